This is an optimization exercise on Yosys and OpenROAD, whose aim is small area, a short achievable clock period and few clock cycles, not a production implementation.
Only simulation tests tie the RTL to the original design; equivalence was not proved.
Order is by start time. A run may have started before the one above it ended, and the first run may already hold edits.
The series may have gaps, and a smaller design here may also do less where the tests do not look.
Power and IR drop assume default switching activity.

### design.v
package cluster_feature_pkg;
    localparam int COORD_BITS       = 5;                         
    localparam int LABEL_BITS       = 6;                         
    localparam int NUM_BANKS        = 4;
    localparam int BANK_SEL_BITS    = $clog2(NUM_BANKS);         
    localparam int INDEX_BITS       = LABEL_BITS - BANK_SEL_BITS;
    localparam int BANK_DEPTH       = 1 << INDEX_BITS;
    localparam int SIZE_BITS        = 12;                        
    localparam int MIN_CLUSTER_SIZE = 8;
    localparam int COUNT_BITS       = 7;
    typedef enum logic [1:0] {
        OP_IDLE  = 2'd0,
        OP_ADD   = 2'd1,
        OP_CLEAR = 2'd2
    } bank_op_e;
    typedef struct packed {
        logic                  last;    
        logic [LABEL_BITS-1:0] label;
        logic [COORD_BITS-1:0] x;
        logic [COORD_BITS-1:0] y;
        logic [COORD_BITS-1:0] z;
    } voxel_t;
    typedef struct packed {
        bank_op_e              op;
        logic [INDEX_BITS-1:0] index;   
        logic [COORD_BITS-1:0] x;
        logic [COORD_BITS-1:0] y;
        logic [COORD_BITS-1:0] z;
    } bank_cmd_t;
    typedef struct packed {
        logic [SIZE_BITS-1:0]  size;
        logic [COORD_BITS-1:0] min_x;
        logic [COORD_BITS-1:0] max_x;
        logic [COORD_BITS-1:0] min_y;
        logic [COORD_BITS-1:0] max_y;
        logic [COORD_BITS-1:0] min_z;
        logic [COORD_BITS-1:0] max_z;
    } cluster_stats_t;
    typedef struct packed {
        logic                  found;           
        logic [COUNT_BITS-1:0] cluster_count;
        logic [SIZE_BITS-1:0]  size;            
        logic [COORD_BITS-1:0] centroid_x;
        logic [COORD_BITS-1:0] centroid_y;
        logic [COORD_BITS-1:0] centroid_z;
        logic [COORD_BITS-1:0] dim_x;
        logic [COORD_BITS-1:0] dim_y;
        logic [COORD_BITS-1:0] dim_z;
    } feature_t;
    localparam int CMD_W   = 2 + INDEX_BITS + 3 * COORD_BITS;
    localparam int STATS_W = SIZE_BITS + 6 * COORD_BITS;
endpackage
`timescale 1ns/1ps
module voxel_dispatch (
    input  logic                              clk,
    input  logic                              rst_n,
    input  logic                              voxel_valid,
    output logic                              voxel_ready,
    input  cluster_feature_pkg::voxel_t       voxel,
    input  logic                              result_taken,
    output logic [cluster_feature_pkg::NUM_BANKS*cluster_feature_pkg::CMD_W-1:0] bank_cmd,   
    output logic                              scan_start
);
    typedef enum logic [1:0] {
        ACCUMULATE,
        WAIT_RESULT,
        CLEAR
    } dispatch_state_e;
    dispatch_state_e                           state;
    logic                                      accept;
    logic                                      last_cmd;    
    cluster_feature_pkg::bank_op_e [cluster_feature_pkg::NUM_BANKS-1:0] op_q;
    logic [cluster_feature_pkg::INDEX_BITS-1:0] cmd_index;
    logic [cluster_feature_pkg::COORD_BITS-1:0] cmd_x;
    logic [cluster_feature_pkg::COORD_BITS-1:0] cmd_y;
    logic [cluster_feature_pkg::COORD_BITS-1:0] cmd_z;
    assign voxel_ready = (state != WAIT_RESULT);
    assign accept      = voxel_valid && voxel_ready;
    always_ff @(posedge clk or negedge rst_n) begin
        if (!rst_n) begin
            state <= ACCUMULATE;
        end else begin
            case (state)
                ACCUMULATE, CLEAR: state <= (accept && voxel.last) ? WAIT_RESULT : ACCUMULATE;
                WAIT_RESULT:       if (result_taken) state <= CLEAR;
                default:           state <= ACCUMULATE;
            endcase
        end
    end
    always_ff @(posedge clk or negedge rst_n) begin
        if (!rst_n) begin
            for (int b = 0; b < cluster_feature_pkg::NUM_BANKS; b++) begin
                op_q[b] <= cluster_feature_pkg::OP_IDLE;
            end
            last_cmd   <= 1'b0;
            scan_start <= 1'b0;
        end else begin
            last_cmd   <= accept && voxel.last;
            scan_start <= last_cmd;                  
            for (int b = 0; b < cluster_feature_pkg::NUM_BANKS; b++) begin
                op_q[b] <= cluster_feature_pkg::OP_IDLE;
            end
            if (accept && voxel.label != '0) begin
                op_q[voxel.label[cluster_feature_pkg::BANK_SEL_BITS-1:0]] <=
                    cluster_feature_pkg::OP_ADD;
            end
            if (state == WAIT_RESULT && result_taken) begin
                for (int b = 0; b < cluster_feature_pkg::NUM_BANKS; b++) begin
                    op_q[b] <= cluster_feature_pkg::OP_CLEAR;
                end
            end
        end
    end
    always_ff @(posedge clk) begin
        if (accept) begin
            cmd_index <= voxel.label[cluster_feature_pkg::LABEL_BITS-1:
                                     cluster_feature_pkg::BANK_SEL_BITS];
            cmd_x     <= voxel.x;
            cmd_y     <= voxel.y;
            cmd_z     <= voxel.z;
        end
    end
    always_comb begin
        for (int b = 0; b < cluster_feature_pkg::NUM_BANKS; b++) begin
            bank_cmd[b*cluster_feature_pkg::CMD_W +: cluster_feature_pkg::CMD_W] =
                {op_q[b], cmd_index, cmd_x, cmd_y, cmd_z};
        end
    end
endmodule
`timescale 1ns/1ps
module cluster_bank (
    input  logic                                   clk,
    input  logic                                   rst_n,
    input  cluster_feature_pkg::bank_cmd_t         cmd,
    input  logic [cluster_feature_pkg::INDEX_BITS-1:0] scan_index,
    output cluster_feature_pkg::cluster_stats_t    scan_entry
);
    logic [cluster_feature_pkg::BANK_DEPTH-1:0] entry_used;     
    logic [cluster_feature_pkg::STATS_W-1:0]    entry_mem [0:cluster_feature_pkg::BANK_DEPTH-1];   
    cluster_feature_pkg::cluster_stats_t        cur_entry;
    cluster_feature_pkg::cluster_stats_t        upd_entry;
    function automatic logic [cluster_feature_pkg::COORD_BITS-1:0] coord_min(
        input logic [cluster_feature_pkg::COORD_BITS-1:0] a,
        input logic [cluster_feature_pkg::COORD_BITS-1:0] b
    );
        coord_min = (a < b) ? a : b;
    endfunction
    function automatic logic [cluster_feature_pkg::COORD_BITS-1:0] coord_max(
        input logic [cluster_feature_pkg::COORD_BITS-1:0] a,
        input logic [cluster_feature_pkg::COORD_BITS-1:0] b
    );
        coord_max = (a > b) ? a : b;
    endfunction
    always_comb begin
        cur_entry = entry_mem[cmd.index];
        upd_entry = cur_entry;
        if (!entry_used[cmd.index]) begin
            upd_entry.size  = (cluster_feature_pkg::SIZE_BITS)'(1);
            upd_entry.min_x = cmd.x;
            upd_entry.max_x = cmd.x;
            upd_entry.min_y = cmd.y;
            upd_entry.max_y = cmd.y;
            upd_entry.min_z = cmd.z;
            upd_entry.max_z = cmd.z;
        end else begin
            if (cur_entry.size != '1) upd_entry.size = cur_entry.size + 1'b1;   
            upd_entry.min_x = coord_min(cmd.x, cur_entry.min_x);
            upd_entry.max_x = coord_max(cmd.x, cur_entry.max_x);
            upd_entry.min_y = coord_min(cmd.y, cur_entry.min_y);
            upd_entry.max_y = coord_max(cmd.y, cur_entry.max_y);
            upd_entry.min_z = coord_min(cmd.z, cur_entry.min_z);
            upd_entry.max_z = coord_max(cmd.z, cur_entry.max_z);
        end
    end
    always_ff @(posedge clk or negedge rst_n) begin
        if (!rst_n) begin
            entry_used <= '0;
        end else begin
            case (cmd.op)
                cluster_feature_pkg::OP_ADD:   entry_used[cmd.index] <= 1'b1;
                cluster_feature_pkg::OP_CLEAR: entry_used <= '0;
                default:                       entry_used <= entry_used;
            endcase
        end
    end
    always_ff @(posedge clk) begin
        if (cmd.op == cluster_feature_pkg::OP_ADD) begin
            entry_mem[cmd.index] <= upd_entry;
        end
    end
    assign scan_entry = entry_used[scan_index] ? entry_mem[scan_index] : '0;
endmodule
`timescale 1ns/1ps
module cluster_select (
    input  logic                                   clk,
    input  logic                                   rst_n,
    input  logic                                   scan_start,
    output logic [cluster_feature_pkg::INDEX_BITS-1:0] scan_index,
    input  logic [cluster_feature_pkg::NUM_BANKS*cluster_feature_pkg::STATS_W-1:0] scan_entry,   
    output logic                                   result_valid,
    output cluster_feature_pkg::feature_t          result,
    output cluster_feature_pkg::cluster_stats_t    best
);
    logic                                       scanning;
    logic [cluster_feature_pkg::COUNT_BITS-1:0] count_q;
    logic [cluster_feature_pkg::COUNT_BITS-1:0] count_next;
    cluster_feature_pkg::cluster_stats_t        best_q;
    cluster_feature_pkg::cluster_stats_t        best_next;
    cluster_feature_pkg::cluster_stats_t        cand;
    always_comb begin
        count_next = count_q;
        best_next  = best_q;
        cand       = '0;
        for (int b = 0; b < cluster_feature_pkg::NUM_BANKS; b++) begin
            cand = scan_entry[b*cluster_feature_pkg::STATS_W +: cluster_feature_pkg::STATS_W];
            if (cand.size >= cluster_feature_pkg::MIN_CLUSTER_SIZE) begin
                count_next = count_next + 1'b1;
                if (cand.size > best_next.size) begin
                    best_next = cand;
                end
            end
        end
    end
    always_ff @(posedge clk or negedge rst_n) begin
        if (!rst_n) begin
            scanning     <= 1'b0;
            scan_index   <= '0;
            count_q      <= '0;
            best_q       <= '0;
            result_valid <= 1'b0;
        end else begin
            result_valid <= 1'b0;
            if (scan_start) begin
                scanning   <= 1'b1;
                scan_index <= '0;
                count_q    <= '0;
                best_q     <= '0;
            end else if (scanning) begin
                count_q    <= count_next;
                best_q     <= best_next;
                scan_index <= scan_index + 1'b1;         
                if (scan_index == cluster_feature_pkg::BANK_DEPTH - 1) begin
                    scanning     <= 1'b0;
                    result_valid <= 1'b1;
                end
            end
        end
    end
    assign best = best_q;
    always_comb begin
        result               = '0;                       
        result.found         = (count_q != '0);
        result.cluster_count = count_q;
        result.size          = best_q.size;
    end
endmodule
`timescale 1ns/1ps
module feature_encoder (
    input  logic                                clk,
    input  logic                                rst_n,
    input  logic                                result_valid,
    input  cluster_feature_pkg::feature_t       result,
    input  cluster_feature_pkg::cluster_stats_t best,
    output logic                                feature_valid,
    input  logic                                feature_ready,
    output cluster_feature_pkg::feature_t       feature,
    output logic                                result_taken
);
    cluster_feature_pkg::feature_t rec_next;
    function automatic logic [cluster_feature_pkg::COORD_BITS-1:0] midpoint(
        input logic [cluster_feature_pkg::COORD_BITS-1:0] lo,
        input logic [cluster_feature_pkg::COORD_BITS-1:0] hi
    );
        logic [cluster_feature_pkg::COORD_BITS:0] sum;
        sum = {1'b0, lo} + {1'b0, hi};
        midpoint = sum[cluster_feature_pkg::COORD_BITS:1];
    endfunction
    always_comb begin
        rec_next = result;
        if (result.found) begin
            rec_next.centroid_x = midpoint(best.min_x, best.max_x);
            rec_next.centroid_y = midpoint(best.min_y, best.max_y);
            rec_next.centroid_z = midpoint(best.min_z, best.max_z);
            rec_next.dim_x      = best.max_x - best.min_x;      
            rec_next.dim_y      = best.max_y - best.min_y;
            rec_next.dim_z      = best.max_z - best.min_z;
        end
    end
    assign result_taken = feature_valid && feature_ready;
    always_ff @(posedge clk or negedge rst_n) begin
        if (!rst_n) begin
            feature_valid <= 1'b0;
        end else if (result_valid) begin
            feature_valid <= 1'b1;
        end else if (result_taken) begin
            feature_valid <= 1'b0;                          
        end
    end
    always_ff @(posedge clk) begin
        if (result_valid) feature <= rec_next;
    end
endmodule
`timescale 1ns/1ps
module cluster_feature_top (
    input  logic                          clk,
    input  logic                          rst_n,
    input  logic                          voxel_valid,
    output logic                          voxel_ready,
    input  logic [21:0]                   voxel,       
    output logic                          feature_valid,
    input  logic                          feature_ready,
    output logic [49:0]                   feature      
);
    logic [cluster_feature_pkg::NUM_BANKS*cluster_feature_pkg::CMD_W-1:0]   bank_cmd;
    logic [cluster_feature_pkg::NUM_BANKS*cluster_feature_pkg::STATS_W-1:0] scan_entry;
    logic [cluster_feature_pkg::INDEX_BITS-1:0] scan_index;
    logic                                       scan_start;
    logic                                       result_valid;
    logic                                       result_taken;
    cluster_feature_pkg::feature_t              result;
    cluster_feature_pkg::cluster_stats_t        best;
    voxel_dispatch dispatch_i (
        .clk          (clk),
        .rst_n        (rst_n),
        .voxel_valid  (voxel_valid),
        .voxel_ready  (voxel_ready),
        .voxel        (voxel),
        .result_taken (result_taken),
        .bank_cmd     (bank_cmd),
        .scan_start   (scan_start)
    );
    for (genvar g = 0; g < cluster_feature_pkg::NUM_BANKS; g++) begin : g_bank
        cluster_bank bank_i (
            .clk        (clk),
            .rst_n      (rst_n),
            .cmd        (bank_cmd[g*cluster_feature_pkg::CMD_W +: cluster_feature_pkg::CMD_W]),
            .scan_index (scan_index),
            .scan_entry (scan_entry[g*cluster_feature_pkg::STATS_W +: cluster_feature_pkg::STATS_W])
        );
    end
    cluster_select select_i (
        .clk          (clk),
        .rst_n        (rst_n),
        .scan_start   (scan_start),
        .scan_index   (scan_index),
        .scan_entry   (scan_entry),
        .result_valid (result_valid),
        .result       (result),
        .best         (best)
    );
    feature_encoder encoder_i (
        .clk           (clk),
        .rst_n         (rst_n),
        .result_valid  (result_valid),
        .result        (result),
        .best          (best),
        .feature_valid (feature_valid),
        .feature_ready (feature_ready),
        .feature       (feature),
        .result_taken  (result_taken)
    );
endmodule
### run.sh
#!/bin/bash
# synth_recipe.tcl (not shown) runs the flow's synth.tcl, then flattens the netlist and writes it again
# the make line also repeats each setting of config.mk as NAME=value (left out here)
make -C /OpenROAD-flow-scripts/flow DESIGN_CONFIG=/design/flow/config.mk WORK_HOME=/design/flow/orfs CLKGATE_MAP_FILE= SYNTH_SCRIPT=/design/flow/synth_recipe.tcl finish
### config.mk
export PLATFORM = sky130hd
export DESIGN_NAME = cluster_feature_top
export DESIGN_NICKNAME = cluster_feature_top
export VERILOG_FILES = /design/flow/design.v
export SDC_FILE = /design/flow/constraint.sdc
export NUM_CORES = 4
export LEC_CHECK = 0
export CAP_MARGIN = 20
export CORE_MARGIN = 2
export CORE_UTILIZATION = 40
export SLEW_MARGIN = 20
### constraint.sdc
create_clock -name core_clock -period 10.0 [get_ports {clk}]
set_input_delay 2.0000 -clock core_clock [delete_from_list [all_inputs] [get_ports {clk}]]
set_output_delay 2.0000 -clock core_clock [all_outputs]
set_load 0.01 [all_outputs]
==> results of run 1 <==
==> repair_timing <==
action,in CTS,in global routing
setup buffers,4,5
gates resized for setup,0,16
endpoints found under the setup margin,2,42
cloned,0,0
pin swaps,1,1
==> per-stage QoR <==
stage	TNS [ps]	hold slack, ps	instance area [sq um]
floorplan	0	331.2	139900
global placement	0	363.8	147000
detailed placement	0	340.1	147100
CTS	0	375.6	157300
global route	-24.10	382.7	157400
finish	0	377.5	157500
==> per-layer routing <==
metal | part of all wire [%] | wire [um] | global-route usage, % | up-vias
met1 | 39 | 166300 | 32.84 | 42447
met5 | 0.019 | 80 | 0 | -
met2 | 48 | 200400 | 37.73 | 3680
met4 | 4.0 | 16810 | 8.344 | 12
met3 | 8.9 | 37530 | 4.415 | 770
li1 | - | - | - | 31115
==> cell type report <==
| type | instances | area share (%) |
|---|---|---|
| tap | 4599 | 3.655 |
| clock inverter | 180 | 1.148 |
| clock buffer | 391 | 5.321 |
| sequential | 2890 | 54.70 |
| antenna | 6 | 0.009536 |
| timing repair buffer | 355 | 1.981 |
| inverter | 181 | 0.4363 |
| multi-input combinational | 3679 | 32.75 |
==> logic make-up (layout without fill, tap and decap cells) <==
group | Yosys count | count (layout) | synth area share (%)
DFF | 2890 | 2890 | 61.55
muxes | 1855 | 1855 | 28.29
and+or+nand+nor | 965 | 965 | 3.153
buffers and inverters | 676 | 1107 | 2.022
other | 0 | 6 | 0
adders and majority gates | 212 | 212 | 1.928
xor gates and xnor gates | 62 | 62 | 0.4213
AOI/OAI and AO/OA | 585 | 585 | 2.636
==> cells in the mapped netlist, types with 12 or more instances <==
| cell | number |
|---|---|
| nand4_1 | 39 |
| buf_1 | 79 |
| edfxtp_1 | 2757 |
| nor3_1 | 28 |
| o31ai_1 | 12 |
| nor2b_1 | 44 |
| mux4_2 | 1654 |
| nor2_1 | 351 |
| ha_1 | 206 |
| and3_1 | 57 |
| buf_2 | 113 |
| nand3_1 | 40 |
| and2_1 | 30 |
| xor2_1 | 26 |
| buf_4 | 23 |
| a211oi_1 | 30 |
| nand2_1 | 283 |
| a31oi_1 | 19 |
| xnor2_1 | 33 |
| a21boi_0 | 15 |
| o21ai_0 | 148 |
| nand2b_1 | 45 |
| clkbuf_1 | 273 |
| a22oi_1 | 25 |
| a311oi_1 | 20 |
| o21a_1 | 29 |
| inv_1 | 180 |
| dfrtp_1 | 129 |
| a21o_1 | 53 |
| a21oi_1 | 167 |
| mux2i_1 | 72 |
| mux2_2 | 119 |
==> final timing paths <==
path                                        startpoint                      end  slack [ps]
worst max-delay path            select_i.scan_index[0]       select_i.best_q[7]         490
worst min-delay path               dispatch_i.last_cmd    dispatch_i.scan_start         380
worst max register to register  select_i.scan_index[0]       select_i.best_q[7]         490
worst min register to register     dispatch_i.last_cmd    dispatch_i.scan_start         380
max in group asynchronous                        rst_n   select_i.scan_index[0]        7380
min in group asynchronous                        rst_n  encoder_i.feature_valid        1080
==> sequential cells by signal, summed over array words and instances (netlist names), 5 cells and up, named ones only <==
name / flops
dispatch_i.cmd_x: 5
dispatch_i.cmd_y: 5
dispatch_i.cmd_z: 5
dispatch_i.op_q: 5
encoder_i.feature: 50
g_bank.bank_i.entry_mem: 2688
g_bank.bank_i.entry_used: 64
select_i.best_q: 42
select_i.count_q: 7
==> worst max-delay path: cells and delay by family, from the launching register on <==
family,cells,cell delay (ps)
AOI/OAI and AO/OA,18,3290
adders and majority gates,4,1330
buffers and inverters,8,1450
DFF,1,520
muxes,3,1250
and+or+nand+nor,8,1530
==> impl_metrics.ini, run 1 <==
[status]
status = timing/DRC/antenna clean

[floorplanning]
ios = 78
std_cell_rows = 217
start_util_pct = 40.13
die_y_um = 595.4
dieArea_sq_um = 354500
coreArea_sq_um = 348600
die_x_um = 595.4

[synthesis]
seq_area_frac_synth_pct = 61.55
syn_avg_cell_area_sq_um = 19.31
synth_top_area_share_pct = 59.18
postSynthCellCount = 7245
synth_edf_count = 2757
ys_async_sr_fraction_pct = 4.464
ys_warn_count = 4
synth_ff_type = edfxtp_1
synth_fp_nets = 7483
ys_seq_elements = 2890
synth_cell_type_count = 82
yosys.area.top_type = edfxtp_1
synth_area_sq_um = 139900
synthTopCellsByArea = edfxtp_1 (59%), mux4_2 (27%), dfrtp_1 (2.3%), ha_1 (1.8%), mux2_2 (0.96%)

[place]
finalWeightedCongestion = 0.9078
pre_cts_ws_ps = 44.79
hpwl_mm = 245.7
io_buffers = 77
dp.cells = 11694

[clock_tree]
cts_hold_buf = 0
root_buffer = clkbuf_16
cts_tree = built
cts_max_level = 5
clk_pin_slew_ps = 60
clkLatencyLatePin_ps = 930
clock_sinks = 2890
cts_buffers = 318
clockBufferDepth = 4

[worst_setup_path]
cp_data_required_time_ps = 10830
crit_type = flip-flop to flip-flop
startpoint_type = flip-flop
slowest_stage = dfrtp_4
cp-end-kind = flip-flop
r2r_cells = 41
worstPathArrival_ps = 10340
crit_path_max_incr_delay_ps = 520
crit_fanout = 74

[timing]
setup_viol = 0
max_slew_margin_pct = 24.05
finClkSkew_ps = 38.98
period_share_pct = 95.09
finalHoldViolCount = 0
fin_ws_ps = 490.7
fmax_mhz = 105.2
final-max-slew-violation-count = 0
fin_crit_ps = 9509
worst_pin_slew_ps = 1139

[layout]
area_growth_pct = 12.56
multi_input_area_sq_um = 51560
drive_above_1_share_pct = 34.18
fillCellCount = 29368
fin_cells = 12281
mostFrequentLayoutCells = edfxtp_1 (2757), mux4_2 (1654), clkbuf_16 (323)
final_core_util_pct = 45.16
mostFrequentLayoutCell = edfxtp_1
nets = 7663
seqCellArea_sq_um = 86130

[global_route]
overflow = 0
grt_pass1_wl_mm = 603.4
grt_max_degree = 125
grt_pass1_vias = 80635
grt_antenna_before_repair = 27
track_usage_pct = 23.71

[detailed_routing]
drcViolationCount = 0
wirelength_mm = 421.1
vias_per_cell = 6.353
ant_nets = 0
vias = 78024
wl_per_cell_um = 34.29
drt_iter0_markers = 9238
first_pass_iters = 5

[run]
cap_violations = 0

[hold_path]
worstHoldPathCells = 0
hp-class = flip-flop to flip-flop
Testbench counts, summed over its fixed seeds: cycles 14,839.
Power of run 1 is not shown: the default activity estimate is doubtful for this run.
==> run 2, diff against run 1 <==
==> design.v (replaced) <==
package cluster_feature_pkg;
    localparam int COORD_BITS       = 5;                         
    localparam int LABEL_BITS       = 6;                         
    localparam int NUM_BANKS        = 4;
    localparam int BANK_SEL_BITS    = $clog2(NUM_BANKS);         
    localparam int INDEX_BITS       = LABEL_BITS - BANK_SEL_BITS;
    localparam int BANK_DEPTH       = 1 << INDEX_BITS;
    localparam int SIZE_BITS        = 12;                        
    localparam int MIN_CLUSTER_SIZE = 8;
    localparam int COUNT_BITS       = 7;
    typedef enum logic [1:0] {
        OP_IDLE  = 2'd0,
        OP_ADD   = 2'd1,
        OP_CLEAR = 2'd2
    } bank_op_e;
    typedef struct packed {
        logic                  last;    
        logic [LABEL_BITS-1:0] label;
        logic [COORD_BITS-1:0] x;
        logic [COORD_BITS-1:0] y;
        logic [COORD_BITS-1:0] z;
    } voxel_t;
    typedef struct packed {
        bank_op_e              op;
        logic [INDEX_BITS-1:0] index;   
        logic [COORD_BITS-1:0] x;
        logic [COORD_BITS-1:0] y;
        logic [COORD_BITS-1:0] z;
    } bank_cmd_t;
    typedef struct packed {
        logic [SIZE_BITS-1:0]  size;
        logic [COORD_BITS-1:0] min_x;
        logic [COORD_BITS-1:0] max_x;
        logic [COORD_BITS-1:0] min_y;
        logic [COORD_BITS-1:0] max_y;
        logic [COORD_BITS-1:0] min_z;
        logic [COORD_BITS-1:0] max_z;
    } cluster_stats_t;
    typedef struct packed {
        logic                  found;           
        logic [COUNT_BITS-1:0] cluster_count;
        logic [SIZE_BITS-1:0]  size;            
        logic [COORD_BITS-1:0] centroid_x;
        logic [COORD_BITS-1:0] centroid_y;
        logic [COORD_BITS-1:0] centroid_z;
        logic [COORD_BITS-1:0] dim_x;
        logic [COORD_BITS-1:0] dim_y;
        logic [COORD_BITS-1:0] dim_z;
    } feature_t;
    localparam int CMD_W   = 2 + INDEX_BITS + 3 * COORD_BITS;
    localparam int STATS_W = SIZE_BITS + 6 * COORD_BITS;
endpackage
`timescale 1ns/1ps
module cluster_feature_top (
    input  logic        clk,
    input  logic        rst_n,
    input  logic        voxel_valid,
    output logic        voxel_ready,
    input  logic [21:0] voxel,       
    output logic        feature_valid,
    input  logic        feature_ready,
    output logic [49:0] feature
);
    localparam int NL = 64;
    logic       ready_q;
    logic [1:0] owed_q;
    logic       accept, handoff;
    logic [1:0] owed_d;
    assign voxel_ready = ready_q;
    assign accept      = voxel_valid & ready_q;
    assign handoff     = feature_valid & feature_ready;
    always_comb begin
        owed_d = owed_q;
        if (accept & voxel[21]) owed_d = owed_d + 2'd1;
        if (handoff)            owed_d = owed_d - 2'd1;
    end
    always_ff @(posedge clk or negedge rst_n) begin
        if (!rst_n) begin
            owed_q  <= 2'd0;
            ready_q <= 1'b1;
        end else begin
            owed_q  <= owed_d;
            ready_q <= ~owed_d[1];
        end
    end
    logic       vq_v;
    logic       vq_last;
    logic [5:0] vq_l;
    logic [4:0] vq_x, vq_y, vq_z;
    always_ff @(posedge clk or negedge rst_n) begin
        if (!rst_n) vq_v <= 1'b0;
        else        vq_v <= accept;
    end
    always_ff @(posedge clk) begin
        {vq_last, vq_l, vq_x, vq_y, vq_z} <= voxel;
    end
    logic [41:0]   mem [1:NL-1];
    logic [NL-1:1] used_q;
    logic          fresh_q;      
    logic          we, clr;
    logic [41:0]   cur, upd;
    logic          cv, sat;
    logic [11:0]   cs;
    assign we  = vq_v & (vq_l != 6'd0);
    assign clr = vq_v & vq_last;
    always_comb begin
        cur = (vq_l == 6'd0) ? 42'd0 : mem[vq_l];
        cv  = (vq_l != 6'd0) & used_q[vq_l] & ~fresh_q;
        cs  = cv ? cur[41:30] : 12'd0;
        sat = cv & (cur[41:30] == 12'hfff);
        if (!cv) begin
            upd = {12'd1, vq_x, vq_x, vq_y, vq_y, vq_z, vq_z};
        end else begin
            upd[41:30] = sat ? cur[41:30] : cur[41:30] + 12'd1;
            upd[29:25] = (vq_x < cur[29:25]) ? vq_x : cur[29:25];
            upd[24:20] = (vq_x > cur[24:20]) ? vq_x : cur[24:20];
            upd[19:15] = (vq_y < cur[19:15]) ? vq_y : cur[19:15];
            upd[14:10] = (vq_y > cur[14:10]) ? vq_y : cur[14:10];
            upd[9:5]   = (vq_z < cur[9:5])   ? vq_z : cur[9:5];
            upd[4:0]   = (vq_z > cur[4:0])   ? vq_z : cur[4:0];
        end
    end
    always_ff @(posedge clk) begin
        for (int i = 1; i < NL; i++) begin
            if (we && vq_l == i) mem[i] <= upd;
        end
    end
    always_ff @(posedge clk) begin
        for (int i = 1; i < NL; i++) begin
            used_q[i] <= ~clr & ((used_q[i] & ~fresh_q) | (we && vq_l == i));
        end
    end
    always_ff @(posedge clk or negedge rst_n) begin
        if (!rst_n) fresh_q <= 1'b1;
        else        fresh_q <= clr | (fresh_q & ~we);
    end
    logic [5:0]  best_l;
    logic [11:0] best_size, best_m1;
    logic [29:0] best_box;
    logic [6:0]  count_q;
    logic        hit, take;
    assign hit  = ~fresh_q & (vq_l == best_l);
    assign take = we & (hit | (~sat & (fresh_q | (cs == best_size) |
                                       ((cs == best_m1) & (vq_l < best_l)))));
    always_ff @(posedge clk) begin
        if (take) begin
            best_l   <= vq_l;
            best_box <= upd[29:0];
            if (!sat) begin
                best_size <= upd[41:30];
                best_m1   <= cs;
            end
        end
        if (vq_v) begin
            count_q <= fresh_q ? 7'd0 : count_q + {6'd0, we & (cs == 12'd7)};
        end
    end
    logic        rec_pend;
    logic        load;
    logic        found;
    logic [49:0] rec;
    logic [5:0]  sx, sy, sz;
    assign found = (count_q != 7'd0);
    assign load  = rec_pend & (~feature_valid | feature_ready);
    always_comb begin
        sx  = {1'b0, best_box[29:25]} + {1'b0, best_box[24:20]};
        sy  = {1'b0, best_box[19:15]} + {1'b0, best_box[14:10]};
        sz  = {1'b0, best_box[9:5]}   + {1'b0, best_box[4:0]};
        rec = {found, count_q, best_size, sx[5:1], sy[5:1], sz[5:1],
               best_box[24:20] - best_box[29:25],
               best_box[14:10] - best_box[19:15],
               best_box[4:0]   - best_box[9:5]};
        if (!found) rec = 50'd0;
    end
    always_ff @(posedge clk or negedge rst_n) begin
        if (!rst_n) begin
            rec_pend      <= 1'b0;
            feature_valid <= 1'b0;
        end else begin
            rec_pend      <= clr | (rec_pend & ~load);
            feature_valid <= load | (feature_valid & ~feature_ready);
        end
    end
    always_ff @(posedge clk) begin
        if (load) feature <= rec;
    end
endmodule
==> run 2 against run 1 <==
Net effect: highest routed layer unchanged; non-clock buffer count grew 67; via count down 6.4%; critical endpoint is now mem[33][4]; still clean on timing, DRC and antenna; first-iteration DRC count grew 78%; wire length increased by 7.1%; clock skew rose by 21 ps.
==> impl_metrics.ini, run 2 <==
[status]
status = timing/DRC/antenna clean

[worst_setup_path]
r2r-end = mem[33][4]
cp_data_required_time_ps = 10630
r2r-start = vq_l[0]
startpoint_type = flip-flop
cp_top_family = simple AND/OR/NAND/NOR gates
slowest_stage = dfxtp_1
cp-end-kind = flip-flop
worstPathArrival_ps = 9050
crit_type = flip-flop to flip-flop
crit_fanout = 64
crit_path_max_incr_delay_ps = 840
crit_buf_inv = 5
r2r_slack_ps = 1580
path_cells = clkinv_1, ha_1, and2_2, buf_4, a32oi_1, a32oi_1, nor3_2, nand3_4, buf_4, nand3_1, o211ai_1, ha_1, nor2b_1, o21a_1, o21ai_0, nand2b_1, a21oi_1, a31oi_1, nor2_1, buf_4, mux2i_4, buf_4
path_common_cell = buf_4
r2r_cells = 22

[floorplanning]
dieArea_sq_um = 273200
std_cell_rows = 190
start_util_pct = 40.17
die_x_um = 522.7
coreArea_sq_um = 267900
die_y_um = 522.7
ios = 78

[power_and_ir_drop]
p_clk_share_pct = 40.9
vdd_drop_max_mv = 0.1690
p_int_w = 0.02003
p_seq_share_pct = 52.3
p_switching_w = 0.006011
switching_share_pct = 23.08
p_leak_nw = 40.28
powerDensity_nw_per_um2 = 209.3
pwr-share-comb_pct = 6.8

[detailed_routing]
ant_nets = 0
vias = 73022
wl_per_cell_um = 42.89
wirelength_mm = 450.9
first_pass_iters = 6
vias_per_cell = 6.947
drcViolationCount = 0
drt_iter0_markers = 16432

[clock_tree]
clockBufferDepth = 4
cts_hold_buf = 0
cts_resized = 0
cts_setup_buffers = 0
cts_buffers = 295
cts_max_level = 5
root_buffer = clkbuf_16
cts_tree = built
clock_sinks = 2855
clkLatencyLatePin_ps = 960
clk_pin_slew_ps = 60

[layout]
fillCellCount = 22493
drive_above_1_share_pct = 14.29
mostFrequentLayoutCell = edfxtp_1
largest_register_ffs = 2646
multi_input_area_sq_um = 22130
seqCellArea_sq_um = 84860
largestRegisters = mem (2646), used_q (63), feature (50)
mostFrequentLayoutCells = edfxtp_1 (2763), a22oi_1 (968), nand3_1 (368)
regMostFlops = mem
area_growth_pct = 15.59
nets = 6845

[run]
cap_violations = 0

[synthesis]
yosys.area.top_type = edfxtp_1
synth_edf_count = 2763
ys_seq_elements = 2855
muxShareOfSynthArea_pct = 0.8719
synth_compound_area_share_pct = 9.513
ys_async_sr_fraction_pct = 0.2452
yosys.area_share.simple_pct = 7.613
synthTopCellsByArea = edfxtp_1 (77%), a22oi_1 (6.8%), nand3_1 (1.7%), dfxtp_1 (1.6%), nand4_1 (1.2%)
synth_ff_type = edfxtp_1
yosysMostFrequentCell = edfxtp_1
synth_fp_nets = 6521
ys_warn_count = 44
seq_area_frac_synth_pct = 78.83
synthTopCellsByCount = edfxtp_1 (2763), a22oi_1 (968), nand3_1 (368)
yosys.area_share.xor_xnor_pct = 0.3918
synth_area_sq_um = 107600
syn_avg_cell_area_sq_um = 16.76
postSynthCellCount = 6421
synthAdderAreaFrac_pct = 0.9021
synth_comb_area_leader = compound AO/OA/AOI/OAI gates
synth_cell_type_count = 102
synth_top_area_share_pct = 77.09

[place]
hpwl_mm = 243.1
finalWeightedCongestion = 0.9191
io_buffers = 77

[timing]
fin_crit_ps = 8419
fmax_mhz = 118.8
finClkSkew_ps = 60.36
final-max-slew-violation-count = 0
setup_tns_ps = 0
worst_pin_slew_ps = 1304
max_slew_margin_pct = 13.07
setup_viol = 0
rsz0062_at_grt = no
hold_slack_ps = 453.1
period_share_pct = 84.19
finalHoldViolCount = 0

[global_route]
grt_max_degree = 66
grt_pass1_wl_mm = 595.1
overflow = 0
track_usage_pct = 32.31
grt_pass1_vias = 66467
grt_antenna_before_repair = 18

[hold_path]
worstHoldStart = rec_pend
holdPathEnd = feature_valid
worstHoldPathCells = 2
hp-class = flip-flop to flip-flop
run 2: cell count changes after synthesis, sizes merged, moves of 124 or more:
cell | previous run | this run
dfrtp | 129 | 5
a22oi | 25 | 968
ha | 206 | 68
mux4 | 1664 | 17
nand4 | 39 | 208
nand3 | 40 | 370
run 2: power groups by stage:
stage	registers (W)	clock network (W)	logic [W]
after floorplan	0.0139	0	0.000876
after global placement	0.0139	0	0.00166
after detailed placement	0.0139	0	0.00170
after CTS	0.0136	0.0106	0.00170
after global routing	0.0136	0.0111	0.00183
final	0.0136	0.0107	0.00176
run 2: layout make-up:
cell class,count,share of cell area [%]
timing repair buffer,422,2.971
inverter,64,0.1931
antenna,10,0.02011
multi-input combinational,3107,17.79
tap,3552,3.572
sequential,2855,68.21
clock buffer,377,6.362
clock inverter,125,0.8900
run 2: cell families after synthesis:
family	after synthesis
AOI/OAI and AO/OA	1373
buffers and inverters	459
DFF	2855
xor gates and xnor gates	46
adders and majority gates	74
muxes	71
and+or+nand+nor	1543
run 2: tightest hold or removal path: cells and delay by family, from the launching register on:
kind	cells	cell delay, ps
AND/OR/NAND/NOR	1	50
flip-flops	1	330
buffers and inverters	1	50
run 2: how the worst max path moves through the flow:
stage | startpoint | endpoint | cells after the start
after global placement | vq_l[0] | mem[35][0] | 19
final | vq_l[0] | mem[33][4] | 22
after detailed placement | vq_l[0] | mem[19][0] | 20
after CTS | vq_l[0] | mem[8][0] | 20
after floorplan | vq_l[0] | best_box[20] | 22
after global routing | vq_l[0] | mem[63][4] | 22
run 2: layer usage:
metal	vias up	part of all wire [%]	routed length, um	GRT usage [%]
met2	7678	41	187100	46.32
li1	26850	-	-	-
met4	18	8.0	36150	20.00
met1	36627	33	150700	41.74
met5	-	0.057	259	0.06930
met3	1849	17	76670	11.66
run 2: metrics by stage:
| stage | utilization (%) | area, sq um | power (W) | worst slack, ps | instances |
|---|---|---|---|---|---|
| 2_1_floorplan | - | 107600 | 0.01474 | 2650 | 6421 |
| 3_3_place_gp | 43.01 | 115200 | 0.01553 | 1509 | 9995 |
| 3_5_place_dp | 43.04 | 115300 | 0.01557 | 1365 | 9998 |
| 4_1_cts | 46.41 | 124300 | 0.02594 | 1272 | 10500 |
| 5_1_grt | 46.43 | 124400 | 0.02654 | 1259 | 10502 |
| 6_report | 46.44 | 124400 | 0.02604 | 1581 | 10512 |
Testbench counts for the RTL of run 2, summed over its fixed seeds: cycles 13,583.
==> run 3, diff against run 2 <==
--- a/design.v
+++ b/design.v
@@ -97,37 +97,62 @@
     logic [41:0]   mem [1:NL-1];
     logic [NL-1:1] used_q;
     logic          fresh_q;      
+    logic          s2_v, s2_last;
+    logic [5:0]    s2_l;
+    logic [4:0]    s2_x, s2_y, s2_z;
+    logic [41:0]   s2_cur;
+    logic          s2_cv;
     logic          we, clr;
-    logic [41:0]   cur, upd;
-    logic          cv, sat;
-    logic [11:0]   cs;
-    assign we  = vq_v & (vq_l != 6'd0);
-    assign clr = vq_v & vq_last;
-    always_comb begin
-        cur = (vq_l == 6'd0) ? 42'd0 : mem[vq_l];
-        cv  = (vq_l != 6'd0) & used_q[vq_l] & ~fresh_q;
-        cs  = cv ? cur[41:30] : 12'd0;
-        sat = cv & (cur[41:30] == 12'hfff);
-        if (!cv) begin
-            upd = {12'd1, vq_x, vq_x, vq_y, vq_y, vq_z, vq_z};
+    logic [41:0]   upd;
+    assign we  = s2_v & (s2_l != 6'd0);
+    assign clr = s2_v & s2_last;
+    logic          fwd;
+    logic [41:0]   rd;
+    logic          rd_used;
+    assign fwd = we & (s2_l == vq_l);
+    always_comb begin
+        rd      = (vq_l == 6'd0) ? 42'd0 : mem[vq_l];
+        rd_used = (vq_l != 6'd0) & used_q[vq_l] & ~fresh_q;
+        if (fwd) begin
+            rd      = upd;
+            rd_used = 1'b1;
+        end
+        if (clr) rd_used = 1'b0;     
+    end
+    always_ff @(posedge clk or negedge rst_n) begin
+        if (!rst_n) s2_v <= 1'b0;
+        else        s2_v <= vq_v;
+    end
+    always_ff @(posedge clk) begin
+        {s2_last, s2_l, s2_x, s2_y, s2_z} <= {vq_last, vq_l, vq_x, vq_y, vq_z};
+        s2_cur <= rd;
+        s2_cv  <= rd_used;
+    end
+    logic        sat;
+    logic [11:0] cs;
+    always_comb begin
+        cs  = s2_cv ? s2_cur[41:30] : 12'd0;
+        sat = s2_cv & (s2_cur[41:30] == 12'hfff);
+        if (!s2_cv) begin
+            upd = {12'd1, s2_x, s2_x, s2_y, s2_y, s2_z, s2_z};
         end else begin
-            upd[41:30] = sat ? cur[41:30] : cur[41:30] + 12'd1;
-            upd[29:25] = (vq_x < cur[29:25]) ? vq_x : cur[29:25];
-            upd[24:20] = (vq_x > cur[24:20]) ? vq_x : cur[24:20];
-            upd[19:15] = (vq_y < cur[19:15]) ? vq_y : cur[19:15];
-            upd[14:10] = (vq_y > cur[14:10]) ? vq_y : cur[14:10];
-            upd[9:5]   = (vq_z < cur[9:5])   ? vq_z : cur[9:5];
-            upd[4:0]   = (vq_z > cur[4:0])   ? vq_z : cur[4:0];
+            upd[41:30] = sat ? s2_cur[41:30] : s2_cur[41:30] + 12'd1;
+            upd[29:25] = (s2_x < s2_cur[29:25]) ? s2_x : s2_cur[29:25];
+            upd[24:20] = (s2_x > s2_cur[24:20]) ? s2_x : s2_cur[24:20];
+            upd[19:15] = (s2_y < s2_cur[19:15]) ? s2_y : s2_cur[19:15];
+            upd[14:10] = (s2_y > s2_cur[14:10]) ? s2_y : s2_cur[14:10];
+            upd[9:5]   = (s2_z < s2_cur[9:5])   ? s2_z : s2_cur[9:5];
+            upd[4:0]   = (s2_z > s2_cur[4:0])   ? s2_z : s2_cur[4:0];
         end
     end
     always_ff @(posedge clk) begin
         for (int i = 1; i < NL; i++) begin
-            if (we && vq_l == i) mem[i] <= upd;
+            if (we && s2_l == i) mem[i] <= upd;
         end
     end
     always_ff @(posedge clk) begin
         for (int i = 1; i < NL; i++) begin
-            used_q[i] <= ~clr & ((used_q[i] & ~fresh_q) | (we && vq_l == i));
+            used_q[i] <= ~clr & ((used_q[i] & ~fresh_q) | (we && s2_l == i));
         end
     end
     always_ff @(posedge clk or negedge rst_n) begin
@@ -139,19 +164,19 @@
     logic [29:0] best_box;
     logic [6:0]  count_q;
     logic        hit, take;
-    assign hit  = ~fresh_q & (vq_l == best_l);
+    assign hit  = ~fresh_q & (s2_l == best_l);
     assign take = we & (hit | (~sat & (fresh_q | (cs == best_size) |
-                                       ((cs == best_m1) & (vq_l < best_l)))));
+                                       ((cs == best_m1) & (s2_l < best_l)))));
     always_ff @(posedge clk) begin
         if (take) begin
-            best_l   <= vq_l;
+            best_l   <= s2_l;
             best_box <= upd[29:0];
             if (!sat) begin
                 best_size <= upd[41:30];
                 best_m1   <= cs;
             end
         end
-        if (vq_v) begin
+        if (s2_v) begin
             count_q <= fresh_q ? 7'd0 : count_q + {6'd0, we & (cs == 12'd7)};
         end
     end
==> flow/run.sh (new file) <==
#!/bin/bash
set -euo pipefail
MARGIN=6.4
bash standard.sh SETUP_SLACK_MARGIN=$MARGIN finish > standard_flow.log 2>&1
==> standard.sh (new file) <==
#!/bin/bash
# synth_recipe.tcl (not shown) runs the flow's synth.tcl, then flattens the netlist and writes it again
# the make line also repeats each setting of config.mk as NAME=value (left out here)
make -C /OpenROAD-flow-scripts/flow DESIGN_CONFIG=/design/flow/config.mk WORK_HOME=/design/flow/orfs CLKGATE_MAP_FILE= SYNTH_SCRIPT=/design/flow/synth_recipe.tcl "${@:-finish}"
--- a/config.mk
+++ b/config.mk
@@ -7,5 +7,5 @@
 export LEC_CHECK = 0
 export CAP_MARGIN = 20
 export CORE_MARGIN = 2
-export CORE_UTILIZATION = 40
+export CORE_UTILIZATION = 55
 export SLEW_MARGIN = 20
removed: run.sh
==> run 3 against run 2 <==
Net effect: register-to-register slack improved by 4600 ps; sequential share of layout area rose by 0.58 points; die area fell by 26%; combinational power fell by 9%; largest cell class unchanged; clock power rose by 5%; area after synthesis rose by 1.3%; sequential cell count rose by 66; fmax rose by 120%; via count rose by 5.2%; hold slack got worse by 140 ps.
==> impl_metrics.ini, run 3 <==
[floorplanning]
die_y_um = 449.3
ios = 78
start_util_pct = 55.30
coreArea_sq_um = 197200
dieArea_sq_um = 201900
std_cell_rows = 163
die_x_um = 449.3

[synthesis]
synth_area_sq_um = 109100
ys_async_sr_fraction_pct = 0.2739
synth_cell_type_count = 75
synth_top_area_share_pct = 76.08
synthTopCellsByCount = edfxtp_1 (2763), a22oi_1 (964), and3_1 (506)
seq_area_frac_synth_pct = 79.02
yosys.area.top_type = edfxtp_1
ys_seq_elements = 2921
syn_avg_cell_area_sq_um = 16.80
postSynthCellCount = 6493
synth_fp_nets = 6593
yosysMostFrequentCell = edfxtp_1
synth_edf_count = 2763
synth_ff_type = edfxtp_1
ys_warn_count = 44
synthTopCellsByArea = edfxtp_1 (76%), a22oi_1 (6.6%), and3_1 (2.9%), dfxtp_1 (2.8%), a2111oi_0 (1.3%)

[hold_path]
worstHoldStart = vq_y[3]
hp-class = flip-flop to flip-flop

[global_route]
grt_max_degree = 78
grt_pass1_wl_mm = 634.9
overflow = 0
track_usage_pct = 47.72
grt_antenna_before_repair = 59
grt_pass1_vias = 67956

[timing]
fmax_mhz = 264.8
final-max-slew-violation-count = 0
max_slew_margin_pct = 12.61
finalHoldViolCount = 0
hold_slack_ps = 315.7
setup_viol = 0
setup_tns_ps = 0
finClkSkew_ps = 59.07
period_share_pct = 37.77
fin_crit_ps = 3777
worst_pin_slew_ps = 1311
rsz0062_at_grt = yes

[power_and_ir_drop]
switching_share_pct = 23.09
pwr-share-comb_pct = 6.0
powerDensity_nw_per_um2 = 214.3
p_leak_nw = 42.59
vdd_drop_max_mv = 0.2032
p_seq_share_pct = 52.1
p_int_w = 0.02065
p_clk_share_pct = 41.9
p_switching_w = 0.006198

[detailed_routing]
wirelength_mm = 488.5
vias_per_cell = 7.899
drcViolationCount = 0
first_pass_iters = 8
wl_per_cell_um = 50.26
ant_nets = 0
drt_iter0_markers = 19253
vias = 76790

[layout]
mostFrequentLayoutCells = edfxtp_1 (2763), a22oi_1 (964), and3_1 (504)
nets = 6891
area_growth_pct = 14.89
regMostFlops = mem
fin_cells = 9721
mostFrequentLayoutCell = edfxtp_1
largest_register_ffs = 2646
largestRegisters = mem (2646), used_q (63), feature (50)
drive_above_1_share_pct = 14.34
final_core_util_pct = 63.53

[clock_tree]
cts_buffers = 309
root_buffer = clkbuf_16
clockBufferDepth = 4
cts_max_level = 5
cts_hold_buf = 0
clk_pin_slew_ps = 70
clkLatencyLatePin_ps = 980
clock_sinks = 2921
cts_tree = built

[place]
finalWeightedCongestion = 0.9469
hpwl_mm = 259.9
io_buffers = 77
dp.cells = 9086

[status]
status = timing/DRC/antenna clean

[worst_setup_path]
crit_path_max_incr_delay_ps = 940
r2r-start = vq_l[4]
worstSetupStartpoint = vq_l[4]
path_common_cell = buf_4
cp_top_family = simple AND/OR/NAND/NOR gates
crit_type = flip-flop to flip-flop
slowest_stage = nor3b_2
crit_buf_inv = 3
cp_data_required_time_ps = 10920
worstPathArrival_ps = 4700
cp-end-kind = flip-flop
path_cells = buf_4, nor3b_2, buf_4, buf_4, and3_1, a2111oi_1, nand3_1, nor4_1, a21boi_0, a211o_1
startpoint_type = flip-flop
crit_fanout = 27

[run]
cap_violations = 0
run 3: cells by family (layout without fill, tap and decap cells):
family	Yosys count	count (layout)	share of synthesized area, %
other	0	61	0
adder cells (fa/ha/maj)	74	74	0.8903
multiplexers	53	53	0.7136
flip-flops	2921	2921	79.02
AND/OR/NAND/NOR	1476	1477	7.486
AO/OA/AOI/OAI	1369	1369	9.412
buffers and inverters	540	1066	1.994
XOR/XNOR	60	60	0.4819
run 3: layout make-up:
type	instances	area (sq um)
repair buffers	380	3333
flip-flops and latches	2921	86180
diodes	61	152.6
well taps	2640	3303
inverters	146	643.1
clock inverters	131	1185
clock buffers	409	8448
fillers	14148	71920
multi-input cells	3033	22050
run 3: repair_timing:
| item | 4_1_cts | 5_1_grt |
|---|---|---|
| pin swaps | 17 | 3 |
| setup endpoints to repair | 523 | 1051 |
| setup buffers | 32 | 0 |
| gates cloned | 1 | 0 |
| gates resized for setup | 216 | 110 |
run 3: power groups by stage:
stage | sequential [W] | combinational [W] | clock, W
after global routing | 0.0140 | 0.00165 | 0.0117
final | 0.0140 | 0.00161 | 0.0112
after floorplan | 0.0141 | 0.000793 | 0
after detailed placement | 0.0142 | 0.00151 | 0
after global placement | 0.0142 | 0.00148 | 0
after CTS | 0.0140 | 0.00151 | 0.0112
run 3: metal layers:
metal	global-route usage [%]	up-vias	part of all wire, %
met1	62.50	37767	32
met5	0	-	0.043
met3	20.93	2312	20
met4	30.34	32	8.5
met2	64.98	9649	40
li1	-	27030	-
run 3: metrics by stage:
| step | total power [W] | cell area, sq um | worst slack (ps) |
|---|---|---|---|
| after detailed placement | 0.01573 | 114500 | 5541 |
| after floorplan | 0.01491 | 109100 | 5491 |
| after global routing | 0.02729 | 125200 | 6289 |
| after CTS | 0.02665 | 124700 | 6201 |
| after global placement | 0.01571 | 114500 | 5567 |
| final | 0.02685 | 125300 | 6223 |
run 3: path summary, 6_finish.rpt:
check	end	slack (ps)	cells after the start
max reg2reg	s2_cur[20]	6220	10
min	s2_y[3]	320	0
max	s2_cur[20]	6220	10
max in group asynchronous	ready_q	8330	1
min in group asynchronous	s2_v	1350	1
min reg2reg	s2_y[3]	320	0
Testbench counts for the RTL of run 3, summed over its fixed seeds: cycles 13,591.
==> run 4, diff against run 3 <==
--- a/design.v
+++ b/design.v
@@ -91,8 +91,12 @@
         if (!rst_n) vq_v <= 1'b0;
         else        vq_v <= accept;
     end
+    logic [NL-1:1] vq_oh;
+    logic          vq_fwd;
     always_ff @(posedge clk) begin
         {vq_last, vq_l, vq_x, vq_y, vq_z} <= voxel;
+        for (int i = 1; i < NL; i++) vq_oh[i] <= (voxel[20:15] == i);
+        vq_fwd <= vq_v & (vq_l != 6'd0) & (voxel[20:15] == vq_l);
     end
     logic [41:0]   mem [1:NL-1];
     logic [NL-1:1] used_q;
@@ -102,6 +106,7 @@
     logic [4:0]    s2_x, s2_y, s2_z;
     logic [41:0]   s2_cur;
     logic          s2_cv;
+    logic [NL-1:1] s2_oh;
     logic          we, clr;
     logic [41:0]   upd;
     assign we  = s2_v & (s2_l != 6'd0);
@@ -109,10 +114,15 @@
     logic          fwd;
     logic [41:0]   rd;
     logic          rd_used;
-    assign fwd = we & (s2_l == vq_l);
-    always_comb begin
-        rd      = (vq_l == 6'd0) ? 42'd0 : mem[vq_l];
-        rd_used = (vq_l != 6'd0) & used_q[vq_l] & ~fresh_q;
+    assign fwd = vq_fwd;
+    always_comb begin
+        rd      = 42'd0;
+        rd_used = 1'b0;
+        for (int i = 1; i < NL; i++) begin
+            rd      = rd | ({42{vq_oh[i]}} & mem[i]);
+            rd_used = rd_used | (vq_oh[i] & used_q[i]);
+        end
+        rd_used = rd_used & ~fresh_q;
         if (fwd) begin
             rd      = upd;
             rd_used = 1'b1;
@@ -125,6 +135,7 @@
     end
     always_ff @(posedge clk) begin
         {s2_last, s2_l, s2_x, s2_y, s2_z} <= {vq_last, vq_l, vq_x, vq_y, vq_z};
+        s2_oh  <= vq_oh;
         s2_cur <= rd;
         s2_cv  <= rd_used;
     end
@@ -147,12 +158,12 @@
     end
     always_ff @(posedge clk) begin
         for (int i = 1; i < NL; i++) begin
-            if (we && s2_l == i) mem[i] <= upd;
+            if (s2_v && s2_oh[i]) mem[i] <= upd;
         end
     end
     always_ff @(posedge clk) begin
         for (int i = 1; i < NL; i++) begin
-            used_q[i] <= ~clr & ((used_q[i] & ~fresh_q) | (we && s2_l == i));
+            used_q[i] <= ~clr & ((used_q[i] & ~fresh_q) | (s2_v & s2_oh[i]));
         end
     end
     always_ff @(posedge clk or negedge rst_n) begin
@@ -164,9 +175,14 @@
     logic [29:0] best_box;
     logic [6:0]  count_q;
     logic        hit, take;
-    assign hit  = ~fresh_q & (s2_l == best_l);
-    assign take = we & (hit | (~sat & (fresh_q | (cs == best_size) |
-                                       ((cs == best_m1) & (s2_l < best_l)))));
+    logic        m1_zero;    
+    logic        lower;
+    assign hit   = ~fresh_q & (s2_l == best_l);
+    assign lower = (s2_l < best_l);
+    assign take  = we & (hit | fresh_q |
+                         (s2_cv ? (~sat & ((s2_cur[41:30] == best_size) |
+                                           ((s2_cur[41:30] == best_m1) & lower)))
+                                : (m1_zero & lower)));
     always_ff @(posedge clk) begin
         if (take) begin
             best_l   <= s2_l;
@@ -174,10 +190,11 @@
             if (!sat) begin
                 best_size <= upd[41:30];
                 best_m1   <= cs;
+                m1_zero   <= (cs == 12'd0);
             end
         end
         if (s2_v) begin
-            count_q <= fresh_q ? 7'd0 : count_q + {6'd0, we & (cs == 12'd7)};
+            count_q <= fresh_q ? 7'd0 : count_q + {6'd0, we & s2_cv & (s2_cur[41:30] == 12'd7)};
         end
     end
     logic        rec_pend;
==> flow/run.sh (replaced) <==
#!/bin/bash
set -euo pipefail
MARGIN=6.45
bash standard.sh SETUP_SLACK_MARGIN=$MARGIN finish > standard_flow.log 2>&1
==> run 4 against run 3 <==
Net effect: global-route usage is 0.75 points lower; via count is 5.9% lower; area after synthesis is 0.65% lower; sequential cell count is 128 higher; largest cell class unchanged; hold slack better by 14 ps; highest routed layer unchanged; critical path type is now flip-flop to primary output; critical path depth is 9 lower; still clean; first-iteration DRC count is 8.8% lower; sequential share of layout area is 3.8 points higher; worst setup slack better by 200 ps; count of clock-buffer cells in the layout is 17 higher.
==> impl_metrics.ini, run 4 <==
[worst_setup_path]
cp-end-kind = primary output
startpoint_type = flip-flop
crit_path_max_incr_delay_ps = 520
path_cells = clkbuf_2
worstPathArrival_ps = 1580
crit_fanout = 2
crit_buf_inv = 1
r2r_slack_ps = 6490
cp_data_required_time_ps = 8000
crit_type = flip-flop to primary output
slowest_stage = dfstp_2
cp_top_family = flip-flops

[clock_tree]
cts_buffers = 317
cts_tree = built
clkLatencyLatePin_ps = 980
cts_max_level = 5
clockBufferDepth = 4
clock_sinks = 3049
cts_hold_buf = 0
clk_pin_slew_ps = 60
root_buffer = clkbuf_16

[global_route]
grt_util_met1_pct = 62.00
met3_usage_pct = 18.23
grt_max_degree = 68
overflow = 0
busiest_layer = met2
grt_pass1_wl_mm = 610.5
grt_pass1_vias = 64403
track_usage_pct = 46.97
grt_util_met2_pct = 65.63
grt_antenna_before_repair = 34

[timing]
finalHoldViolCount = 0
worst_pin_slew_ps = 1316
fin_crit_ps = 3576
finClkSkew_ps = 56.40
setup_viol = 0
hold_slack_ps = 329.7
period_share_pct = 35.76
setup_tns_ps = 0
final-max-slew-violation-count = 0
fmax_mhz = 279.7
rsz0062_at_grt = yes
max_slew_margin_pct = 12.28

[layout]
nets = 6327
drive_above_1_share_pct = 13.01
design_area_sq_um = 122600
largest_register_ffs = 2646
area_growth_pct = 13.18
regMostFlops = mem
mostFrequentLayoutCells = edfxtp_1 (2764), a22oi_1 (1178), clkbuf_16 (321)
final_core_util_pct = 62.75
mostFrequentLayoutCell = edfxtp_1

[floorplanning]
coreArea_sq_um = 195400
die_y_um = 447.8
die_x_um = 447.8
dieArea_sq_um = 200600
std_cell_rows = 162
start_util_pct = 55.45
ios = 78

[place]
hpwl_mm = 241.0
placed_area_sq_um = 112900
io_buffers = 77
finalWeightedCongestion = 0.9101

[synthesis]
synth_edf_count = 2764
synth_cell_type_count = 59
ys_seq_elements = 3049
seq_area_frac_synth_pct = 81.91
synth_fp_nets = 6134
yosys.area.top_type = edfxtp_1
synth_ff_type = edfxtp_1
postSynthCellCount = 6039
syn_avg_cell_area_sq_um = 17.94
synth_top_area_share_pct = 76.61
synthTopCellsByCount = edfxtp_1 (2764), a22oi_1 (1178), clkbuf_1 (337)
synthTopCellsByArea = edfxtp_1 (77%), a22oi_1 (8.2%), dfxtp_1 (5.1%), nand4_1 (1.8%), clkbuf_1 (1.2%)
ys_warn_count = 2
yosysMostFrequentCell = edfxtp_1
synth_area_sq_um = 108300
ys_async_sr_fraction_pct = 0.2624

[detailed_routing]
first_pass_iters = 6
vias = 72241
wl_per_cell_um = 51.81
drcViolationCount = 0
vias_per_cell = 7.916
wirelength_mm = 472.8
ant_nets = 0
drt_iter0_markers = 17550

[power_and_ir_drop]
vdd_drop_max_mv = 0.1395
powerDensity_nw_per_um2 = 221.0
p_leak_nw = 38.00
finalPower_w = 0.02709

[run]
cap_violations = 0

[status]
status = timing/DRC/antenna clean

[hold_path]
hp-class = flip-flop to flip-flop
==> run 4: cell count changes after synthesis, sizes merged, moves of 114 or more <==
cell,previous run,this run
nand2,154,40
and3,506,2
nand4,153,305
nand3,255,66
dfxtp,150,277
a22oi,964,1178
a2111oi,169,0
==> run 4: path summary, 6_finish.rpt <==
kind	startpoint	endpoint	cells after the start
min in group asynchronous	rst_n	owed_q[1]	1
worst max-delay path	ready_q	voxel_ready	1
worst min-delay path	vq_y[1]	s2_y[1]	0
max in group asynchronous	rst_n	fresh_q	1
worst min register to register	vq_y[1]	s2_y[1]	0
worst max register to register	s2_cur[30]	s2_cur[34]	6
==> run 4: final cells by class <==
type | instances | area, sq um
repair buffers | 256 | 1894
clock buffers | 426 | 8607
flip-flops and latches | 3049 | 88990
fillers | 13878 | 72780
inverters | 74 | 284.0
multi-input cells | 2534 | 18270
clock inverters | 133 | 1212
well taps | 2624 | 3283
diodes | 30 | 75.07
==> run 4: layer usage <==
metal  vias up  wire length, um
met5         -              219
li1      25285                -
met3      2028            86530
met1     36321           152900
met4        32            36540
met2      8575           196600
==> run 4: worst reg2reg max path, stage by stage, from the launching register on <==
cell	delay, ps
dfxtp_1	510
ha_1	290
nand2_1	330
nor4_4	640
nor3b_1	140
mux2_4	700
a2bb2oi_1	720
==> run 4: timing repair <==
action,4_1_cts,5_1_grt
pin swaps,1,0
setup endpoints to repair,76,8
endpoints found under the hold margin,0,0
resized for setup,205,9
setup buffers,1,0
==> run 4: power breakdown <==
part	internal [W]	switching, W	total (W)
Clock	0.00658	0.00493	0.0115
Combinational	0.000332	0.000921	0.00125
Sequential	0.0141	0.000214	0.0143
==> run 4: cells by family (layout without fill, tap and decap cells) <==
kind of cell	after synthesis	count (layout)	synth area share (%)
adder cells (fa/ha/maj)	69	69	0.8384
flip-flops	3049	3049	81.91
multiplexers	28	28	0.2899
XOR/XNOR	56	56	0.4527
buffers and inverters	456	889	1.599
AO/OA/AOI/OAI	1563	1563	10.71
AND/OR/NAND/NOR	818	818	4.194
other	0	30	0
==> run 4: per-stage QoR <==
stage / worst slack (ps) / instances
6_report: 6424 / 9126
5_1_grt: 6378 / 9097
4_1_cts: 6241 / 9096
3_5_place_dp: 6030 / 8536
3_3_place_gp: 6047 / 8535
2_1_floorplan: 6601 / 6039
Testbench counts for the RTL of run 4, summed over its fixed seeds: cycles 13,591.
==> run 5, diff against run 4 <==
==> flow/run.sh (replaced) <==
#!/bin/bash
set -euo pipefail
MARGIN=6.55
bash standard.sh SETUP_SLACK_MARGIN=$MARGIN \
    "BUFFER_PORTS_ARGS=-buffer_cell sky130_fd_sc_hd__buf_4" \
    finish > standard_flow.log 2>&1
==> run 5 against run 4 <==
Net effect: critical endpoint is now feature[30]; largest power group unchanged; die area stayed put; sequential cell count unchanged; synthesized cell count unchanged; area after synthesis unchanged; hold slack better by 3.5 ps.
==> impl_metrics.ini, run 5 <==
[status]
status = timing/DRC/antenna clean

[worst_setup_path]
crit_path_max_incr_delay_ps = 510
cp-end-kind = primary output
slowest_stage = edfxtp_1
crit_type = flip-flop to primary output
path_cells = buf_6
worstPathArrival_ps = 1650
r2r_slack_ps = 6570
crit_fanout = 1
r2r_cells = 4
r2r-end = s2_cur[30]
cp_top_family = flip-flops
crit_buf_inv = 1
cp_data_required_time_ps = 8000
startpoint_type = flip-flop
r2r-start = vq_fwd

[global_route]
grt_util_met1_pct = 60.10
grt_antenna_before_repair = 33
grt_pass1_vias = 64311
grt_max_degree = 68
met3_usage_pct = 17.56
overflow = 0
grt_pass1_wl_mm = 602.8
track_usage_pct = 46.29
grt_util_met2_pct = 65.83
busiest_layer = met2

[layout]
mostFrequentLayoutCells = edfxtp_1 (2764), a22oi_1 (1178), clkbuf_16 (323)
final_core_util_pct = 62.86
mostFrequentLayoutCell = edfxtp_1
fillCellCount = 13812
design_area_sq_um = 122800
drive_above_1_share_pct = 13.33
largest_register_ffs = 2646
regMostFlops = mem
nets = 6340
area_growth_pct = 13.37

[run]
cap_violations = 0

[timing]
setup_tns_ps = 0
period_share_pct = 36.47
fmax_mhz = 274.2
rsz0062_at_grt = yes
fin_crit_ps = 3647
setup_viol = 0
worst_pin_slew_ps = 1287
finalHoldViolCount = 0
hold_slack_ps = 333.2
max_slew_margin_pct = 14.21
finClkSkew_ps = 62.87
final-max-slew-violation-count = 0

[place]
placed_area_sq_um = 112800
io_buffers = 77
finalWeightedCongestion = 0.9489
hpwl_mm = 242.0

[clock_tree]
cts_buffers = 318
clockBufferDepth = 4
root_buffer = clkbuf_16
cts_max_level = 5
clkLatencyLatePin_ps = 980
cts_tree = built
clk_pin_slew_ps = 60
clock_sinks = 3049

[synthesis]
synthTopCellsByCount = edfxtp_1 (2764), a22oi_1 (1178), clkbuf_1 (337)
yosys.area_share.simple_pct = 4.194
yosysMostFrequentCell = edfxtp_1
synthTopCellsByArea = edfxtp_1 (77%), a22oi_1 (8.2%), dfxtp_1 (5.1%), nand4_1 (1.8%), clkbuf_1 (1.2%)
postSynthCellCount = 6039
synth_cell_type_count = 59
synth_ff_type = edfxtp_1
synth_area_sq_um = 108300
synth_edf_count = 2764
synth_compound_area_share_pct = 10.71
ys_warn_count = 2
muxShareOfSynthArea_pct = 0.2899
synth_comb_area_leader = compound AO/OA/AOI/OAI gates
ys_seq_elements = 3049
seq_area_frac_synth_pct = 81.91
ys_async_sr_fraction_pct = 0.2624
yosys.area.top_type = edfxtp_1
synth_fp_nets = 6134
yosys.area_share.xor_xnor_pct = 0.4527
syn_avg_cell_area_sq_um = 17.94
synth_top_area_share_pct = 76.61
synthAdderAreaFrac_pct = 0.8384

[detailed_routing]
wl_per_cell_um = 51.18
wirelength_mm = 467.1
ant_nets = 0
first_pass_iters = 9
vias = 71897
drt_iter0_markers = 16588
vias_per_cell = 7.879
drcViolationCount = 0

[hold_path]
worstHoldStart = vq_last
hp-class = flip-flop to flip-flop
holdPathEnd = s2_last
worstHoldPathCells = 0

[floorplanning]
die_y_um = 447.8
start_util_pct = 55.45
ios = 78
die_x_um = 447.8
std_cell_rows = 162
dieArea_sq_um = 200600
coreArea_sq_um = 195400

[power_and_ir_drop]
p_leak_nw = 38.14
vdd_drop_max_mv = 0.2154
powerDensity_nw_per_um2 = 220.0
[run 5: cell families after synthesis]
kind of cell,Yosys count
compound gates,1563
xor+xnor,56
fa+ha+maj,69
buf+inv,456
flops,3049
mux,28
simple gates,818
[run 5: layout make-up]
class | instances | area, sq um | share of cell area (%)
tap | 2624 | 3283 | 2.673
clock inverter | 120 | 957.2 | 0.7793
timing repair buffer | 268 | 2297 | 1.870
antenna | 32 | 80.08 | 0.06519
clock buffer | 424 | 8682 | 7.068
inverter | 74 | 280.3 | 0.2282
multi-input combinational | 2534 | 18260 | 14.86
sequential | 3049 | 88990 | 72.45
[run 5: stage by stage]
| step | worst slack, ps | total power [W] | std cells |
|---|---|---|---|
| floorplan | 6601 | 0.01515 | 6039 |
| global placement | 5917 | 0.01579 | 8541 |
| detailed placement | 5952 | 0.01581 | 8543 |
| CTS | 6313 | 0.02681 | 9087 |
| global route | 6337 | 0.02746 | 9096 |
| finish | 6353 | 0.02703 | 9125 |
[run 5: worst max path at each step]
stage	from	depth (start not counted)	slack [ps]	to
floorplan	s2_cur[39]	4	6600	best_size[6]
global placement	s2_v	9	5920	count_q[6]
detailed placement	s2_v	9	5950	count_q[6]
CTS	feature[30]	1	6310	feature[30]
global route	feature[30]	1	6340	feature[30]
finish	feature[30]	1	6350	feature[30]
[run 5: timing repair]
| item | CTS | global route |
|---|---|---|
| setup buffers | 0 | 5 |
| pin swaps | 0 | 2 |
| hold buffers | 0 | 0 |
| resized for setup | 42 | 14 |
| endpoints found under the setup margin | 629 | 81 |
[run 5: power breakdown]
part / internal, W / leakage (nW) / switching, W
logic: 0.000375 / 7.15 / 0.000970
clock network: 0.00647 / 4.73 / 0.00487
registers: 0.0141 / 26.3 / 0.000221
total: 0.0210 / 38.1 / 0.00606
[run 5: routing by layer]
metal / part of all wire, % / routed length (um)
met3: 18 / 82020
met2: 42 / 197000
met4: 7.9 / 37080
met5: 0.032 / 148
met1: 32 / 150800
==> run 6, diff against run 5 <==
--- a/design.v
+++ b/design.v
@@ -75,13 +75,11 @@
         if (handoff)            owed_d = owed_d - 2'd1;
     end
     always_ff @(posedge clk or negedge rst_n) begin
-        if (!rst_n) begin
-            owed_q  <= 2'd0;
-            ready_q <= 1'b1;
-        end else begin
-            owed_q  <= owed_d;
-            ready_q <= ~owed_d[1];
-        end
+        if (!rst_n) owed_q <= 2'd0;
+        else        owed_q <= owed_d;
+    end
+    always_ff @(posedge clk) begin
+        ready_q <= ~owed_d[1];
     end
     logic       vq_v;
     logic       vq_last;
@@ -223,7 +221,8 @@
             feature_valid <= load | (feature_valid & ~feature_ready);
         end
     end
-    always_ff @(posedge clk) begin
-        if (load) feature <= rec;
+    always_ff @(posedge clk or negedge rst_n) begin
+        if (!rst_n)    feature <= 50'd0;
+        else if (load) feature <= rec;
     end
 endmodule
==> flow/run.sh (replaced) <==
#!/bin/bash
set -euo pipefail
MARGIN=6.6
bash standard.sh SETUP_SLACK_MARGIN=$MARGIN finish > standard_flow.log 2>&1
--- a/config.mk
+++ b/config.mk
@@ -8,4 +8,6 @@
 export CAP_MARGIN = 20
 export CORE_MARGIN = 2
 export CORE_UTILIZATION = 55
+export CTS_CLUSTER_DIAMETER = 60
+export CTS_CLUSTER_SIZE = 30
 export SLEW_MARGIN = 20
==> run 6 against run 5 <==
Net effect: now fails the layout checks on max-capacitance violations, max-slew violations; sequential power hardly changed; area after synthesis hardly changed; power is 9.6% lower; synthesized cell count is 0.60% higher; sequential cell count stayed put; global-route usage is 1.3 points lower; hold slack better by 0.63 ps; core utilization is 1.5 points lower; fmax is 1.5% higher; wire length is 2.7% lower; critical endpoint is now mem[43][19].
==> impl_metrics.ini, run 6 <==
[worst_setup_path]
crit_fanout = 41
worstPathArrival_ps = 4110
path_common_cell = buf_4
crit_type = flip-flop to flip-flop
r2r_cells = 3
cp-end-kind = flip-flop
r2r-end = mem[43][19]
slowest_stage = and2_4
r2r-start = s2_v
cp_data_required_time_ps = 10520
crit_path_max_incr_delay_ps = 960
path_cells = buf_4, and2_4, buf_4
r2r_slack_ps = 6410
startpoint_type = flip-flop

[timing]
hold_slack_ps = 333.9
period_share_pct = 35.95
fmax_mhz = 278.2
finalHoldViolCount = 0
finClkSkew_ps = 46.34
setup_viol = 0
setup_tns_ps = 0
max_slew_margin_pct = -7.986
final-max-slew-violation-count = 3
worst_pin_slew_ps = 1605
fin_crit_ps = 3595
rsz0062_at_grt = yes

[detailed_routing]
wirelength_mm = 454.3
first_pass_iters = 8
ant_nets = 0
vias_per_cell = 7.796
wl_per_cell_um = 50.40
drcViolationCount = 0
drt_iter0_markers = 15384
vias = 70271

[floorplanning]
die_x_um = 447.8
dieArea_sq_um = 200500
coreArea_sq_um = 195400
ios = 78
start_util_pct = 55.44
std_cell_rows = 162
die_y_um = 447.8

[synthesis]
postSynthCellCount = 6075
synth_area_sq_um = 108300
synth_edf_count = 2714
yosys.area.top_type = edfxtp_1
synthTopCellsByArea = edfxtp_1 (75%), a22oi_1 (8.5%), dfxtp_1 (5.1%), nand4_1 (1.8%), dfrtp_1 (1.3%)
synth_cell_type_count = 60
synth_top_area_share_pct = 75.23
yosysMostFrequentCell = edfxtp_1
syn_avg_cell_area_sq_um = 17.83
synthTopCellsByCount = edfxtp_1 (2714), a22oi_1 (1221), clkbuf_1 (368)
ys_seq_elements = 3049
ys_async_sr_fraction_pct = 1.869
synth_ff_type = edfxtp_1
synth_fp_nets = 6170
seq_area_frac_synth_pct = 81.69
ys_warn_count = 2

[layout]
seqCellArea_sq_um = 88740
fillCellCount = 14051
multi_input_area_sq_um = 18530
regMostFlops = mem
drive_above_1_share_pct = 13.21
area_growth_pct = 10.68
nets = 6301
mostFrequentLayoutCells = edfxtp_1 (2714), a22oi_1 (1221), nand4_1 (309)
mostFrequentLayoutCell = edfxtp_1
largest_register_ffs = 2646

[clock_tree]
clkLatencyLatePin_ps = 910
clk_pin_slew_ps = 90
clockBufferDepth = 3
clock_sinks = 3049
cts_tree = built
root_buffer = clkbuf_16
cts_max_level = 4
cts_buffers = 175

[hold_path]
worstHoldStart = vq_last
holdPathEnd = s2_last
hp-class = flip-flop to flip-flop
worstHoldPathCells = 0

[status]
status = complete, but fails checks
failed_checks = max-capacitance violations, max-slew violations

[place]
io_buffers = 77
hpwl_mm = 239.5
finalWeightedCongestion = 0.8981

[power_and_ir_drop]
p_leak_nw = 36.89
finalPower_w = 0.02442
powerDensity_nw_per_um2 = 203.7
vdd_drop_max_mv = 0.2509

[global_route]
grt_pass1_vias = 62595
overflow = 0
grt_antenna_before_repair = 32
grt_max_degree = 66
track_usage_pct = 45.01
grt_pass1_wl_mm = 587.0

[run]
cap_violations = 1
run 6: cell types whose count changed after synthesis, sizes merged, moves of 20 or more:
cell    change
a221oi     -20
nor2b      -20
edfxtp     -50
a22oi      +43
dfrtp      +50
buf        -32
nand2      +31
clkbuf     +31
run 6: repair_timing:
item	in CTS	in global routing
endpoints found under the setup margin	77	137
hold buffers	0	0
resized for setup	215	18
gates cloned	0	1
setup buffers	26	15
run 6: worst max-delay path by stage:
stage                         to  slack, ps     startpoint
floorplan           best_size[8]       6660     s2_cur[30]
global placement     feature[27]       5320  feature_ready
detailed placement    feature[2]       5300  feature_ready
CTS                  feature[19]       6350    feature[19]
global route          s2_cur[32]       6490          s2_cv
finish               mem[43][19]       6410           s2_v
run 6: area by class of cell:
cell class              count  area share, %
multi-input cells        2578          15.45
clock buffers             192          3.828
clock inverters           139          1.530
repair buffers            334          2.168
well taps                2624          2.738
flip-flops and latches   3049          74.01
inverters                  68         0.2160
diodes                     30        0.06261
run 6: report_power, final:
part	internal (W)	switching (W)	leakage, nW
logic	0.000536	0.000962	7.38
registers	0.0141	0.000262	26.4
clock network	0.00375	0.00481	3.08
total	0.0184	0.00603	36.9
run 6: cell families (layout without fill, tap and decap cells):
group | Yosys count | in the layout | share of synthesized area (%)
flip-flops | 3049 | 3049 | 81.69
AO/OA/AOI/OAI | 1593 | 1594 | 10.89
AND/OR/NAND/NOR | 815 | 815 | 4.119
buffers and inverters | 449 | 733 | 1.569
adder cells (fa/ha/maj) | 69 | 69 | 0.8385
XOR/XNOR | 61 | 61 | 0.4932
multiplexers | 39 | 39 | 0.4031
other | 0 | 30 | 0
run 6: critical path, delay by kind of cell (launching register included):
| family | cells | cell delay, ps |
|---|---|---|
| flip-flops | 1 | 620 |
| buffers and inverters | 2 | 1530 |
| AND/OR/NAND/NOR | 1 | 960 |
run 6: routing by layer:
metal  wire [um]  share of wire (%)  GRT usage, %  vias up
met5         250              0.055        0.5861        -
met1      148400                 33         59.00    35720
li1            -                  -             -    25209
met3       77740                 17         15.86     1679
met4       34120                7.5         27.65       32
met2      193900                 43         64.60     7631
run 6: per-stage QoR:
step                      cells  setup WS, ps  utilization [%]  cell area [sq um]
after floorplan            6075          6662                -             108300
after global placement     8609          5318            57.88             113100
after detailed placement   8610          5300            57.90             113100
after CTS                  8967          6354            61.17             119500
after global routing       8990          6494            61.33             119800
final                      9014          6405            61.36             119900
Testbench counts for the RTL of run 6, summed over its fixed seeds: cycles 13,591.
==> run 7, diff against run 6 <==
==> flow/run.sh (replaced) <==
#!/bin/bash
set -euo pipefail
MARGIN=6.55
bash standard.sh SETUP_SLACK_MARGIN=$MARGIN finish > standard_flow.log 2>&1
--- a/config.mk
+++ b/config.mk
@@ -8,6 +8,4 @@
 export CAP_MARGIN = 20
 export CORE_MARGIN = 2
 export CORE_UTILIZATION = 55
-export CTS_CLUSTER_DIAMETER = 60
-export CTS_CLUSTER_SIZE = 30
 export SLEW_MARGIN = 20
==> run 7 against run 6 <==
Net effect: now clean on timing, DRC and antenna; non-clock buffer count up 4; synthesized cell count unchanged; final cell count increased by 2.6%.
==> impl_metrics.ini, run 7 <==
[timing]
setup_tns_ps = 0
final-max-slew-violation-count = 0
rsz0062_at_grt = yes
max_slew_margin_pct = 13.35
setup_viol = 0
worst_pin_slew_ps = 1300
fin_crit_ps = 3611
fmax_mhz = 276.9
period_share_pct = 36.11
finClkSkew_ps = 69.68
finalHoldViolCount = 0
fin_ws_ps = 6389

[synthesis]
synthTopCellsByCount = edfxtp_1 (2714), a22oi_1 (1221), clkbuf_1 (368)
synth_ff_type = edfxtp_1
synth_fp_nets = 6170
yosys.area.top_type = edfxtp_1
synth_cell_type_count = 60
synth_top_area_share_pct = 75.23
syn_avg_cell_area_sq_um = 17.83
yosysMostFrequentCell = edfxtp_1
ys_warn_count = 2
postSynthCellCount = 6075
synth_edf_count = 2714
ys_seq_elements = 3049
synthTopCellsByArea = edfxtp_1 (75%), a22oi_1 (8.5%), dfxtp_1 (5.1%), nand4_1 (1.8%), dfrtp_1 (1.3%)
seq_area_frac_synth_pct = 81.69
ys_async_sr_fraction_pct = 1.869
synth_area_sq_um = 108300

[global_route]
grt_max_degree = 66
grt_pass1_wl_mm = 593.8
track_usage_pct = 45.43
overflow = 0
grt_pass1_vias = 63871
grt_antenna_before_repair = 29

[layout]
nets = 6447
mostFrequentLayoutCells = edfxtp_1 (2714), a22oi_1 (1221), clkbuf_16 (327)
area_growth_pct = 13.84
final_core_util_pct = 63.11
drive_above_1_share_pct = 14.41
fin_cells = 9248
design_area_sq_um = 123300
largest_register_ffs = 2646
regMostFlops = mem
mostFrequentLayoutCell = edfxtp_1

[power_and_ir_drop]
powerDensity_nw_per_um2 = 221.4
pwr-share-comb_pct = 5.5
p_switching_w = 0.006109
vdd_drop_max_mv = 0.2118
p_clk_share_pct = 41.8
p_leak_nw = 38.61
switching_share_pct = 22.38
p_seq_share_pct = 52.7
p_int_w = 0.02119

[detailed_routing]
first_pass_iters = 8
drt_iter0_markers = 15998
vias = 71596
vias_per_cell = 7.742
wirelength_mm = 458.4
drcViolationCount = 0
wl_per_cell_um = 49.57
ant_nets = 0

[worst_setup_path]
crit_type = flip-flop to flip-flop
startpoint_type = flip-flop
path_cells = buf_4, and2_4, buf_4
cp_data_required_time_ps = 10560
crit_fanout = 41
worstPathArrival_ps = 4170
path_common_cell = buf_4
cp-end-kind = flip-flop
crit_path_max_incr_delay_ps = 970
slowest_stage = and2_4

[clock_tree]
cts_tree = built
clockBufferDepth = 4
cts_hold_buf = 0
cts_max_level = 5
clock_sinks = 3049
clk_pin_slew_ps = 50
clkLatencyLatePin_ps = 970
root_buffer = clkbuf_16
cts_buffers = 318

[floorplanning]
ios = 78
coreArea_sq_um = 195400
std_cell_rows = 162
start_util_pct = 55.44
die_x_um = 447.8
dieArea_sq_um = 200500
die_y_um = 447.8

[place]
pre_cts_ws_ps = 5300
dp.cells = 8610
io_buffers = 77
placed_area_sq_um = 113100
hpwl_mm = 239.5
finalWeightedCongestion = 0.8981

[run]
cap_violations = 0

[status]
status = timing/DRC/antenna clean

[hold_path]
hp-class = flip-flop to flip-flop
run 7: cell counts after synthesis:
No cell type changed its count.
run 7: path summary, 6_finish.rpt:
path | to | depth (start not counted) | startpoint | slack [ps]
worst max-delay path | mem[43][8] | 3 | s2_v | 6390
worst max register to register | mem[43][8] | 3 | s2_v | 6390
min in group asynchronous | feature[46] | 2 | rst_n | 1210
worst min-delay path | s2_last | 0 | vq_last | 330
max in group asynchronous | s2_v | 2 | rst_n | 8270
worst min register to register | s2_last | 0 | vq_last | 330
run 7: routing by layer:
layer	vias up	track usage, %	share of wire, %
li1	25538	-	-
met1	36203	59.01	32
met2	8012	64.82	42
met3	1829	17.07	18
met4	14	28.37	7.7
met5	-	0	0.030
run 7: area by class of cell:
type | instances | area (sq um)
Timing Repair Buffer | 338 | 2653
Tap cell | 2624 | 3283
Clock inverter | 105 | 830.8
Clock buffer | 449 | 8945
Antenna cell | 38 | 95.09
Sequential cell | 3049 | 88740
Multi-Input combinational cell | 2577 | 18510
Inverter | 68 | 259.0
Fill cell | 13791 | 72080
run 7: worst max-delay path: cells and delay by family, from the launching register on:
family                 cells  cell delay, ps
buffers and inverters      2            1530
flip-flops                 1             610
AND/OR/NAND/NOR            1             970
run 7: power groups by stage:
| stage | combinational [W] | sequential [W] | clock, W |
|---|---|---|---|
| floorplan | 0.000701 | 0.0146 | 0 |
| global route | 0.00159 | 0.0144 | 0.0118 |
| finish | 0.00150 | 0.0144 | 0.0114 |
| CTS | 0.00138 | 0.0144 | 0.0113 |
| detailed placement | 0.00139 | 0.0146 | 0 |
| global placement | 0.00138 | 0.0146 | 0 |
run 7: what timing repair did:
| item | CTS | global route |
|---|---|---|
| setup buffers | 27 | 17 |
| gates resized for setup | 213 | 20 |
| setup endpoints to repair | 76 | 121 |
run 7: kinds of logic after synthesis:
| logic type | after synthesis | synth area share [%] |
|---|---|---|
| AOI/OAI and AO/OA | 1593 | 10.89 |
| xor gates and xnor gates | 61 | 0.4932 |
| adders and majority gates | 69 | 0.8385 |
| buffers and inverters | 449 | 1.569 |
| and+or+nand+nor | 815 | 4.119 |
| muxes | 39 | 0.4031 |
| DFF | 3049 | 81.69 |
run 7: stage by stage:
| step | hold slack, ps | total power [W] |
|---|---|---|
| 6_report | 329.0 | 0.02730 |
| 3_5_place_dp | 312.1 | 0.01603 |
| 2_1_floorplan | 309.6 | 0.01526 |
| 3_3_place_gp | 314.8 | 0.01601 |
| 4_1_cts | 330.7 | 0.02709 |
| 5_1_grt | 342.0 | 0.02781 |
==> run 8, diff against run 7 <==
--- a/config.mk
+++ b/config.mk
@@ -7,5 +7,5 @@
 export LEC_CHECK = 0
 export CAP_MARGIN = 20
 export CORE_MARGIN = 2
-export CORE_UTILIZATION = 55
+export CORE_UTILIZATION = 62
 export SLEW_MARGIN = 20
==> run 8 against run 7 <==
Net effect: worst setup slack worse by 7.8 ps; count of clock-buffer cells in the layout shrank 8; largest cell class unchanged; sequential share of layout area up 0.50 points; die area decreased by 11%.
==> impl_metrics.ini, run 8 <==
[global_route]
grt_pass1_vias = 64343
track_usage_pct = 50.30
grt_pass1_wl_mm = 588.3
grt_antenna_before_repair = 44
grt_max_degree = 66
overflow = 0

[worst_setup_path]
crit_type = flip-flop to flip-flop
crit_fanout = 42
crit_end = mem[37][38]
cp-end-kind = flip-flop
r2r-end = mem[37][38]
startpoint_type = flip-flop
cp_data_required_time_ps = 10550
r2r_cells = 4
worstSetupStartpoint = s2_v
r2r-start = s2_v
r2r_slack_ps = 6380
worstPathArrival_ps = 4170

[timing]
fin_ws_ps = 6381
worst_pin_slew_ps = 1378
finClkSkew_ps = 60.07
period_share_pct = 36.19
setup_viol = 0
finalHoldViolCount = 0
max_slew_margin_pct = 8.110
final-max-slew-violation-count = 0
fmax_mhz = 276.3
setup_tns_ps = 0
rsz0062_at_grt = yes
fin_crit_ps = 3619

[detailed_routing]
vias_per_cell = 8.069
drcViolationCount = 0
wirelength_mm = 452.3
vias = 71819
drt_iter0_markers = 17550
first_pass_iters = 9
ant_nets = 0
wl_per_cell_um = 50.82

[clock_tree]
clk_pin_slew_ps = 60
root_buffer = clkbuf_16
cts_buffers = 310
clockBufferDepth = 4
clkLatencyLatePin_ps = 960
clock_sinks = 3049
cts_hold_buf = 0
cts_tree = built
cts_max_level = 5

[synthesis]
yosysMostFrequentCell = edfxtp_1
synth_ff_type = edfxtp_1
synth_fp_nets = 6170
synthTopCellsByArea = edfxtp_1 (75%), a22oi_1 (8.5%), dfxtp_1 (5.1%), nand4_1 (1.8%), dfrtp_1 (1.3%)
synth_cell_type_count = 60
synth_area_sq_um = 108300
synth_edf_count = 2714
yosys.area.top_type = edfxtp_1
postSynthCellCount = 6075
seq_area_frac_synth_pct = 81.69
synth_top_area_share_pct = 75.23
ys_seq_elements = 3049
ys_async_sr_fraction_pct = 1.869
ys_warn_count = 2
syn_avg_cell_area_sq_um = 17.83
synthTopCellsByCount = edfxtp_1 (2714), a22oi_1 (1221), clkbuf_1 (368)

[layout]
mostFrequentLayoutCell = edfxtp_1
largest_register_ffs = 2646
fin_cells = 8901
fillCellCount = 11158
design_area_sq_um = 122500
area_growth_pct = 13.05
regMostFlops = mem
drive_above_1_share_pct = 13.75
seqCellArea_sq_um = 88730
nets = 6413
multi_input_area_sq_um = 18500
mostFrequentLayoutCells = edfxtp_1 (2714), a22oi_1 (1221), clkbuf_16 (318)

[hold_path]
hp-class = flip-flop to flip-flop

[power_and_ir_drop]
powerDensity_nw_per_um2 = 220.9
vdd_drop_max_mv = 0.1867
p_leak_nw = 38.38

[floorplanning]
ios = 78
std_cell_rows = 153
die_y_um = 422.0
die_x_um = 422.0
dieArea_sq_um = 178100
coreArea_sq_um = 173800
start_util_pct = 62.32

[place]
hpwl_mm = 234.8
pre_cts_ws_ps = 5722
placed_area_sq_um = 112700
io_buffers = 77
finalWeightedCongestion = 0.9159
dp.cells = 8289

[run]
cap_violations = 0

[status]
status = timing/DRC/antenna clean
-- run 8: what timing repair did --
action	CTS	global route
setup buffers	26	14
endpoints found under the setup margin	439	62
gates resized for setup	209	8
pin swaps	1	0
-- run 8: final cells by class --
cell class              count  share of cell area (%)
inverters                  68                  0.2105
flip-flops and latches   3049                   72.46
multi-input cells        2577                   15.11
clock buffers             441                   7.089
clock inverters            99                  0.6774
repair buffers            312                   2.020
diodes                     30                 0.06130
well taps                2325                   2.376
-- run 8: cell families after synthesis --
group / share of synthesized area, %
buffers and inverters: 1.569
AO/OA/AOI/OAI: 10.89
adder cells (fa/ha/maj): 0.8385
multiplexers: 0.4031
AND/OR/NAND/NOR: 4.119
flip-flops: 81.69
XOR/XNOR: 0.4932
-- run 8: worst min-delay path by stage --
| stage | startpoint | endpoint | slack [ps] | depth (start not counted) |
|---|---|---|---|---|
| 2_1_floorplan | vq_last | s2_last | 310 | 0 |
| 3_3_place_gp | vq_x[3] | s2_x[3] | 320 | 0 |
| 3_5_place_dp | vq_last | s2_last | 310 | 0 |
| 4_1_cts | vq_x[1] | s2_x[1] | 330 | 0 |
| 5_1_grt | vq_x[0] | s2_x[0] | 350 | 0 |
| 6_report | vq_x[1] | s2_x[1] | 330 | 0 |
-- run 8: worst max-delay path, cell delays in order, from the launching register on --
cell     delay (ps)
dfrtp_2         330
buf_4           490
buf_6           610
and2_4          830
buf_4           810
-- run 8: where the power goes --
part / leakage (nW) / internal, W / total (W) / switching [W]
clock network: 4.66 / 0.00639 / 0.0112 / 0.00477
registers: 26.4 / 0.0141 / 0.0144 / 0.000301
logic: 7.29 / 0.000520 / 0.00147 / 0.000953
-- run 8: per-stage QoR --
stage	power (W)	hold WS (ps)	util [%]
floorplan	0.01526	309.6	-
global placement	0.01603	320.2	64.73
detailed placement	0.01605	312.8	64.82
CTS	0.02681	332.1	70.26
global route	0.02753	349.1	70.41
finish	0.02705	328.8	70.45
-- run 8: routing by layer --
metal	part of all wire (%)	GRT usage, %
met1	32	67.14
met4	8.2	32.37
met5	0.076	0
met2	41	69.14
met3	19	19.87
==> run 9, diff against run 8 <==
--- a/design.v
+++ b/design.v
@@ -133,7 +133,7 @@
     end
     always_ff @(posedge clk) begin
         {s2_last, s2_l, s2_x, s2_y, s2_z} <= {vq_last, vq_l, vq_x, vq_y, vq_z};
-        s2_oh  <= vq_oh;
+        s2_oh  <= vq_oh & {(NL-1){vq_v}};    
         s2_cur <= rd;
         s2_cv  <= rd_used;
     end
@@ -156,12 +156,12 @@
     end
     always_ff @(posedge clk) begin
         for (int i = 1; i < NL; i++) begin
-            if (s2_v && s2_oh[i]) mem[i] <= upd;
+            if (s2_oh[i]) mem[i] <= upd;
         end
     end
     always_ff @(posedge clk) begin
         for (int i = 1; i < NL; i++) begin
-            used_q[i] <= ~clr & ((used_q[i] & ~fresh_q) | (s2_v & s2_oh[i]));
+            used_q[i] <= ~clr & ((used_q[i] & ~fresh_q) | s2_oh[i]);
         end
     end
     always_ff @(posedge clk or negedge rst_n) begin
==> flow/run.sh (replaced) <==
#!/bin/bash
set -euo pipefail
MARGIN=6.55
bash standard.sh SETUP_SLACK_MARGIN=$MARGIN SKIP_GATE_CLONING=1 finish > standard_flow.log 2>&1
--- a/config.mk
+++ b/config.mk
@@ -7,5 +7,7 @@
 export LEC_CHECK = 0
 export CAP_MARGIN = 20
 export CORE_MARGIN = 2
-export CORE_UTILIZATION = 62
+export CORE_UTILIZATION = 55
+export CTS_CLUSTER_DIAMETER = 60
+export CTS_CLUSTER_SIZE = 30
 export SLEW_MARGIN = 20
==> run 9 against run 8 <==
Net effect: wire length is 1.9% higher; global-route usage is 4.7 points lower; critical path depth is 1 lower; die area is 13% higher; highest routed layer unchanged.
==> impl_metrics.ini, run 9 <==
[layout]
mostFrequentLayoutCells = edfxtp_1 (2714), a22oi_1 (1100), nand4_1 (291)
final_core_util_pct = 60.92
mostFrequentLayoutCell = edfxtp_1
drive_above_1_share_pct = 12.82
regMostFlops = mem
area_growth_pct = 10.41
fillCellCount = 14284
nets = 6294
largest_register_ffs = 2646

[synthesis]
postSynthCellCount = 6080
yosys.area_share.simple_pct = 4.100
synth_edf_count = 2714
synth_ff_type = edfxtp_1
synth_fp_nets = 6175
synth_area_sq_um = 108600
yosys.area.top_type = edfxtp_1
synth_cell_type_count = 68
syn_avg_cell_area_sq_um = 17.86
yosysMostFrequentCell = edfxtp_1
ys_seq_elements = 3049
synth_comb_area_leader = compound AO/OA/AOI/OAI gates
seq_area_frac_synth_pct = 81.49
synthAdderAreaFrac_pct = 0.8365
synth_top_area_share_pct = 75.05
synthTopCellsByArea = edfxtp_1 (75%), a22oi_1 (7.6%), dfxtp_1 (5.1%), nand4_1 (1.7%), dfrtp_1 (1.3%)
synth_compound_area_share_pct = 11.17
muxShareOfSynthArea_pct = 0.2374
yosys.area_share.xor_xnor_pct = 0.4436
synthTopCellsByCount = edfxtp_1 (2714), a22oi_1 (1100), nand4_1 (291)
ys_warn_count = 2
ys_async_sr_fraction_pct = 1.869

[timing]
rsz0062_at_grt = no
worst_pin_slew_ps = 1290
fmax_mhz = 287.5
setup_viol = 0
final-max-slew-violation-count = 0
period_share_pct = 34.78
fin_crit_ps = 3478
setup_tns_ps = 0
finalHoldViolCount = 0
fin_ws_ps = 6522
max_slew_margin_pct = 13.99
finClkSkew_ps = 44.15

[floorplanning]
std_cell_rows = 163
dieArea_sq_um = 201000
start_util_pct = 55.17
die_x_um = 448.3
die_y_um = 448.3
coreArea_sq_um = 196800
ios = 78

[worst_setup_path]
path_cells = nand4_2, nor4_4, o22a_2
worstPathArrival_ps = 4000
crit_path_max_incr_delay_ps = 990
crit_fanout = 65
cp_data_required_time_ps = 10520
startpoint_type = flip-flop
r2r-start = s2_cur[36]
slowest_stage = o22a_2
cp-end-kind = flip-flop
crit_type = flip-flop to flip-flop
worstSetupStartpoint = s2_cur[36]

[global_route]
grt_pass1_wl_mm = 594.7
grt_antenna_before_repair = 32
overflow = 0
track_usage_pct = 45.62
grt_pass1_vias = 62957
grt_max_degree = 66

[detailed_routing]
drcViolationCount = 0
wirelength_mm = 461.0
vias = 71091
drt_iter0_markers = 17741
wl_per_cell_um = 51.20
vias_per_cell = 7.895
first_pass_iters = 7
ant_nets = 0

[status]
status = timing/DRC/antenna clean

[power_and_ir_drop]
p_leak_nw = 39.21
vdd_drop_max_mv = 0.2007
powerDensity_nw_per_um2 = 202.9

[run]
cap_violations = 0

[place]
hpwl_mm = 243.9
io_buffers = 77
pre_cts_ws_ps = 5845
finalWeightedCongestion = 0.9302

[clock_tree]
clkLatencyLatePin_ps = 900
cts_buffers = 172
clock_sinks = 3049
cts_max_level = 4
cts_tree = built
root_buffer = clkbuf_16
clockBufferDepth = 3
clk_pin_slew_ps = 90

[hold_path]
hp-class = flip-flop to flip-flop
worstHoldStart = vq_y[3]
run 9: cell families after synthesis:
| logic type | after synthesis |
|---|---|
| xor gates and xnor gates | 55 |
| AOI/OAI and AO/OA | 1622 |
| buffers and inverters | 452 |
| DFF | 3049 |
| and+or+nand+nor | 810 |
| muxes | 23 |
| adders and majority gates | 69 |
run 9: layer usage:
metal  routed length, um  vias up  global-route usage [%]
met5                 115        -                       0
met4               36520       16                   27.12
met3               79710     1780                   13.55
met2              193400     7754                   65.58
met1              151200    36272                   61.99
li1                    -    25269                       -
run 9: path summary, 6_finish.rpt:
kind	end	slack, ps	cells past startpoint
worst max register to register	mem[25][31]	6520	3
min in group asynchronous	feature_valid	1280	2
worst max-delay path	mem[25][31]	6520	3
worst min-delay path	s2_y[3]	330	0
worst min register to register	s2_y[3]	330	0
max in group asynchronous	vq_v	8190	2
run 9: per-stage QoR:
step | hold slack, ps | total power [W] | instances | instance area, sq um
detailed placement | 315.4 | 0.01606 | 8625 | 113300
finish | 334.9 | 0.02432 | 9004 | 119900
floorplan | 309.6 | 0.01531 | 6080 | 108600
global route | 347.4 | 0.02478 | 8988 | 119900
CTS | 337.0 | 0.02421 | 8986 | 119700
global placement | 316.6 | 0.01603 | 8624 | 113300
run 9: cell type report:
class	instances	area (sq um)	share of cell area (%)
Sequential cell	3049	88970	74.21
Multi-Input combinational cell	2579	18490	15.42
Clock buffer	192	4568	3.810
Tap cell	2640	3303	2.755
Timing Repair Buffer	330	2496	2.082
Clock inverter	131	1773	1.479
Inverter	67	251.5	0.2098
Antenna cell	16	40.04	0.03339
run 9: worst max-delay path, delay by kind of cell (launching register included):
family / cells / cell delay [ps]
flops: 1 / 850
simple gates: 2 / 1210
compound gates: 1 / 990
run 9: where the power goes:
part,internal (W),switching (W)
combinational,0.000490,0.000867
sequential,0.0141,0.000385
clock,0.00376,0.00473
total,0.0183,0.00598
run 9: timing repair:
item / 4_1_cts / 5_1_grt
pin swaps: 2 / 1
setup endpoints to repair: 179 / 95
hold endpoints to repair: 0 / 0
setup buffers: 38 / 1
hold buffers: 0 / 0
resized for setup: 208 / 3
Testbench counts for the RTL of run 9, summed over its fixed seeds: cycles 13,591.

## port drivers added, routing unchanged
How much do the figures lean on ideal ports? The routed layouts below were timed once more, with nothing changed but the port constraints. Step 1 assumes that a clkbuf_16 drives the clock port and a buf_2 every other input. Step 2 also shifts input and output timing later by t, the mid clock arrival at the registers, as if the neighbouring blocks saw the same clock. a / b / c = ideal / step 1 / step 2; a / b = the first two.
run	shift t [ns]	slack for setup (ns)	hold slack, ns	slew at the worst register clock pin (ns)	worst slew at a driven data input, ns
run 1	1.017	0.491 / 0.491 / 0.491	0.378 / 0.378 / 0.378	0.07 / 0.07	0.05
run 2	1.029	1.581 / 1.581 / 1.581	0.453 / 0.453 / 0.453	0.07 / 0.07	0.08
run 3	1.038	6.223 / 6.223 / 6.223	0.316 / 0.316 / 0.316	0.07 / 0.07	0.05
run 4	1.039	6.424 / 6.338 / 6.034	0.330 / 0.330 / 0.330	0.07 / 0.07	0.12
run 5	1.034	6.353 / 6.265 / 6.573	0.333 / 0.333 / 0.333	0.07 / 0.07	0.09
run 6	0.972	6.405 / 6.405 / 5.948	0.334 / 0.334 / 0.334	0.11 / 0.11	0.09
run 7	1.033	6.389 / 6.389 / 5.794	0.329 / 0.329 / 0.329	0.07 / 0.07	0.10
run 8	1.032	6.381 / 6.381 / 6.031	0.329 / 0.329 / 0.329	0.07 / 0.07	0.16
run 9	0.980	6.522 / 6.469 / 5.863	0.335 / 0.335 / 0.335	0.11 / 0.11	0.08
The setup slack of run 9, which loses most, moves by -0.053 ns with the drivers and by -0.659 ns with both steps.
